Context: an optimization exercise on an open-source flow, tuned for small area, a short achievable clock period and few clock cycles per item. The choices shown serve that exercise and are no tape-out recipe.
RTL that was checked went through simulation tests only; none was proved equivalent to the original.
The runs stand in the order in which they began. Some may have run side by side, so a run need not build on the results above it, and the first need not be the original design.
Some runs may be left out. An edit can pass the tests and still lose a function that they never use.
Only the layout flow was run in runs 3 and 4; the RTL was not checked for function there.
No activity file was given, so power comes from the tool's default toggle rates.

## flow/run.sh

```bash
#!/bin/bash
# synth_recipe.tcl (not shown) runs the flow's synth.tcl, then flattens the netlist and writes it again
# the make line also repeats each setting of config.mk as NAME=value (left out here)
make -C /OpenROAD-flow-scripts/flow DESIGN_CONFIG=/design/flow/config.mk WORK_HOME=/design/flow/orfs CLKGATE_MAP_FILE= SYNTH_SCRIPT=/design/flow/synth_recipe.tcl finish
```

## flow/config.mk

```make
export PLATFORM = sky130hd
export DESIGN_NAME = page_replacement_fifo_lru
export DESIGN_NICKNAME = page_replacement_fifo_lru
export VERILOG_FILES = /design/flow/design.v
export SDC_FILE = /design/flow/constraint.sdc
export NUM_CORES = 4
export LEC_CHECK = 0
export CAP_MARGIN = 20
export CORE_MARGIN = 2
export CORE_UTILIZATION = 40
export SLEW_MARGIN = 20
```

## flow/constraint.sdc

```tcl
create_clock -name core_clock -period 8.0 [get_ports {clk}]
set_input_delay 1.6000 -clock core_clock [delete_from_list [all_inputs] [get_ports {clk}]]
set_output_delay 1.6000 -clock core_clock [all_outputs]
set_load 0.01 [all_outputs]
```

## flow/design.v

```verilog
`default_nettype none
module page_replacement_fifo_lru #(
  localparam int PAGE_W     = 5,
  localparam int FRAME_W    = 5,
  localparam int TOTAL_W    = 16,
  localparam int CFG_IDX_W  = 1,
  localparam int CFG_DATA_W = 6
) (
  input  wire                   clk,
  input  wire                   rst,
  input  wire                   req_valid,
  output logic                  req_ready,
  input  wire  [PAGE_W-1:0]     req_page_number,
  output logic                  rsp_valid,
  input  wire                   rsp_ready,
  output logic                  rsp_fault,
  output logic [FRAME_W-1:0]    rsp_frame,
  output logic                  rsp_evicted_valid,
  output logic [PAGE_W-1:0]     rsp_evicted_page,
  output logic [TOTAL_W-1:0]    rsp_fault_total,
  input  wire                   cfg_valid,
  output logic                  cfg_ready,
  input  wire  [CFG_IDX_W-1:0]  cfg_index,
  input  wire  [CFG_DATA_W-1:0] cfg_data
);
  localparam int NUM_PAGES  = 32;
  localparam int MAX_FRAMES = 32;
  localparam int CNT_W      = 6;
  localparam int TIME_W     = 32;
  localparam logic [CFG_IDX_W-1:0] CFG_POLICY = 1'd0;
  localparam logic [CFG_IDX_W-1:0] CFG_FRAMES = 1'd1;
  localparam logic POLICY_FIFO = 1'b0;
  localparam logic POLICY_LRU  = 1'b1;
  localparam logic [CNT_W-1:0] FRAMES_RESET = 6'd4;
  localparam logic [2:0] S_IDLE   = 3'd0;   
  localparam logic [2:0] S_LOOK   = 3'd1;   
  localparam logic [2:0] S_SCAN   = 3'd2;   
  localparam logic [2:0] S_RING   = 3'd3;   
  localparam logic [2:0] S_FVIC   = 3'd4;   
  localparam logic [2:0] S_COMMIT = 3'd5;   
  localparam logic [2:0] S_FIN    = 3'd6;   
  logic             policy;
  logic [CNT_W-1:0] frames_in_use;
  logic [2:0]           state;
  logic [NUM_PAGES-1:0] resident;
  logic [TIME_W-1:0]    use_clock;
  logic [PAGE_W-1:0]    order_head;
  logic [CNT_W-1:0]     order_count;
  logic [CNT_W-1:0]     frames_taken;
  logic [TOTAL_W-1:0]   fault_count;
  logic [PAGE_W-1:0]  pg;
  logic               hit;
  logic [FRAME_W-1:0] frame_sel;
  logic               ev_valid;
  logic [PAGE_W-1:0]  victim;
  logic [CNT_W-1:0]  cnt;
  logic              chk_valid;
  logic [PAGE_W-1:0] chk_idx;
  logic              found;
  logic              best_found;
  logic [PAGE_W-1:0] best_page;
  logic [TIME_W-1:0] best_age;
  logic               out_valid;
  logic               out_fault;
  logic [FRAME_W-1:0] out_frame;
  logic               out_ev_valid;
  logic [PAGE_W-1:0]  out_ev_page;
  logic [TOTAL_W-1:0] out_total;
  logic [FRAME_W-1:0] frame_mem   [NUM_PAGES];
  logic [TIME_W-1:0]  lastuse_mem [NUM_PAGES];
  logic [PAGE_W-1:0]  ring_mem    [MAX_FRAMES];
  logic [PAGE_W-1:0]  frame_rd_addr;
  logic [FRAME_W-1:0] frame_rdata;
  logic [PAGE_W-1:0]  lastuse_rd_addr;
  logic [TIME_W-1:0]  lastuse_rdata;
  logic [PAGE_W-1:0]  ring_rd_addr;
  logic [PAGE_W-1:0]  ring_rdata;
  logic               ring_we;
  logic [PAGE_W-1:0]  ring_wa;
  logic [PAGE_W-1:0]  ring_wd;
  logic               req_fire;
  logic               rsp_fire;
  logic [CNT_W-1:0]   frame_limit;
  logic [TIME_W-1:0]  age;
  logic               scan_take;
  logic               scan_last;
  logic               ring_match;
  logic               ring_last;
  assign req_ready = (state == S_IDLE);
  assign cfg_ready = 1'b1;
  assign req_fire  = req_valid && req_ready;
  assign rsp_fire  = out_valid && rsp_ready;
  assign rsp_valid         = out_valid;
  assign rsp_fault         = out_fault;
  assign rsp_frame         = out_frame;
  assign rsp_evicted_valid = out_ev_valid;
  assign rsp_evicted_page  = out_ev_page;
  assign rsp_fault_total   = out_total;
  always_comb begin
    if (frames_in_use == '0) begin
      frame_limit = CNT_W'(1);
    end else if (frames_in_use > CNT_W'(MAX_FRAMES)) begin
      frame_limit = CNT_W'(MAX_FRAMES);
    end else begin
      frame_limit = frames_in_use;
    end
  end
  assign age       = use_clock - lastuse_rdata;
  assign scan_take = chk_valid && resident[chk_idx] && (!best_found || age > best_age);
  assign scan_last = chk_valid && (chk_idx == PAGE_W'(NUM_PAGES - 1));
  assign ring_match = chk_valid && !found && (ring_rdata == victim);
  assign ring_last  = chk_valid && ({1'b0, chk_idx} == order_count - CNT_W'(1));
  always_comb begin
    case (state)
      S_IDLE:  frame_rd_addr = req_page_number;
      S_LOOK:  frame_rd_addr = ring_rdata;       
      default: frame_rd_addr = victim;
    endcase
  end
  assign lastuse_rd_addr = cnt[PAGE_W-1:0];
  assign ring_rd_addr    = (state == S_RING) ? order_head + cnt[PAGE_W-1:0] : order_head;
  always_comb begin
    ring_we = 1'b0;
    ring_wa = order_head + order_count[PAGE_W-1:0];
    ring_wd = pg;
    if (state == S_RING && chk_valid && found) begin
      ring_we = 1'b1;
      ring_wa = order_head + chk_idx - PAGE_W'(1);
      ring_wd = ring_rdata;
    end else if (state == S_COMMIT && !hit && order_count < CNT_W'(MAX_FRAMES)) begin
      ring_we = 1'b1;
    end
  end
  always_ff @(posedge clk) begin
    frame_rdata <= frame_mem[frame_rd_addr];
    if (state == S_COMMIT) begin
      frame_mem[pg] <= frame_sel;
    end
  end
  always_ff @(posedge clk) begin
    lastuse_rdata <= lastuse_mem[lastuse_rd_addr];
    if (state == S_COMMIT) begin
      lastuse_mem[pg] <= use_clock;
    end
  end
  always_ff @(posedge clk) begin
    ring_rdata <= ring_mem[ring_rd_addr];
    if (ring_we) begin
      ring_mem[ring_wa] <= ring_wd;
    end
  end
  always_ff @(posedge clk) begin
    case (state)
      S_IDLE: begin
        if (req_fire) begin
          pg       <= req_page_number;
          hit      <= resident[req_page_number];
          ev_valid <= 1'b0;
        end
      end
      S_LOOK: begin
        if (hit) begin
          frame_sel <= frame_rdata;
        end else if (frames_taken < frame_limit) begin
          frame_sel <= frames_taken[FRAME_W-1:0];
        end else if (order_count == '0) begin
          frame_sel <= '0;
        end else if (policy == POLICY_FIFO) begin
          victim   <= ring_rdata;
          ev_valid <= 1'b1;
        end
      end
      S_SCAN: begin
        if (scan_take) begin
          best_page <= chk_idx;
          best_age  <= age;
        end
        if (scan_last) begin
          victim   <= scan_take ? chk_idx : best_page;
          ev_valid <= 1'b1;
        end
      end
      S_FVIC: begin
        frame_sel <= frame_rdata;
      end
      default: begin
      end
    endcase
    if ((state == S_SCAN || state == S_RING)) begin
      chk_idx <= cnt[PAGE_W-1:0];
    end
  end
  always_ff @(posedge clk) begin
    if (rst) begin
      state         <= S_IDLE;
      policy        <= POLICY_FIFO;
      frames_in_use <= FRAMES_RESET;
      resident      <= '0;
      use_clock     <= '0;
      order_head    <= '0;
      order_count   <= '0;
      frames_taken  <= '0;
      fault_count   <= '0;
      cnt           <= '0;
      chk_valid     <= 1'b0;
      found         <= 1'b0;
      best_found    <= 1'b0;
      out_valid     <= 1'b0;
    end else begin
      if (cfg_valid && cfg_ready) begin
        case (cfg_index)
          CFG_POLICY: policy        <= cfg_data[0];
          CFG_FRAMES: frames_in_use <= cfg_data;
          default: begin
          end
        endcase
      end
      if (rsp_fire && state != S_FIN) begin
        out_valid <= 1'b0;
      end
      case (state)
        S_IDLE: begin
          if (req_fire) begin
            state <= S_LOOK;
          end
        end
        S_LOOK: begin
          if (hit) begin
            state <= S_COMMIT;
          end else if (frames_taken < frame_limit) begin
            frames_taken <= frames_taken + CNT_W'(1);
            state        <= S_COMMIT;
          end else if (order_count == '0) begin
            state <= S_COMMIT;
          end else if (policy == POLICY_FIFO) begin
            order_head  <= order_head + PAGE_W'(1);
            order_count <= order_count - CNT_W'(1);
            state       <= S_FVIC;
          end else begin
            cnt        <= '0;
            chk_valid  <= 1'b0;
            best_found <= 1'b0;
            state      <= S_SCAN;
          end
        end
        S_SCAN: begin
          if (scan_take) begin
            best_found <= 1'b1;
          end
          if (scan_last) begin
            cnt       <= '0;
            chk_valid <= 1'b0;
            found     <= 1'b0;
            state     <= S_RING;
          end else if (cnt < CNT_W'(NUM_PAGES)) begin
            cnt       <= cnt + CNT_W'(1);
            chk_valid <= 1'b1;
          end else begin
            chk_valid <= 1'b0;
          end
        end
        S_RING: begin
          if (ring_match) begin
            found <= 1'b1;
          end
          if (ring_last) begin
            chk_valid <= 1'b0;
            if (found || ring_match) begin
              order_count <= order_count - CNT_W'(1);
            end
            state <= S_FVIC;
          end else if (cnt < order_count) begin
            cnt       <= cnt + CNT_W'(1);
            chk_valid <= 1'b1;
          end else begin
            chk_valid <= 1'b0;
          end
        end
        S_FVIC: begin
          state <= S_COMMIT;
        end
        S_COMMIT: begin
          resident  <= (resident & ~(NUM_PAGES'(ev_valid) << victim))
                     | (NUM_PAGES'(1) << pg);
          use_clock <= use_clock + TIME_W'(1);
          if (!hit) begin
            if (fault_count != '1) begin
              fault_count <= fault_count + TOTAL_W'(1);
            end
            if (order_count < CNT_W'(MAX_FRAMES)) begin
              order_count <= order_count + CNT_W'(1);
            end
          end
          state <= S_FIN;
        end
        S_FIN: begin
          if (!out_valid || rsp_ready) begin
            out_valid    <= 1'b1;
            out_fault    <= !hit;
            out_frame    <= frame_sel;
            out_ev_valid <= ev_valid;
            out_ev_page  <= ev_valid ? victim : '0;
            out_total    <= fault_count;
            state        <= S_IDLE;
          end
        end
        default: begin
          state <= S_IDLE;
        end
      endcase
    end
  end
endmodule
`default_nettype wire
```

==> results of run 1 <==
[Yosys cell counts (all sizes together) (35+ instances only)]
master  count
edfxtp   1431
mux4      380
nand2     171
mux2i     166
dfxtp     159
nor2      155
inv       148
a21oi     114
clkbuf    100
ha         96
o21ai      85
nand3      62
buf        54
xor2       52
mux2       49
xnor2      43
a21o       35
[worst min path at each step]
stage,start,end,cells past startpoint
floorplan,fault_count[5],out_total[5],0
global placement,fault_count[14],out_total[14],0
detailed placement,frames_in_use[0],frames_in_use[0],2
CTS,frames_in_use[0],frames_in_use[0],2
global route,fault_count[15],out_total[15],0
finish,frames_in_use[0],frames_in_use[0],2
[power groups by stage]
stage / clock network (mW) / registers (mW) / logic (mW)
after floorplan: 0 / 9.54 / 1.84
after global placement: 0 / 9.69 / 2.32
after detailed placement: 0 / 9.69 / 2.33
after CTS: 7.75 / 9.52 / 2.34
after global routing: 8.09 / 9.54 / 2.51
final: 7.61 / 9.51 / 2.30
[area by class of cell]
class	instances	area, um^2	area share [%]
Timing Repair Buffer	128	1126	1.537
Sequential cell	1590	46180	63.04
Tap cell	2160	2703	3.689
Multi-Input combinational cell	1639	17360	23.69
Clock inverter	61	788.3	1.076
Antenna cell	1	2.502	0.003416
Inverter	148	555.5	0.7583
Clock buffer	235	4544	6.203
[per-stage QoR]
step           hold slack, ps  power [mW]  instance area (um^2)  instances  utilization (%)
2_1_floorplan           406.4       11.38                 64620       3531                -
3_3_place_gp            455.1       12.00                 67870       5663            42.27
3_5_place_dp            453.1       12.03                 67910       5665            42.29
4_1_cts                 460.6       19.61                 73240       5961            45.61
5_1_grt                 495.5       20.14                 73260       5962            45.63
6_report                460.4       19.42                 73260       5962            45.63
[worst max-delay path, cell delays in order (launching register included)]
cell      delay, ps
dfxtp_2         510
fa_1            560
a211oi_1        300
o21ai_1         160
a211oi_1        520
nand3b_1        200
a31oi_1         170
a221oi_1        560
mux2i_1         250
nand3_1         120
ha_1            300
nand4_1         150
nor4_1          630
o31ai_1         190
a221oi_2        830
and2_1          240
buf_4           390
[logic make-up after synthesis]
kind of cell / count (synthesis) / synth area share [%]
flip-flops: 1590 / 71.43
multiplexers: 595 / 16.68
AND/OR/NAND/NOR: 534 / 3.834
AO/OA/AOI/OAI: 314 / 2.967
buffers and inverters: 302 / 1.812
adder cells (fa/ha/maj): 100 / 1.983
XOR/XNOR: 95 / 1.288
other: 1 / 0.005804
[registers in the layout (all words and copies together), names as in the netlist, 3 cells and up]
name and cells:
lastuse_rdata 32, lastuse_mem 1024, state 3, frame_rdata 5, ring_rdata 5, order_head 5
best_page 5, best_age 32, frames_in_use 6, cnt 6, out_frame 5, fault_count 16
out_ev_page 5, pg 5, frame_sel 5, order_count 6, victim 5, resident 32
chk_idx 5, use_clock 32, frames_taken 6, ring_mem 160, frame_mem 160, out_total 16
[metal layers]
layer	up-vias	wire length [um]	part of all wire [%]
met5	-	0	0
met4	0	3952	2.6
met3	226	8593	5.5
met2	1012	74760	48
met1	17240	67610	44
li1	14330	-	-
==> reports/metrics.yaml, run 1 <==
status:
  status: "complete, no violations"
floorplanning:
  die_x_um: 405.9
  core-area_mm2: 0.1606
  row_count: 147
  die_area_mm2: 0.1648
  initial_core_util_pct: 40.24
  die_h_um: 405.9
  pin_count: 48
cts:
  worstSkewPairLatency_ps: 780
  clockBufferDepth: 3
  cts_hold_buffers: 0
  cts-root-buf: "clkbuf_16"
  cts_tree: "built"
  cts_buffers: 162
  post-cts-setup-buffers: 0
  postCtsResizedCells: 0
  cts_num_sinks: 1590
  clk_pin_slew_ps: 60
  cts_htree_levels: 4
synth:
  synth_seq_area_share_pct: 71.43
  avgSynthCellArea_um2: 18.30
  yosys_most_used_dff: "edfxtp_1"
  ys_ff_latch: 1590
  ys_top_cells_by_area: "edfxtp_1 (67%), mux4_2 (13%), dfxtp_1 (4.9%), mux2i_1 (2.6%), ha_1 (1.9%)"
  synth_top_area_share_pct: 66.50
  ys_types: 74
  yosysTopAreaCell: "edfxtp_1"
  ys_warn_count: 1
  netlist_instances: 3531
  synth_edf_count: 1431
  synth_area_mm2: 0.06462
  syn_nets: 3648
  synthArstFlopShare_pct: 0
global_route:
  grt_pass1_vias: 32830
  top_usage_layer: "met2"
  use_met1_pct: 26.69
  grt_antenna_before_repair: 2
  grt.total_usage_pct: 18.95
  grt_max_degree: 142
  use_met2_pct: 30.71
  grt_pass1_wl_mm: 227.0
  grt_use_met3_pct: 2.873
  grt_overflow: 0
setup_path:
  cp_data_required_time_ps: 8420
  r2r_start: "use_clock[1]"
  arrival_ps: 6910
  cp-endpoint: "best_age[31]"
  cp-end-kind: "flip-flop"
  r2r-end: "best_age[31]"
  critPathLaunchType: "flip-flop"
  r2r_slack_ps: 1510
  r2r_cells: 16
  criticalPathCategory: "reg -> reg"
  worstPathMaxFanout: 37
  crit_path_start: "use_clock[1]"
route:
  ant_nets: 0
  post_drt_wl_per_cell_um: 25.98
  drtIter0Drc: 3327
  drcViolationCount: 0
  first_pass_iters: 5
  vias: 32810
  routed_wl_mm: 154.9
  viasPerCell: 5.503
placement:
  place_ws_ps: 1350
  port_buffers: 46
  dp_hpwl_mm: 80.34
  place_congestion: 0.8616
finish:
  fill_cells: 13580
  nNetsFinal: 3786
  drive_above_1_share_pct: 21.07
  area_growth_syn_to_layout_pct: 13.38
  final_common_cell: "edfxtp_1"
  layout_common_cells: "edfxtp_1 (1431), mux4_2 (380), nand2_1 (169)"
pwr:
  power_density_mw_per_mm2: 265.0
  clkPwrFrac_pct: 39.2
  seqPwrFrac_pct: 49.0
  internal_power_mw: 14.85
  sw_frac_of_total_pct: 23.53
  power_frac_comb_pct: 11.8
  p_sw_mw: 4.568
  ir_worst_vdd_mv: 0.2478
  power.leakage_nw: 24.89
min_path:
  hold_path_class: "reg -> reg"
sta:
  fin_ws_ps: 1514
  tns_ps: 0
  fmax_mhz: 154.2
  tightest_slew_ps: 1154
  post-route-period-util_pct: 81.07
  min_period_ps: 6486
  slew_headroom_pct: 23.08
  setup_violations: 0
  worst_clock_skew_ps: 41.92
  hold_viol: 0
  maxSlewViolCount: 0
  rsz0062_at_grt: "false"
run:
  cap_violations: 0
Testbench counts, summed over its fixed seeds: cycles 205,027, refs 14,400.
==> inputs of run 2 (changes only) <==
==> flow/design.v (replaced) <==
`default_nettype none
module page_replacement_fifo_lru #(
  localparam int PAGE_W     = 5,
  localparam int FRAME_W    = 5,
  localparam int TOTAL_W    = 16,
  localparam int CFG_IDX_W  = 1,
  localparam int CFG_DATA_W = 6
) (
  input  wire                   clk,
  input  wire                   rst,
  input  wire                   req_valid,
  output logic                  req_ready,
  input  wire  [PAGE_W-1:0]     req_page_number,
  output logic                  rsp_valid,
  input  wire                   rsp_ready,
  output logic                  rsp_fault,
  output logic [FRAME_W-1:0]    rsp_frame,
  output logic                  rsp_evicted_valid,
  output logic [PAGE_W-1:0]     rsp_evicted_page,
  output logic [TOTAL_W-1:0]    rsp_fault_total,
  input  wire                   cfg_valid,
  output logic                  cfg_ready,
  input  wire  [CFG_IDX_W-1:0]  cfg_index,
  input  wire  [CFG_DATA_W-1:0] cfg_data
);
  localparam int N     = 32;
  localparam int CNT_W = 6;
  logic             policy;           
  logic [CNT_W-1:0] frames_in_use;
  logic [CNT_W-1:0]   taken;          
  logic [TOTAL_W-1:0] fault_count;
  logic [PAGE_W-1:0]  lq   [N];       
  logic [PAGE_W-1:0]  lr_p [N];       
  logic [FRAME_W-1:0] lr_f [N];       
  logic              in_v,  sk_v;
  logic [PAGE_W-1:0] in_p,  sk_p;
  logic               out_valid;
  logic               out_fault;
  logic [FRAME_W-1:0] out_frame;
  logic               out_ev_valid;
  logic [PAGE_W-1:0]  out_ev_page;
  logic [TOTAL_W-1:0] out_total;
  logic go;
  assign req_ready = !sk_v;
  assign cfg_ready = 1'b1;
  assign go        = in_v && (!out_valid || rsp_ready);
  assign rsp_valid         = out_valid;
  assign rsp_fault         = out_fault;
  assign rsp_frame         = out_frame;
  assign rsp_evicted_valid = out_ev_valid;
  assign rsp_evicted_page  = out_ev_page;
  assign rsp_fault_total   = out_total;
  logic [CNT_W-1:0] frame_limit;
  logic             full;             
  logic [N-1:0]     valid;            
  logic [N-1:0]     at_top;           
  logic [N-1:0]     at_new;           
  always_comb begin
    if (frames_in_use == '0)                 frame_limit = CNT_W'(1);
    else if (frames_in_use > CNT_W'(N))      frame_limit = CNT_W'(N);
    else                                     frame_limit = frames_in_use;
  end
  assign full = !(taken < frame_limit);
  always_comb begin
    for (int i = 0; i < N; i++) begin
      valid[i]  = CNT_W'(i) < taken;
      at_top[i] = CNT_W'(i + 1) == taken;
      at_new[i] = CNT_W'(i) == taken;
    end
  end
  logic [N-1:0] m_hit, m_fv, m_lv;
  always_comb begin
    for (int i = 0; i < N; i++) begin
      m_hit[i] = valid[i] && (lr_p[i] == in_p);
      m_fv[i]  = valid[i] && (lr_p[i] == lq[0]);
      m_lv[i]  = valid[i] && (lq[i] == lr_p[0]);
    end
  end
  logic [N-1:0] p_hit, p_fv, p_lv;
  always_comb begin
    p_hit[0] = m_hit[0];
    p_fv[0]  = m_fv[0];
    p_lv[0]  = m_lv[0];
    for (int i = 1; i < N; i++) begin
      p_hit[i] = p_hit[i-1] | m_hit[i];
      p_fv[i]  = p_fv[i-1]  | m_fv[i];
      p_lv[i]  = p_lv[i-1]  | m_lv[i];
    end
  end
  logic hit, evict;
  assign hit   = |m_hit;
  assign evict = !hit && full;
  logic [FRAME_W-1:0] hit_frame, fv_frame, new_frame;
  always_comb begin
    hit_frame = '0;
    fv_frame  = '0;
    for (int i = 0; i < N; i++) begin
      hit_frame = hit_frame | ({FRAME_W{m_hit[i]}} & lr_f[i]);
      fv_frame  = fv_frame  | ({FRAME_W{m_fv[i]}}  & lr_f[i]);
    end
  end
  logic [PAGE_W-1:0] victim;
  assign victim = policy ? lr_p[0] : lq[0];
  always_comb begin
    if (hit)         new_frame = hit_frame;
    else if (!full)  new_frame = taken[FRAME_W-1:0];
    else if (policy) new_frame = lr_f[0];
    else             new_frame = fv_frame;
  end
  logic [N-1:0] sh_r, ld_r, sh_q, ld_q;
  always_comb begin
    for (int i = 0; i < N; i++) begin
      sh_r[i] = hit ? p_hit[i] : (full && (policy || p_fv[i]));
      ld_r[i] = (hit || full) ? at_top[i] : at_new[i];
      sh_q[i] = evict && (!policy || p_lv[i]);
      ld_q[i] = !hit && (full ? at_top[i] : at_new[i]);
    end
  end
  always_ff @(posedge clk) begin
    if (go) begin
      for (int i = 0; i < N; i++) begin
        if (ld_r[i]) begin
          lr_p[i] <= in_p;
          lr_f[i] <= new_frame;
        end else if (sh_r[i]) begin
          lr_p[i] <= lr_p[(i + 1) % N];
          lr_f[i] <= lr_f[(i + 1) % N];
        end
        if (ld_q[i]) begin
          lq[i] <= in_p;
        end else if (sh_q[i]) begin
          lq[i] <= lq[(i + 1) % N];
        end
      end
    end
  end
  logic [TOTAL_W-1:0] total_next;
  assign total_next = (!hit && fault_count != '1) ? fault_count + TOTAL_W'(1) : fault_count;
  always_ff @(posedge clk) begin
    if (rst) begin
      policy        <= 1'b0;
      frames_in_use <= CNT_W'(4);
      taken         <= '0;
      fault_count   <= '0;
      in_v          <= 1'b0;
      sk_v          <= 1'b0;
      out_valid     <= 1'b0;
    end else begin
      if (cfg_valid) begin
        if (cfg_index == 1'b0) policy <= cfg_data[0];
        else                   frames_in_use <= cfg_data;
      end
      if (!in_v || go) begin
        if (sk_v) begin
          in_v <= 1'b1;
          sk_v <= 1'b0;
        end else begin
          in_v <= req_valid;
        end
      end else if (req_valid && !sk_v) begin
        sk_v <= 1'b1;
      end
      if (out_valid && rsp_ready) out_valid <= 1'b0;
      if (go) begin
        out_valid   <= 1'b1;
        fault_count <= total_next;
        if (!hit && !full) taken <= taken + CNT_W'(1);
      end
    end
  end
  always_ff @(posedge clk) begin
    if (!in_v || go) begin
      in_p <= sk_v ? sk_p : req_page_number;
    end
    if (!sk_v) begin
      sk_p <= req_page_number;
    end
    if (go) begin
      out_fault    <= !hit;
      out_frame    <= new_frame;
      out_ev_valid <= evict;
      out_ev_page  <= evict ? victim : '0;
      out_total    <= total_next;
    end
  end
endmodule
`default_nettype wire
==> run 2 against run 1 <==
Compared with the run above: critical endpoint is now lr_p[14][4]; hold slack lost 4.3 ps; register-to-register slack got worse by 530 ps; combinational power is 66% lower; largest cell class unchanged; clock skew down 13 ps; design area down 49%; wire length down 9.5%.
==> reports/metrics.yaml, run 2 <==
status:
  status: "complete, no violations"
finish:
  fill_cells: 7578  # -44%
  utilization_pct: 45.90  # +0.27 points
  seq_area_mm2: 0.01615  # -65%
  multi_input_area_mm2: 0.01608  # -7.4%
  layout_common_cells: "edfxtp_1 (513), mux2_2 (327), xor2_1 (321)"
  final_area_mm2: 0.03769  # -49%
  final_common_cell: "edfxtp_1"
  area_growth_syn_to_layout_pct: 13.57
  drive_above_1_share_pct: 20.79  # -0.28 points
  nNetsFinal: 3043  # -20%
  top_regs: "lq x160, lr_f x160, lr_p x160"
  fin_cells: 4147  # -30%
sta:
  post-route-period-util_pct: 87.68  # +6.6 points
  tns_ps: 0  # unchanged
  slew_headroom_pct: 20.80  # -2.3 points
  rsz0062_at_grt: "false"
  worst_clock_skew_ps: 29.18  # -12.73 ps
  min_period_ps: 7014  # +528.7 ps
  fmax_mhz: 142.6  # -7.5%
  hold_viol: 0  # unchanged
  tightest_slew_ps: 1185  # +31.70 ps
  setup_violations: 0  # unchanged
  maxSlewViolCount: 0  # unchanged
placement:
  place_congestion: 1.052  # +22%
  dp_hpwl_mm: 103.7  # +29%
  port_buffers: 46  # unchanged
  placed_area_mm2: 0.03539  # -48%
  dp.cells: 4017  # -29%
synth:
  synth_area_mm2: 0.03318  # -49%
  avgSynthCellArea_um2: 11.13  # -39%
  synthArstFlopShare_pct: 0  # unchanged
  yosysTopAreaCell: "edfxtp_1"
  netlist_instances: 2981  # -16%
  ys_top_cells_by_area: "edfxtp_1 (46%), mux2_2 (11%), xor2_1 (8.5%), xnor2_1 (4.8%), a21oi_1 (3.6%)"
  synth_commonest_cells: "edfxtp_1 (513), mux2_2 (327), xor2_1 (321)"
  ys_ff_latch: 550  # -65%
  yosys_most_used_dff: "edfxtp_1"
  synth_edf_count: 513  # -64%
  synth_top_area_share_pct: 46.43  # -20 points
  syn_nets: 3007  # -18%
  ys_types: 73  # -1.4%
  post-synth-top-count-cell: "edfxtp_1"
  synth_seq_area_share_pct: 48.66  # -23 points
  ys_warn_count: 4  # +3
global_route:
  grt_pass1_vias: 25790  # -21%
  grt_antenna_before_repair: 6  # +4
  grt_pass1_wl_mm: 196.9  # -13%
  grt.total_usage_pct: 32.21  # +13 points
  grt_overflow: 0  # unchanged
  grt_max_degree: 97  # -32%
setup_path:
  cp-end-kind: "flip-flop"
  critical_path_buf_inv_count: 1  # unchanged
  worstPathMaxFanout: 14  # -62%
  path_delay_family: "simple AND/OR/NAND/NOR gates"
  r2r_cells: 11  # -5
  cp_data_required_time_ps: 8370  # -50 ps
  r2r_slack_ps: 990  # -530 ps
  critPathLaunchType: "flip-flop"
  critical-path-slowest-cell: "or4_1"
  arrival_ps: 7390  # +480 ps
  cpPeakStageDelay_ps: 880  # +50 ps
  r2r_start: "taken[1]"
  crit_path_cell_trace: "ha_1, o211ai_1, a2111oi_0, and3_1, nor4_1, or4b_2, or4_1, buf_4, mux2i_2, nor2_1, mux2_2"
  r2r-end: "lr_p[14][4]"
  criticalPathCategory: "reg -> reg"
floorplanning:
  core-area_mm2: 0.08211  # -49%
  pin_count: 48  # unchanged
  row_count: 105  # -29%
  initial_core_util_pct: 40.41  # +0.17 points
  die_x_um: 292.0  # -28%
  die_area_mm2: 0.08528  # -48%
  die_h_um: 292.0  # -28%
cts:
  cts_tree: "built"
  cts-root-buf: "clkbuf_16"
  cts_hold_buffers: 0  # unchanged
  worstSkewPairLatency_ps: 640  # -140 ps
  cts_htree_levels: 3  # -1
  post-cts-setup-buffers: 0  # unchanged
  cts_buffers: 68  # -58%
  clk_pin_slew_ps: 60  # about the same
  cts_num_sinks: 550  # -65%
  postCtsResizedCells: 0  # unchanged
  clockBufferDepth: 3  # unchanged
pwr:
  power.leakage_nw: 12.68  # -49%
  power_density_mw_per_mm2: 191.3  # -28%
  total_power_mw: 7.210  # -63%
  ir_worst_vdd_mv: 0.2079  # -16%
route:
  vias: 26620  # -19%
  post_drt_wl_per_cell_um: 33.81  # +30%
  viasPerCell: 6.418  # +17%
  drcViolationCount: 0  # unchanged
  drtIter0Drc: 3499  # +5.2%
  routed_wl_mm: 140.2  # -9.5%
  ant_nets: 0  # unchanged
  first_pass_iters: 8  # +3
min_path:
  whs_path_depth: 2  # unchanged
  worstHoldStart: "frames_in_use[0]"
  hold_end: "frames_in_use[0]"
  hold_path_class: "reg -> reg"
run:
  cap_violations: 0  # unchanged
run 2: routing by layer:
metal	vias to the layer above	track usage, %	share of wire [%]
met4	4	16.28	5.7
met5	-	0	0.018
met1	13480	42.63	40
met3	378	6.599	8.9
met2	1532	50.10	45
li1	11220	-	-
run 2: worst reg2reg max path, delay by kind of cell (launching register included):
family	cells	cell delay, ps
compound gates	2	810
mux	2	1230
simple gates	5	3110
flops	1	540
fa+ha+maj	1	730
buf+inv	1	340
run 2: report_power, final:
group	leakage [nW]	internal, mW	switching (mW)
registers	4.94	3.18	0.0685
logic	6.61	0.251	0.524
clock network	1.13	1.89	1.30
run 2: worst max-delay path by stage:
stage          startpoint          end  depth (start not counted)
2_1_floorplan    taken[1]  lr_f[16][0]                         16
3_3_place_gp     taken[1]   lr_p[3][3]                         12
3_5_place_dp     taken[1]  lr_p[10][3]                         11
4_1_cts          taken[1]  lr_p[10][3]                         11
5_1_grt          taken[1]  lr_p[14][4]                         11
6_report         taken[1]  lr_p[14][4]                         11
run 2: kinds of logic (layout without fill, tap and decap cells):
| group | count (synthesis) | in the layout | synth area share, % |
|---|---|---|---|
| simple gates | 688 | 688 | 10.48 |
| compound gates | 604 | 604 | 11.73 |
| flops | 550 | 550 | 48.66 |
| xor+xnor | 504 | 504 | 13.30 |
| mux | 358 | 358 | 12.17 |
| buf+inv | 267 | 359 | 3.314 |
| fa+ha+maj | 9 | 9 | 0.3394 |
| other cells | 1 | 5 | 0.01130 |
run 2: layout make-up:
class                      count  area share [%]
antenna                        4         0.02656
timing repair buffer         200           4.529
clock buffer                  88           5.050
multi-input combinational   2164           42.68
inverter                      33          0.3287
clock inverter                38          0.9960
sequential                   550           42.84
tap                         1070           3.552
run 2: stage by stage:
| step | hold slack [ps] | setup slack [ps] |
|---|---|---|
| floorplan | 433.2 | 2916 |
| global placement | 453.5 | 1409 |
| detailed placement | 449.5 | 1376 |
| CTS | 457.4 | 1355 |
| global route | 473.7 | 995.2 |
| finish | 456.1 | 985.7 |
Testbench counts for the RTL of run 2, summed over its fixed seeds: cycles 14,528, refs 14,400.
==> inputs of run 3 (changes only) <==
--- a/flow/design.v
+++ b/flow/design.v
@@ -63,9 +63,8 @@
   assign full = !(taken < frame_limit);
   always_comb begin
     for (int i = 0; i < N; i++) begin
-      valid[i]  = CNT_W'(i) < taken;
-      at_top[i] = CNT_W'(i + 1) == taken;
-      at_new[i] = CNT_W'(i) == taken;
+      at_top[i] = valid[i] && (i == N - 1 || !valid[(i + 1) % N]);
+      at_new[i] = !valid[i] && (i == 0 || valid[(i + N - 1) % N]);
     end
   end
   logic [N-1:0] m_hit, m_fv, m_lv;
@@ -116,22 +115,28 @@
       ld_q[i] = !hit && (full ? at_top[i] : at_new[i]);
     end
   end
+  logic [N-1:0] kp_r, mv_r, nw_r, kp_q, mv_q, nw_q;
+  always_comb begin
+    for (int i = 0; i < N; i++) begin
+      nw_r[i] = go && ld_r[i];
+      mv_r[i] = go && !ld_r[i] && sh_r[i];
+      kp_r[i] = !nw_r[i] && !mv_r[i];
+      nw_q[i] = go && ld_q[i];
+      mv_q[i] = go && !ld_q[i] && sh_q[i];
+      kp_q[i] = !nw_q[i] && !mv_q[i];
+    end
+  end
   always_ff @(posedge clk) begin
-    if (go) begin
-      for (int i = 0; i < N; i++) begin
-        if (ld_r[i]) begin
-          lr_p[i] <= in_p;
-          lr_f[i] <= new_frame;
-        end else if (sh_r[i]) begin
-          lr_p[i] <= lr_p[(i + 1) % N];
-          lr_f[i] <= lr_f[(i + 1) % N];
-        end
-        if (ld_q[i]) begin
-          lq[i] <= in_p;
-        end else if (sh_q[i]) begin
-          lq[i] <= lq[(i + 1) % N];
-        end
-      end
+    for (int i = 0; i < N; i++) begin
+      lr_p[i] <= ({PAGE_W{nw_r[i]}}  & in_p)
+               | ({PAGE_W{mv_r[i]}}  & lr_p[(i + 1) % N])
+               | ({PAGE_W{kp_r[i]}}  & lr_p[i]);
+      lr_f[i] <= ({FRAME_W{nw_r[i]}} & new_frame)
+               | ({FRAME_W{mv_r[i]}} & lr_f[(i + 1) % N])
+               | ({FRAME_W{kp_r[i]}} & lr_f[i]);
+      lq[i]   <= ({PAGE_W{nw_q[i]}}  & in_p)
+               | ({PAGE_W{mv_q[i]}}  & lq[(i + 1) % N])
+               | ({PAGE_W{kp_q[i]}}  & lq[i]);
     end
   end
   logic [TOTAL_W-1:0] total_next;
@@ -141,6 +146,7 @@
       policy        <= 1'b0;
       frames_in_use <= CNT_W'(4);
       taken         <= '0;
+      valid         <= '0;
       fault_count   <= '0;
       in_v          <= 1'b0;
       sk_v          <= 1'b0;
@@ -164,7 +170,10 @@
       if (go) begin
         out_valid   <= 1'b1;
         fault_count <= total_next;
-        if (!hit && !full) taken <= taken + CNT_W'(1);
+        if (!hit && !full) begin
+          taken <= taken + CNT_W'(1);
+          valid <= {valid[N-2:0], 1'b1};
+        end
       end
     end
   end
--- a/flow/config.mk
+++ b/flow/config.mk
@@ -5,7 +5,9 @@
 export SDC_FILE = /design/flow/constraint.sdc
 export NUM_CORES = 4
 export LEC_CHECK = 0
+export ABC_CLOCK_PERIOD_IN_PS = 3000
 export CAP_MARGIN = 20
 export CORE_MARGIN = 2
 export CORE_UTILIZATION = 40
+export SETUP_SLACK_MARGIN = 4.5
 export SLEW_MARGIN = 20
==> run 3 against run 2 <==
Compared with the run above: core utilization rose by 13 points; flip-flop and latch count up 32; hold slack about the same; critical path depth rose by 4; clock-buffer cell count increased by 9; sequential share of layout area down 19 points; sequential power rose by 7.4%; critical path type unchanged.
==> reports/metrics.yaml, run 3 <==
status:
  status: "complete, no violations"
finish:
  fill_cells: 6758  # -11%
  nNetsFinal: 4260  # +40%
  layout_common_cells: "dfxtp_1 (539), a221o_1 (375), xor2_1 (351)"
  utilization_pct: 59.21  # +13 points
  final_area_mm2: 0.04971  # +32%
  fin_cells: 5438  # +31%
  top_regs: "lq x160, lr_f x160, lr_p x160"
  final_common_cell: "dfxtp_1"
  area_growth_syn_to_layout_pct: 46.21
  drive_above_1_share_pct: 35.60  # +15 points
global_route:
  grt_antenna_before_repair: 17  # +11
  grt_pass1_vias: 34250  # +33%
  grt_overflow: 0  # unchanged
  grt.total_usage_pct: 40.88  # +8.7 points
  grt_pass1_wl_mm: 256.6  # +30%
  grt_max_degree: 65  # -33%
cts:
  cts_buffers: 69  # +1.5%
  cts_htree_levels: 3  # unchanged
  clockBufferDepth: 3  # unchanged
  cts_tree: "built"
  cts_num_sinks: 582  # +5.8%
  worstSkewPairLatency_ps: 670  # +30 ps
  cts-root-buf: "clkbuf_16"
  clk_pin_slew_ps: 60  # about the same
route:
  drtIter0Drc: 6102  # +74%
  first_pass_iters: 10  # +2
  ant_nets: 0  # unchanged
  vias: 38020  # +43%
  drcViolationCount: 0  # unchanged
  post_drt_wl_per_cell_um: 35.63  # +5.4%
  viasPerCell: 6.991  # +8.9%
  routed_wl_mm: 193.8  # +38%
setup_path:
  criticalPathCategory: "reg -> reg"
  critPathLaunchType: "flip-flop"
  r2r_cells: 15  # +4
  cp-end-kind: "flip-flop"
  r2r-end: "lr_f[1][0]"
  arrival_ps: 4600  # -2790 ps
  cp_data_required_time_ps: 8540  # +170 ps
  r2r_slack_ps: 3940  # +2950 ps
  r2r_start: "in_p[3]"
  worstPathMaxFanout: 6  # -8
pwr:
  power_frac_comb_pct: 30.6  # +20 points
  internal_power_mw: 6.359  # +20%
  total_power_mw: 9.800  # +36%
  power_density_mw_per_mm2: 197.1  # +3.0%
  seqPwrFrac_pct: 35.5  # -9.5 points
  sw_frac_of_total_pct: 35.11  # +8.8 points
  clkPwrFrac_pct: 34.0  # -10 points
  ir_worst_vdd_mv: 0.2176  # +4.7%
  power.leakage_nw: 20.05  # +58%
  p_sw_mw: 3.440  # +81%
sta:
  min_period_ps: 4061  # -2953 ps
  hold_viol: 0  # unchanged
  worst_clock_skew_ps: 33.60  # +4.416 ps
  setup_violations: 0  # unchanged
  tightest_slew_ps: 1156  # -29.08 ps
  tns_ps: 0  # unchanged
  slew_headroom_pct: 22.75  # +1.9 points
  rsz0062_at_grt: "true"
  maxSlewViolCount: 0  # unchanged
  whs_ps: 456.3  # +0.1750 ps
  fmax_mhz: 246.3  # +73%
  fin_ws_ps: 3939  # +2953 ps
  post-route-period-util_pct: 50.76  # -37 points
floorplanning:
  die_h_um: 295.5  # +1.2%
  core-area_mm2: 0.08395  # +2.2%
  die_x_um: 295.5  # +1.2%
  row_count: 106  # +0.95%
  die_area_mm2: 0.08734  # +2.4%
  initial_core_util_pct: 40.50  # +0.085 points
  pin_count: 48  # unchanged
min_path:
  hold_path_class: "reg -> reg"
  whs_path_depth: 2  # unchanged
  hold_end: "frames_in_use[0]"
  worstHoldStart: "frames_in_use[0]"
placement:
  place_ws_ps: 2401  # +1025 ps
  port_buffers: 46  # unchanged
  place_congestion: 1.099  # +4.5%
  placed_area_mm2: 0.03496  # -1.2%
  dp_hpwl_mm: 104.3  # +0.59%
  dp.cells: 4725  # +18%
synth:
  ys_warn_count: 4  # unchanged
  yosysTopAreaCell: "dfxtp_1"
  syn_nets: 3787  # +26%
  post-synth-top-count-cell: "dfxtp_1"
  synth_top_area_share_pct: 32.33  # -14 points
  avgSynthCellArea_um2: 9.035  # -19%
  synthArstFlopShare_pct: 0  # unchanged
  synth_seq_area_share_pct: 35.24  # -13 points
  ys_types: 104  # +42%
  netlist_instances: 3763  # +26%
  yosys_most_used_dff: "dfxtp_1"
  ys_top_cells_by_area: "dfxtp_1 (32%), a221o_1 (11%), xor2_1 (9.8%), and3_1 (3.3%), xnor2_1 (3.2%)"
  ys_ff_latch: 582  # +5.8%
  synth_area_mm2: 0.03400  # +2.5%
  synth_edf_count: 33  # -94%
  synth_commonest_cells: "dfxtp_1 (549), xor2_1 (382), a221o_1 (375)"
run:
  cap_violations: 0  # unchanged
==> run 3: cells by family after synthesis <==
| logic type | synth area share (%) |
|---|---|
| compound gates | 24.55 |
| fa+ha+maj | 0.2576 |
| buf+inv | 5.528 |
| simple gates | 20.38 |
| other cells | 0.01103 |
| xor+xnor | 13.06 |
| flops | 35.24 |
| mux | 0.9642 |
==> run 3: how the worst max path moves through the flow <==
stage / start / endpoint / slack (ps) / cells after the start
3_3_place_gp: in_p[1] / lr_p[22][2] / 2450 / 12
2_1_floorplan: rsp_ready / lr_f[5][3] / 4500 / 10
4_1_cts: in_p[2] / lr_f[5][3] / 4190 / 15
5_1_grt: lq[0][3] / lr_f[28][0] / 4020 / 14
6_report: in_p[3] / lr_f[1][0] / 3940 / 15
3_5_place_dp: in_p[1] / lr_f[5][3] / 2400 / 12
==> run 3: cell type report <==
type / count / area (um^2) / area share [%]
multi-input cells: 2860 / 25320 / 50.94
flip-flops and latches: 582 / 12020 / 24.17
repair buffers: 653 / 8273 / 16.64
clock buffers: 97 / 1994 / 4.012
well taps: 1134 / 1419 / 2.854
clock inverters: 27 / 345.3 / 0.6947
inverters: 69 / 292.8 / 0.5890
diodes: 15 / 37.54 / 0.07551
repair inverters: 1 / 8.758 / 0.01762
==> run 3: critical path, cell delays in order, from the launching register on <==
cell and delay [ps]:
edfxtp_1 400, buf_6 170, clkbuf_16 180, buf_16 180, xor2_1 280, nor4_4 70
nand4_1 460, o2111ai_1 340, nor3_4 490, nand4_1 240, a31oi_4 200, o311a_4 290
buf_12 140, buf_16 150, nor2_1 60, a221o_1 260
==> run 3: layer usage <==
metal | vias to the layer above | global-route usage, % | part of all wire, %
li1 | 15260 | - | -
met1 | 18380 | 49.45 | 36
met2 | 3263 | 56.37 | 39
met3 | 1094 | 19.89 | 16
met4 | 16 | 27.55 | 9.3
met5 | - | 3.880 | 0.28
==> run 3: power by group through the flow <==
stage	registers [mW]	clock network, mW	logic [mW]
after floorplan	3.35	0	1.36
after global placement	3.52	0	1.65
after detailed placement	3.52	0	1.67
after CTS	3.44	3.32	2.51
after global routing	3.48	3.44	3.04
final	3.48	3.33	2.99
==> run 3: timing repair <==
item                       CTS  global route
cloned                      76            31
pin swaps                  221           369
setup buffers              302           164
resized for setup          849           587
setup endpoints to repair  562           554
hold buffers                 0             0
==> inputs of run 4 (changes only) <==
==> flow/design.v (replaced) <==
`default_nettype none
module page_replacement_fifo_lru #(
  localparam int PAGE_W     = 5,
  localparam int FRAME_W    = 5,
  localparam int TOTAL_W    = 16,
  localparam int CFG_IDX_W  = 1,
  localparam int CFG_DATA_W = 6
) (
  input  wire                   clk,
  input  wire                   rst,
  input  wire                   req_valid,
  output logic                  req_ready,
  input  wire  [PAGE_W-1:0]     req_page_number,
  output logic                  rsp_valid,
  input  wire                   rsp_ready,
  output logic                  rsp_fault,
  output logic [FRAME_W-1:0]    rsp_frame,
  output logic                  rsp_evicted_valid,
  output logic [PAGE_W-1:0]     rsp_evicted_page,
  output logic [TOTAL_W-1:0]    rsp_fault_total,
  input  wire                   cfg_valid,
  output logic                  cfg_ready,
  input  wire  [CFG_IDX_W-1:0]  cfg_index,
  input  wire  [CFG_DATA_W-1:0] cfg_data
);
  localparam int N     = 32;
  localparam int CNT_W = 6;
  localparam int RSP_W = 1 + FRAME_W + 1 + PAGE_W + TOTAL_W;
  logic             policy;           
  logic [CNT_W-1:0] frames_in_use;
  logic [CNT_W-1:0]   taken;          
  logic [N-1:0]       valid;          
  logic [TOTAL_W-1:0] fault_count;
  logic [N-1:0][PAGE_W-1:0]  lq;
  logic [N-1:0][PAGE_W-1:0]  lr_p;
  logic [N-1:0][FRAME_W-1:0] lr_f;
  logic [N-1:0]       f_vec, v_vec;
  logic              in_v,  sk_v;
  logic [PAGE_W-1:0] in_p,  sk_p;
  logic               c_v;
  logic [PAGE_W-1:0]  c_p;
  logic               hit_c;
  logic [FRAME_W-1:0] hf_c;
  logic [N-1:0]       t_vec;
  logic             ov0, ov1;
  logic [RSP_W-1:0] o0, o1;
  logic go, adv_b;
  assign req_ready = !sk_v;
  assign cfg_ready = 1'b1;
  assign go        = c_v && !ov1;
  assign adv_b     = in_v && (!c_v || go);
  assign rsp_valid = ov0;
  assign {rsp_fault, rsp_frame, rsp_evicted_valid, rsp_evicted_page, rsp_fault_total} = o0;
  logic [CNT_W-1:0] frame_limit;
  logic             full, evict;
  logic [N-1:0]     at_top, at_new;
  always_comb begin
    if (frames_in_use == '0)            frame_limit = CNT_W'(1);
    else if (frames_in_use > CNT_W'(N)) frame_limit = CNT_W'(N);
    else                                frame_limit = frames_in_use;
  end
  assign full  = !(taken < frame_limit);
  assign evict = !hit_c && full;
  always_comb begin
    for (int i = 0; i < N; i++) begin
      at_top[i] = valid[i] && (i == N - 1 || !valid[(i + 1) % N]);
      at_new[i] = !valid[i] && (i == 0 || valid[(i + N - 1) % N]);
    end
  end
  logic [N-1:0] sh_r, ld_r, sh_q, ld_q;
  logic [N-1:0] kp_r, mv_r, nw_r, kp_q, mv_q, nw_q;
  always_comb begin
    for (int i = 0; i < N; i++) begin
      sh_r[i] = hit_c ? t_vec[i] : (full && (policy || f_vec[i]));
      ld_r[i] = (hit_c || full) ? at_top[i] : at_new[i];
      sh_q[i] = evict && (!policy || v_vec[i]);
      ld_q[i] = !hit_c && (full ? at_top[i] : at_new[i]);
      nw_r[i] = go && ld_r[i];
      mv_r[i] = go && !ld_r[i] && sh_r[i];
      kp_r[i] = !nw_r[i] && !mv_r[i];
      nw_q[i] = go && ld_q[i];
      mv_q[i] = go && !ld_q[i] && sh_q[i];
      kp_q[i] = !nw_q[i] && !mv_q[i];
    end
  end
  logic [PAGE_W-1:0]  victim;
  logic [FRAME_W-1:0] fv_frame, new_frame;
  assign victim = policy ? lr_p[0] : lq[0];
  always_comb begin
    fv_frame = '0;
    for (int i = 0; i < N; i++) begin
      if (valid[i] && f_vec[i] && (i == 0 || !f_vec[(i + N - 1) % N])) begin
        fv_frame = fv_frame | lr_f[i];
      end
    end
  end
  always_comb begin
    if (hit_c)       new_frame = hf_c;
    else if (!full)  new_frame = taken[FRAME_W-1:0];
    else if (policy) new_frame = lr_f[0];
    else             new_frame = fv_frame;
  end
  always_ff @(posedge clk) begin
    for (int i = 0; i < N; i++) begin
      lr_p[i] <= ({PAGE_W{nw_r[i]}}  & c_p)
               | ({PAGE_W{mv_r[i]}}  & lr_p[(i + 1) % N])
               | ({PAGE_W{kp_r[i]}}  & lr_p[i]);
      lr_f[i] <= ({FRAME_W{nw_r[i]}} & new_frame)
               | ({FRAME_W{mv_r[i]}} & lr_f[(i + 1) % N])
               | ({FRAME_W{kp_r[i]}} & lr_f[i]);
      lq[i]   <= ({PAGE_W{nw_q[i]}}  & c_p)
               | ({PAGE_W{mv_q[i]}}  & lq[(i + 1) % N])
               | ({PAGE_W{kp_q[i]}}  & lq[i]);
    end
  end
  function automatic logic [N-1:0] prefix_match(input logic [PAGE_W-1:0] key,
                                                input logic [N-1:0][PAGE_W-1:0] list,
                                                input logic [N-1:0] vld);
    logic [N-1:0] pm;
    logic         acc;
    acc = 1'b0;
    for (int i = 0; i < N; i++) begin
      acc   = acc | (vld[i] && (list[i] == key));
      pm[i] = acc;
    end
    prefix_match = pm;
  endfunction
  logic [N-1:0] c_t, c_f0, c_f1, c_v0, c_v1;
  assign c_t  = prefix_match(in_p,    lr_p, valid);
  assign c_f0 = prefix_match(lq[0],   lr_p, valid);
  assign c_f1 = prefix_match(lq[1],   lr_p, valid);
  assign c_v0 = prefix_match(lr_p[0], lq,   valid);
  assign c_v1 = prefix_match(lr_p[1], lq,   valid);
  logic               eq_c, kill_t, hit_b;
  logic [FRAME_W-1:0] hf_cur, hf_b;
  logic [N-1:0]       t_b;
  assign eq_c   = (in_p == c_p);
  assign kill_t = hit_c ? eq_c : (evict && (in_p == victim));
  always_comb begin
    hf_cur = '0;
    for (int i = 0; i < N; i++) begin
      if (valid[i] && (lr_p[i] == in_p)) hf_cur = hf_cur | lr_f[i];
    end
  end
  assign hit_b = go ? (eq_c || (c_t[N-1] && !kill_t)) : c_t[N-1];
  assign hf_b  = (go && eq_c) ? new_frame : hf_cur;
  always_comb begin
    for (int i = 0; i < N; i++) begin
      if (nw_r[i])      t_b[i] = (c_t[i] && !kill_t) || eq_c;
      else if (mv_r[i]) t_b[i] = c_t[(i + 1) % N] && !kill_t;
      else              t_b[i] = c_t[i];
    end
  end
  logic [PAGE_W-1:0] fkey, vkey;
  logic [N-1:0]      cf, cv, f_next, v_next;
  logic              eq_f, kill_f, eq_v;
  assign fkey   = mv_q[0] ? lq[1] : lq[0];
  assign cf     = mv_q[0] ? c_f1 : c_f0;
  assign eq_f   = (fkey == c_p);
  assign kill_f = hit_c && eq_f;
  assign vkey   = mv_r[0] ? lr_p[1] : lr_p[0];
  assign cv     = mv_r[0] ? c_v1 : c_v0;
  assign eq_v   = (vkey == c_p);
  always_comb begin
    for (int i = 0; i < N; i++) begin
      if (nw_q[0])      f_next[i] = 1'b1;
      else if (nw_r[i]) f_next[i] = (cf[i] && !kill_f) || eq_f;
      else if (mv_r[i]) f_next[i] = cf[(i + 1) % N] && !kill_f;
      else              f_next[i] = cf[i];
      if (nw_r[0])      v_next[i] = 1'b1;
      else if (nw_q[i]) v_next[i] = cv[i] || eq_v;
      else if (mv_q[i]) v_next[i] = cv[(i + 1) % N];
      else              v_next[i] = cv[i];
    end
  end
  always_ff @(posedge clk) begin
    f_vec <= f_next;
    v_vec <= v_next;
    if (adv_b) begin
      c_p   <= in_p;
      hit_c <= hit_b;
      hf_c  <= hf_b;
      t_vec <= t_b;
    end
  end
  logic [TOTAL_W-1:0] total_next;
  logic [RSP_W-1:0]   rsp_new;
  assign total_next = (!hit_c && fault_count != '1) ? fault_count + TOTAL_W'(1) : fault_count;
  assign rsp_new    = {!hit_c, new_frame, evict, evict ? victim : PAGE_W'(0), total_next};
  always_ff @(posedge clk) begin
    if (rst) begin
      policy        <= 1'b0;
      frames_in_use <= CNT_W'(4);
      taken         <= '0;
      valid         <= '0;
      fault_count   <= '0;
      in_v          <= 1'b0;
      sk_v          <= 1'b0;
      c_v           <= 1'b0;
      ov0           <= 1'b0;
      ov1           <= 1'b0;
    end else begin
      if (cfg_valid) begin
        if (cfg_index == 1'b0) policy <= cfg_data[0];
        else                   frames_in_use <= cfg_data;
      end
      if (!in_v || adv_b) begin
        in_v <= sk_v || req_valid;
        sk_v <= 1'b0;
      end else if (req_valid) begin
        sk_v <= 1'b1;
      end
      if (adv_b)   c_v <= 1'b1;
      else if (go) c_v <= 1'b0;
      if (go) begin
        fault_count <= total_next;
        if (!hit_c && !full) begin
          taken <= taken + CNT_W'(1);
          valid <= {valid[N-2:0], 1'b1};
        end
      end
      if (ov0 && rsp_ready) begin
        ov0 <= ov1 || go;
        ov1 <= ov1 && go;
      end else begin
        if (!ov0)    ov0 <= go;
        else if (go) ov1 <= 1'b1;
      end
    end
  end
  always_ff @(posedge clk) begin
    if (!in_v || adv_b) begin
      in_p <= sk_v ? sk_p : req_page_number;
    end
    if (!sk_v) begin
      sk_p <= req_page_number;
    end
    if (ov0 && rsp_ready) begin
      o0 <= ov1 ? o1 : rsp_new;
      if (ov1) o1 <= rsp_new;
    end else if (!ov0) begin
      o0 <= rsp_new;
    end else if (!ov1) begin
      o1 <= rsp_new;
    end
  end
endmodule
`default_nettype wire
==> run 4 against run 3 <==
Compared with the run above: clock-buffer cell count rose by 26; maximum frequency rose by 12%; power rose by 15%; synthesized cell count rose by 39%.
==> reports/metrics.yaml, run 4 <==
status:
  status: "complete, no violations"
setup_path:
  critical-path-slowest-cell: "dfxtp_1"
  cp-end-kind: "flip-flop"
  r2r_cells: 10  # -5
  worstPathMaxFanout: 35  # +29
  cp_data_required_time_ps: 8380  # -160 ps
  r2r_start: "valid[0]"
  r2r_slack_ps: 4370  # +430 ps
  critical_path_buf_inv_count: 1  # -4
  criticalPathCategory: "reg -> reg"
  crit_path_cell_trace: "and2_1, a221oi_1, nand4_1, nor4_1, nor3_1, a21oi_1, nor2_1, a21oi_4, buf_4, o21ai_0"
  crit_path_start: "valid[0]"
  cp-endpoint: "o0[25]"
  critPathLaunchType: "flip-flop"
  r2r-end: "o0[25]"
  cp.depth: 10  # -5
  cpPeakStageDelay_ps: 550  # +60 ps
  path_delay_family: "simple AND/OR/NAND/NOR gates"
  arrival_ps: 4020  # -580 ps
floorplanning:
  die_x_um: 333.2  # +13%
  pin_count: 48  # unchanged
  core-area_mm2: 0.1074  # +28%
  die_area_mm2: 0.1110  # +27%
  row_count: 120  # +13%
  initial_core_util_pct: 40.39  # -0.11 points
  die_h_um: 333.2  # +13%
route:
  viasPerCell: 6.546  # -6.4%
  routed_wl_mm: 196.1  # +1.2%
  drtIter0Drc: 6657  # +9.1%
  post_drt_wl_per_cell_um: 29.74  # -17%
  top_layer: "met5"
  wl_met1_mm: 77.40  # +11%
  drcViolationCount: 0  # unchanged
  wl_met3_mm: 22.31  # -28%
  first_pass_iters: 22  # +12
  ant_nets: 0  # unchanged
  vias: 43170  # +14%
  wl_met2_mm: 82.21  # +9.7%
global_route:
  grt_max_degree: 67  # +3.1%
  grt.total_usage_pct: 33.46  # -7.4 points
  grt_antenna_before_repair: 8  # -9
  grt_overflow: 0  # unchanged
  grt_pass1_vias: 40270  # +18%
  grt_pass1_wl_mm: 279.0  # +8.7%
finish:
  multi_input_area_mm2: 0.02651  # +4.7%
  fill_cells: 10290  # +52%
  layout_common_cells: "xor2_1 (620), dfxtp_1 (589), nand2_1 (549)"
  drive_above_1_share_pct: 12.06  # -24 points
  final_common_cell: "xor2_1"
  final_area_mm2: 0.05013  # +0.84%
  top_regs: "lq x160, lr_f x160, lr_p x160"
  area_growth_syn_to_layout_pct: 15.61
  utilization_pct: 46.69  # -13 points
  seq_area_mm2: 0.01549  # +29%
  nNetsFinal: 5143  # +21%
synth:
  avgSynthCellArea_um2: 8.278  # -8.4%
  ys_types: 81  # -22%
  ys_warn_count: 1  # -3
  synthArstFlopShare_pct: 0  # unchanged
  ys_top_cells_by_area: "dfxtp_1 (28%), xor2_1 (13%), a22oi_1 (8.0%), edfxtp_1 (7.2%), nand2_1 (4.9%)"
  netlist_instances: 5238  # +39%
  synth_commonest_cells: "xor2_1 (621), dfxtp_1 (615), nand2_1 (566)"
  post-synth-top-count-cell: "xor2_1"
  syn_nets: 5262  # +39%
  yosysTopAreaCell: "dfxtp_1"
  synth_seq_area_share_pct: 35.60  # +0.35 points
  ys_ff_latch: 719  # +24%
  synth_top_area_share_pct: 28.39  # -3.9 points
  synth_edf_count: 104  # +220%
  yosys_most_used_dff: "dfxtp_1"
  synth_area_mm2: 0.04336  # +28%
pwr:
  power.leakage_nw: 21.49  # +7.1%
  ir_worst_vdd_mv: 0.1610  # -26%
  power_density_mw_per_mm2: 225.0  # +14%
sta:
  slew_headroom_pct: 31.41  # +8.7 points
  tns_ps: 0  # unchanged
  tightest_slew_ps: 1018  # -138.3 ps
  maxSlewViolCount: 0  # unchanged
  whs_ps: 470.7  # +14.40 ps
  min_period_ps: 3635  # -426.0 ps
  fmax_mhz: 275.1  # +12%
  hold_viol: 0  # unchanged
  worst_clock_skew_ps: 39.76  # +6.165 ps
  setup_violations: 0  # unchanged
  post-route-period-util_pct: 45.44  # -5.3 points
  rsz0062_at_grt: "true"
cts:
  cts-root-buf: "clkbuf_16"
  clockBufferDepth: 3  # unchanged
  cts_tree: "built"
  clk_pin_slew_ps: 60  # about the same
  cts_buffers: 83  # +20%
  cts_htree_levels: 3  # unchanged
  cts_num_sinks: 719  # +24%
  worstSkewPairLatency_ps: 690  # +20 ps
placement:
  placed_area_mm2: 0.04464  # +28%
  place_congestion: 1.085  # -1.3%
  port_buffers: 46  # unchanged
  dp_hpwl_mm: 132.8  # +27%
run:
  cap_violations: 0  # unchanged
min_path:
  hold_path_class: "reg -> reg"
[run 4: cell count changes after synthesis, sizes merged, moves of 95 or more]
cell | previous run | this run
a21oi | 93 | 227
a221o | 375 | 56
a222oi | 2 | 129
a22oi | 114 | 462
and2 | 162 | 28
clkbuf | 146 | 302
inv | 68 | 163
nand2 | 227 | 567
o21ai | 106 | 272
xor2 | 382 | 621
[run 4: layout make-up]
type                            instances  area share, %
Timing Repair Buffer                  283          5.758
Tap cell                             1403          3.502
Clock buffer                          123          5.017
Clock inverter                         32         0.6540
Antenna cell                            3        0.01498
Multi-Input combinational cell       3866          52.89
Sequential cell                       719          30.91
Inverter                              166          1.251
[run 4: worst min-delay path by stage]
stage	from	to	slack, ps	cells after the start
after floorplan	in_p[0]	c_p[0]	430	0
after global placement	sk_p[0]	sk_p[0]	460	1
after detailed placement	sk_p[0]	sk_p[0]	460	1
after CTS	sk_p[0]	sk_p[0]	480	1
after global routing	sk_p[0]	sk_p[0]	490	1
final	sk_p[0]	sk_p[0]	470	1
[run 4: through the flow]
step	cells	worst slack [ps]	power, mW
after floorplan	5238	4563	6.272
after global placement	6322	2955	6.992
after detailed placement	6323	2812	7.045
after CTS	6525	4476	11.13
after global routing	6592	4338	11.63
final	6595	4365	11.28
[run 4: cell families after synthesis]
group / synth area share [%]
simple gates: 18.00
compound gates: 22.86
xor+xnor: 16.68
flops: 35.60
buf+inv: 6.149
mux: 0.4934
fa+ha+maj: 0.2020
other cells: 0.008648
[run 4: where the power goes]
part           total, mW  switching, mW  internal [mW]
clock               4.00           1.65           2.35
combinational       2.62           1.48           1.13
sequential          4.67          0.669           4.00
[run 4: per-layer routing]
metal  vias to the layer above  track usage, %
li1                      18690               -
met1                     20870           44.09
met2                      2874           49.73
met3                       721           6.907
met4                        12           21.37
met5                         -               0
[run 4: what timing repair did]
item,4_1_cts,5_1_grt
cloned,4,6
endpoints found under the setup margin,592,360
setup buffers,43,61
resized for setup,221,160
hold endpoints to repair,0,0
hold buffers,0,0
pin swaps,25,35
==> inputs of run 5 (changes only) <==
--- a/flow/design.v
+++ b/flow/design.v
@@ -25,7 +25,7 @@
 );
   localparam int N     = 32;
   localparam int CNT_W = 6;
-  localparam int RSP_W = 1 + FRAME_W + 1 + PAGE_W + TOTAL_W;
+  localparam int RSP_W = 1 + FRAME_W + 1 + PAGE_W;
   logic             policy;           
   logic [CNT_W-1:0] frames_in_use;
   logic [CNT_W-1:0]   taken;          
@@ -42,24 +42,30 @@
   logic               hit_c;
   logic [FRAME_W-1:0] hf_c;
   logic [N-1:0]       t_vec;
-  logic             ov0, ov1;
-  logic [RSP_W-1:0] o0, o1;
+  logic               ov0, ov1;
+  logic [RSP_W-1:0]   o0, o1;
+  logic [TOTAL_W-1:0] o0_total;
   logic go, adv_b;
   assign req_ready = !sk_v;
   assign cfg_ready = 1'b1;
-  assign go        = c_v && !ov1;
+  logic f_wait;
+  assign go        = c_v && !ov1 && !f_wait;
   assign adv_b     = in_v && (!c_v || go);
   assign rsp_valid = ov0;
-  assign {rsp_fault, rsp_frame, rsp_evicted_valid, rsp_evicted_page, rsp_fault_total} = o0;
+  assign {rsp_fault, rsp_frame, rsp_evicted_valid, rsp_evicted_page} = o0;
+  assign rsp_fault_total = o0_total;
   logic [CNT_W-1:0] frame_limit;
-  logic             full, evict;
+  logic             full;             
+  logic             evict;
   logic [N-1:0]     at_top, at_new;
   always_comb begin
     if (frames_in_use == '0)            frame_limit = CNT_W'(1);
     else if (frames_in_use > CNT_W'(N)) frame_limit = CNT_W'(N);
     else                                frame_limit = frames_in_use;
   end
-  assign full  = !(taken < frame_limit);
+  logic taken_inc, full_next;
+  assign taken_inc = go && !hit_c && !full;
+  assign full_next = taken_inc ? !((taken + CNT_W'(1)) < frame_limit) : !(taken < frame_limit);
   assign evict = !hit_c && full;
   always_comb begin
     for (int i = 0; i < N; i++) begin
@@ -86,12 +92,11 @@
   logic [PAGE_W-1:0]  victim;
   logic [FRAME_W-1:0] fv_frame, new_frame;
   assign victim = policy ? lr_p[0] : lq[0];
-  always_comb begin
-    fv_frame = '0;
-    for (int i = 0; i < N; i++) begin
-      if (valid[i] && f_vec[i] && (i == 0 || !f_vec[(i + N - 1) % N])) begin
-        fv_frame = fv_frame | lr_f[i];
-      end
+  logic [FRAME_W-1:0] fv_cur;
+  always_comb begin
+    fv_cur = '0;
+    for (int i = 0; i < N; i++) begin
+      if (valid[i] && (lr_p[i] == lq[0])) fv_cur = fv_cur | lr_f[i];
     end
   end
   always_comb begin
@@ -117,18 +122,19 @@
                                                 input logic [N-1:0][PAGE_W-1:0] list,
                                                 input logic [N-1:0] vld);
     logic [N-1:0] pm;
-    logic         acc;
-    acc = 1'b0;
-    for (int i = 0; i < N; i++) begin
-      acc   = acc | (vld[i] && (list[i] == key));
-      pm[i] = acc;
+    for (int i = 0; i < N; i++) begin
+      pm[i] = vld[i] && (list[i] == key);
+    end
+    for (int d = 1; d < N; d = d * 2) begin
+      for (int i = 0; i < N; i++) begin
+        if ((i / d) % 2 == 1) pm[i] = pm[i] | pm[(i / d) * d - 1];
+      end
     end
     prefix_match = pm;
   endfunction
-  logic [N-1:0] c_t, c_f0, c_f1, c_v0, c_v1;
+  logic [N-1:0] c_t, c_f0, c_v0, c_v1;
   assign c_t  = prefix_match(in_p,    lr_p, valid);
   assign c_f0 = prefix_match(lq[0],   lr_p, valid);
-  assign c_f1 = prefix_match(lq[1],   lr_p, valid);
   assign c_v0 = prefix_match(lr_p[0], lq,   valid);
   assign c_v1 = prefix_match(lr_p[1], lq,   valid);
   logic               eq_c, kill_t, hit_b;
@@ -151,12 +157,11 @@
       else              t_b[i] = c_t[i];
     end
   end
-  logic [PAGE_W-1:0] fkey, vkey;
+  logic [PAGE_W-1:0] vkey;
   logic [N-1:0]      cf, cv, f_next, v_next;
   logic              eq_f, kill_f, eq_v;
-  assign fkey   = mv_q[0] ? lq[1] : lq[0];
-  assign cf     = mv_q[0] ? c_f1 : c_f0;
-  assign eq_f   = (fkey == c_p);
+  assign cf     = c_f0;
+  assign eq_f   = (lq[0] == c_p);
   assign kill_f = hit_c && eq_f;
   assign vkey   = mv_r[0] ? lr_p[1] : lr_p[0];
   assign cv     = mv_r[0] ? c_v1 : c_v0;
@@ -174,8 +179,10 @@
     end
   end
   always_ff @(posedge clk) begin
-    f_vec <= f_next;
-    v_vec <= v_next;
+    f_vec   <= f_next;
+    fv_frame <= nw_q[0] ? new_frame : fv_cur;
+    v_vec   <= v_next;
+    f_wait  <= mv_q[0] && adv_b && !hit_b && full_next && !policy;
     if (adv_b) begin
       c_p   <= in_p;
       hit_c <= hit_b;
@@ -186,12 +193,13 @@
   logic [TOTAL_W-1:0] total_next;
   logic [RSP_W-1:0]   rsp_new;
   assign total_next = (!hit_c && fault_count != '1) ? fault_count + TOTAL_W'(1) : fault_count;
-  assign rsp_new    = {!hit_c, new_frame, evict, evict ? victim : PAGE_W'(0), total_next};
+  assign rsp_new    = {!hit_c, new_frame, evict, evict ? victim : PAGE_W'(0)};
   always_ff @(posedge clk) begin
     if (rst) begin
       policy        <= 1'b0;
       frames_in_use <= CNT_W'(4);
       taken         <= '0;
+      full          <= 1'b0;
       valid         <= '0;
       fault_count   <= '0;
       in_v          <= 1'b0;
@@ -212,9 +220,10 @@
       end
       if (adv_b)   c_v <= 1'b1;
       else if (go) c_v <= 1'b0;
+      full <= full_next;
       if (go) begin
         fault_count <= total_next;
-        if (!hit_c && !full) begin
+        if (taken_inc) begin
           taken <= taken + CNT_W'(1);
           valid <= {valid[N-2:0], 1'b1};
         end
@@ -236,10 +245,12 @@
       sk_p <= req_page_number;
     end
     if (ov0 && rsp_ready) begin
-      o0 <= ov1 ? o1 : rsp_new;
+      o0       <= ov1 ? o1 : rsp_new;
+      o0_total <= ov1 ? fault_count : total_next;
       if (ov1) o1 <= rsp_new;
     end else if (!ov0) begin
-      o0 <= rsp_new;
+      o0       <= rsp_new;
+      o0_total <= total_next;
     end else if (!ov1) begin
       o1 <= rsp_new;
     end
--- a/flow/config.mk
+++ b/flow/config.mk
@@ -5,9 +5,8 @@
 export SDC_FILE = /design/flow/constraint.sdc
 export NUM_CORES = 4
 export LEC_CHECK = 0
-export ABC_CLOCK_PERIOD_IN_PS = 3000
 export CAP_MARGIN = 20
 export CORE_MARGIN = 2
-export CORE_UTILIZATION = 40
-export SETUP_SLACK_MARGIN = 4.5
+export CORE_UTILIZATION = 30
+export SETUP_SLACK_MARGIN = 5
 export SLEW_MARGIN = 20
==> run 5 against run 4 <==
Compared with the run above: flip-flop and latch count down 9; first-iteration DRC count up 9.8%; die area increased by 25%; wire length up 0.62%; critical path depth grew 2; core utilization down 10 points; hold slack worse by 4.5 ps; largest power group unchanged; global-route usage is 6.3 points lower; synthesized area shrank 6.3%; clock power down 2%; still clean on timing, DRC and antenna; highest routed layer unchanged; register-to-register slack improved by 250 ps; cell count grew 0.86%.
==> reports/metrics.yaml, run 5 <==
route:
  drcViolationCount: 0  # unchanged
  drtIter0Drc: 7307  # +9.8%
  post_drt_wl_per_cell_um: 29.67  # -0.24%
  routed_wl_mm: 197.3  # +0.62%
  viasPerCell: 6.268  # -4.2%
  ant_nets: 0  # unchanged
  first_pass_iters: 11  # -50%
  vias: 41700  # -3.4%
sta:
  tightest_slew_ps: 1109  # +90.52 ps
  slew_headroom_pct: 25.66  # -5.8 points
  hold_viol: 0  # unchanged
  min_period_ps: 3389  # -246.2 ps
  post-route-period-util_pct: 42.36  # -3.1 points
  tns_ps: 0  # unchanged
  rsz0062_at_grt: "true"
  maxSlewViolCount: 0  # unchanged
  setup_violations: 0  # unchanged
  fmax_mhz: 295.1  # +7.3%
  whs_ps: 466.2  # -4.454 ps
  worst_clock_skew_ps: 45.76  # +5.999 ps
cts:
  cts_hold_buffers: 0  # unchanged
  clockBufferDepth: 3  # unchanged
  cts_num_sinks: 710  # -1.3%
  clk_pin_slew_ps: 60  # about the same
  cts_htree_levels: 3  # unchanged
  cts-root-buf: "clkbuf_16"
  worstSkewPairLatency_ps: 710  # +20 ps
  cts_buffers: 82  # -1.2%
  cts_tree: "built"
global_route:
  grt_pass1_vias: 38650  # -4.0%
  grt_antenna_before_repair: 9  # +1
  grt_overflow: 0  # unchanged
  grt_max_degree: 68  # +1.5%
  grt_pass1_wl_mm: 278.9  # about the same
  grt.total_usage_pct: 27.21  # -6.3 points
setup_path:
  cp_data_required_time_ps: 8550  # +170 ps
  criticalPathCategory: "reg -> reg"
  critPathLaunchType: "flip-flop"
  arrival_ps: 3940  # -80 ps
  worstPathMaxFanout: 4  # -89%
  cp-end-kind: "flip-flop"
floorplanning:
  die_x_um: 372.1  # +12%
  row_count: 135  # +13%
  core-area_mm2: 0.1350  # +26%
  pin_count: 48  # unchanged
  die_h_um: 372.1  # +12%
  initial_core_util_pct: 30.12  # -10 points
  die_area_mm2: 0.1384  # +25%
synth:
  ys_top_cells_by_area: "dfxtp_1 (31%), xor2_1 (10%), edfxtp_1 (6.5%), a222oi_1 (5.5%), a22oi_1 (4.8%)"
  synth_area_mm2: 0.04065  # -6.3%
  synth_seq_area_share_pct: 37.14  # +1.5 points
  avgSynthCellArea_um2: 8.570  # +3.5%
  netlist_instances: 4743  # -9.5%
  synthArstFlopShare_pct: 0  # unchanged
  synth_edf_count: 88  # -15%
  syn_nets: 4772  # -9.3%
  yosysTopAreaCell: "dfxtp_1"
  ys_ff_latch: 710  # -1.3%
  post-synth-top-count-cell: "dfxtp_1"
  synth_commonest_cells: "dfxtp_1 (622), xor2_1 (480), nand2_1 (472)"
  yosys_most_used_dff: "dfxtp_1"
  ys_types: 92  # +14%
  ys_warn_count: 1  # unchanged
  synth_top_area_share_pct: 30.63  # +2.2 points
run:
  cap_violations: 0  # unchanged
finish:
  final_common_cell: "dfxtp_1"
  area_growth_syn_to_layout_pct: 21.52
  nNetsFinal: 4824  # -6.2%
  fin_cells: 6652  # +0.86%
  top_regs: "lq x160, lr_f x160, lr_p x160"
  fill_cells: 13370  # +30%
  layout_common_cells: "dfxtp_1 (598), xor2_1 (477), nand2_1 (465)"
  drive_above_1_share_pct: 15.08  # +3.0 points
status:
  status: "complete, no violations"
pwr:
  power_density_mw_per_mm2: 241.6  # +7.4%
  total_power_mw: 11.93  # +5.8%
  power.leakage_nw: 21.29  # -0.89%
  ir_worst_vdd_mv: 0.1477  # -8.2%
placement:
  port_buffers: 46  # unchanged
  place_congestion: 1.097  # +1.1%
  dp.cells: 6300  # -0.36%
  dp_hpwl_mm: 121.4  # -8.6%
min_path:
  hold_path_class: "reg -> reg"
## run 5: cell types whose count changed in the layout (fill, tap and decap cells not counted), moves of 84 or more
| cell | change |
|---|---|
| xor2_1 | -143 |
| a222oi_1 | +94 |
| inv_1 | +101 |
| a22oi_1 | -209 |
| o21ai_0 | -87 |
| nand2_1 | -84 |
## run 5: logic make-up (layout without fill, tap and decap cells)
| logic type | Yosys count | after routing | synth area share [%] |
|---|---|---|---|
| xor+xnor | 682 | 682 | 14.70 |
| fa+ha+maj | 12 | 12 | 0.3694 |
| compound gates | 1215 | 1215 | 22.59 |
| simple gates | 1427 | 1429 | 16.94 |
| flops | 710 | 710 | 37.14 |
| mux | 55 | 55 | 1.438 |
| other cells | 1 | 10 | 0.009226 |
| buf+inv | 641 | 758 | 6.815 |
## run 5: final timing paths
check / from / to / slack [ps] / depth (start not counted)
worst max-delay path: hit_c / v_vec[31] / 4610 / 12
worst min register to register: frames_in_use[0] / frames_in_use[0] / 470 / 2
worst min-delay path: frames_in_use[0] / frames_in_use[0] / 470 / 2
worst max register to register: hit_c / v_vec[31] / 4610 / 12
## run 5: power by group
group	internal (mW)	leakage, nW	switching, mW
registers	4.07	5.98	0.848
logic	1.37	14.0	1.71
clock network	2.26	1.36	1.68
total	7.69	21.3	4.24
## run 5: layout make-up
class | count | area, um^2 | area share (%)
diodes | 9 | 22.52 | 0.04560
clock buffers | 122 | 2404 | 4.866
clock inverters | 29 | 359.1 | 0.7270
inverters | 264 | 998.5 | 2.021
multi-input cells | 3394 | 24100 | 48.79
flip-flops and latches | 710 | 15150 | 30.68
well taps | 1781 | 2228 | 4.512
repair buffers | 342 | 4120 | 8.342
repair inverters | 1 | 7.507 | 0.01520
## run 5: repair_timing
item,CTS,global route
pin swaps,65,52
setup buffers,118,43
gates resized for setup,389,139
gates cloned,25,6
setup endpoints to repair,557,266
## run 5: metrics by stage
stage          instance area (um^2)  util, %  worst slack, ps
2_1_floorplan                 40660        -             5007
5_1_grt                       49370    36.58             4575
6_report                      49390    36.60             4611
3_3_place_gp                  42460    31.46             3506
3_5_place_dp                  42460    31.46             3476
4_1_cts                       48320    35.80             4743
## run 5: layer usage
metal	global-route usage (%)	routed length [um]	vias up
met1	35.13	74310	20120
met2	39.68	80580	3319
li1	-	-	17420
met4	16.56	14820	8
met5	0	139	-
met3	8.055	27490	834
## run 5: critical path: stages, from the launching register on
cell,delay [ps]
edfxtp_1,530
or2_4,310
buf_12,130
a21o_4,220
nor3_4,290
buf_12,170
buf_12,120
mux2i_4,260
nand4_2,150
or3_4,370
buf_4,160
nor4_4,410
o21ai_1,110
Testbench counts for the RTL of run 5, summed over its fixed seeds: cycles 14,939, refs 14,400.
==> inputs of run 6 (changes only) <==
--- a/flow/config.mk
+++ b/flow/config.mk
@@ -8,5 +8,8 @@
 export CAP_MARGIN = 20
 export CORE_MARGIN = 2
 export CORE_UTILIZATION = 30
+export CTS_BUF_LIST = sky130_fd_sc_hd__clkbuf_8
+export CTS_CLUSTER_DIAMETER = 60
+export CTS_CLUSTER_SIZE = 14
 export SETUP_SLACK_MARGIN = 5
 export SLEW_MARGIN = 20
==> run 6 against run 5 <==
Compared with the run above: highest routed layer unchanged; still clean; core utilization fell by 0.36 points; register-to-register slack better by 140 ps; design area is 0.99% lower; clock-buffer cell count decreased by 31; wire length is 2.5% higher.
==> reports/metrics.yaml, run 6 <==
global_route:
  grt_overflow: 0  # unchanged
  grt_max_degree: 68  # unchanged
  grt_antenna_before_repair: 11  # +2
  grt_pass1_wl_mm: 281.7  # +0.99%
  grt.total_usage_pct: 27.56  # +0.35 points
  grt_pass1_vias: 38770  # +0.30%
sta:
  post-route-period-util_pct: 40.56  # -1.8 points
  tns_ps: 0  # unchanged
  fmax_mhz: 308.2  # +4.4%
  worst_clock_skew_ps: 66.95  # +21.18 ps
  setup_violations: 0  # unchanged
  tightest_slew_ps: 1109  # +0.6839 ps
  rsz0062_at_grt: "true"
  hold_viol: 0  # unchanged
  slew_headroom_pct: 25.62  # -0.046 points
  maxSlewViolCount: 0  # unchanged
  min_period_ps: 3245  # -144.1 ps
pwr:
  p_sw_mw: 4.255  # +0.44%
  power.leakage_nw: 21.09  # -0.96%
  ir_worst_vdd_mv: 0.1346  # -8.9%
  sw_frac_of_total_pct: 38.60  # +3.1 points
  seqPwrFrac_pct: 44.5  # +3.3 points
  power_frac_comb_pct: 29.1  # +3.4 points
  total_power_mw: 11.02  # -7.6%
  internal_power_mw: 6.769  # -12%
  power_density_mw_per_mm2: 225.4  # -6.7%
  clkPwrFrac_pct: 26.4  # -6.6 points
synth:
  synth_commonest_cells: "dfxtp_1 (622), xor2_1 (480), nand2_1 (472)"
  yosys_most_used_dff: "dfxtp_1"
  ys_warn_count: 1  # unchanged
  synth-adder-area-share_pct: 0.3694  # unchanged
  netlist_instances: 4743  # unchanged
  synthMuxAreaShare_pct: 1.438  # unchanged
  yosys.area_share.simple_pct: 16.94  # unchanged
  synth_compound_area_share_pct: 22.59  # unchanged
  synth_area_mm2: 0.04065  # unchanged
  yosysTopAreaCell: "dfxtp_1"
  ys_types: 92  # unchanged
  synth_edf_count: 88  # unchanged
  synth_seq_area_share_pct: 37.14  # unchanged
  synth_top_area_share_pct: 30.63  # unchanged
  syn_nets: 4772  # unchanged
  synth_comb_area_leader: "compound AO/OA/AOI/OAI gates"
  post-synth-top-count-cell: "dfxtp_1"
  synthArstFlopShare_pct: 0  # unchanged
  ys_top_cells_by_area: "dfxtp_1 (31%), xor2_1 (10%), edfxtp_1 (6.5%), a222oi_1 (5.5%), a22oi_1 (4.8%)"
  ys_ff_latch: 710  # unchanged
  avgSynthCellArea_um2: 8.570  # unchanged
  synthXorXnorAreaFrac_pct: 14.70  # unchanged
setup_path:
  cpPeakStageDelay_ps: 430  # -100 ps
  r2r_start: "hit_c"
  criticalPathCategory: "reg -> reg"
  critical_path_buf_inv_count: 7  # +3
  critical-path-slowest-cell: "edfxtp_1"
  path_delay_family: "simple AND/OR/NAND/NOR gates"
  arrival_ps: 3940  # about the same
  r2r_slack_ps: 4760  # +140 ps
  crit_path_cell_trace: "buf_6, or2_4, buf_12, a21o_4, nor3_4, buf_6, buf_12, buf_12, buf_6, mux2i_1, xor2_1, and4_4, clkbuf_16, nand2_1, nand4_1"
  worstPathMaxFanout: 7  # +3
  cp-end-kind: "flip-flop"
  critPathLaunchType: "flip-flop"
  r2r-end: "v_vec[27]"
  crit_path_start: "hit_c"
  r2r_cells: 15  # +3
  cp_data_required_time_ps: 8700  # +150 ps
min_path:
  hold_end: "frames_in_use[0]"
  hold_path_class: "reg -> reg"
  whs_path_depth: 2  # unchanged
  worstHoldStart: "frames_in_use[0]"
cts:
  cts-root-buf: "clkbuf_8"
  cts_tree: "built"
  cts_htree_levels: 3  # unchanged
  worstSkewPairLatency_ps: 820  # +110 ps
  cts_hold_buffers: 0  # unchanged
  cts_num_sinks: 710  # unchanged
  clk_pin_slew_ps: 100  # +40 ps
  cts_buffers: 81  # -1.2%
  clockBufferDepth: 3  # unchanged
route:
  viasPerCell: 6.290  # +0.35%
  ant_nets: 0  # unchanged
  post_drt_wl_per_cell_um: 30.32  # +2.2%
  routed_wl_mm: 202.2  # +2.5%
  first_pass_iters: 14  # +3
  drtIter0Drc: 7497  # +2.6%
  drcViolationCount: 0  # unchanged
  vias: 41950  # +0.61%
finish:
  top_regs: "lq x160, lr_f x160, lr_p x160"
  multi_input_area_mm2: 0.02429  # +0.79%
  layout_common_cells: "dfxtp_1 (599), xor2_1 (470), nand2_1 (457)"
  area_growth_syn_to_layout_pct: 20.31
  nNetsFinal: 4845  # +0.44%
  drive_above_1_share_pct: 16.82  # +1.7 points
  final_common_cell: "dfxtp_1"
  fill_cells: 13440  # +0.53%
  seq_area_mm2: 0.01516  # about the same
floorplanning:
  die_x_um: 372.1  # unchanged
  die_h_um: 372.1  # unchanged
  core-area_mm2: 0.1350  # unchanged
  die_area_mm2: 0.1384  # unchanged
  pin_count: 48  # unchanged
  row_count: 135  # unchanged
  initial_core_util_pct: 30.12  # unchanged
placement:
  dp_hpwl_mm: 121.4  # unchanged
  place_congestion: 1.097  # unchanged
  port_buffers: 46  # unchanged
status:
  status: "complete, no violations"
run:
  cap_violations: 0  # unchanged
## run 6: worst max-delay path by stage
stage | depth (start not counted) | slack (ps) | endpoint
after floorplan | 7 | 5010 | f_wait
after global placement | 10 | 3510 | v_vec[31]
after detailed placement | 10 | 3480 | v_vec[31]
after CTS | 12 | 4780 | v_vec[31]
after global routing | 15 | 4680 | v_vec[19]
final | 15 | 4760 | v_vec[27]
## run 6: metal layers
layer / wire (um) / global-route usage [%]
met5: 42 / 0
met4: 17830 / 18.63
met3: 28560 / 8.064
met2: 80800 / 39.75
met1: 74970 / 35.30
## run 6: power by group through the flow
stage	Combinational [mW]	Sequential [mW]	Clock [mW]
final	3.21	4.90	2.91
after global routing	3.35	4.90	3.05
after CTS	2.93	4.83	2.90
after detailed placement	2.40	4.92	0
after global placement	2.34	4.92	0
after floorplan	1.92	4.49	0
## run 6: worst min-delay path: cells and delay by family, from the launching register on
family          cells  cell delay (ps)
simple gates        1               60
flops               1              320
compound gates      1               60
## run 6: kinds of logic (layout without fill, tap and decap cells)
| group | count (synthesis) | in the layout |
|---|---|---|
| buffers and inverters | 641 | 778 |
| AO/OA/AOI/OAI | 1215 | 1215 |
| XOR/XNOR | 682 | 682 |
| adder cells (fa/ha/maj) | 12 | 12 |
| other | 1 | 7 |
| AND/OR/NAND/NOR | 1427 | 1429 |
| flip-flops | 710 | 710 |
| multiplexers | 55 | 55 |
## run 6: area by class of cell
type	count	area share (%)
multi-input combinational	3394	49.67
sequential	710	31.00
timing repair buffer	364	8.973
tap	1781	4.557
clock buffer	91	2.561
inverter	264	2.042
clock inverter	58	1.154
antenna	6	0.03070
timing repair inverter	1	0.01535
## run 6: through the flow
step	worst slack (ps)	cell area [um^2]	utilization [%]	hold slack [ps]	instances
floorplan	5007	40660	-	427.7	4743
global placement	3506	42460	31.46	451.5	6300
detailed placement	3476	42460	31.46	457.2	6300
CTS	4784	47550	35.24	470.5	6611
global route	4676	48890	36.23	486.7	6665
finish	4755	48900	36.24	472.6	6669
## run 6: repair_timing
item                       CTS  global route
cloned                      27             8
gates resized for setup    485           172
setup endpoints to repair  553           300
pin swaps                   74            59
setup buffers              135            44
==> inputs of run 7 (changes only) <==
--- a/flow/design.v
+++ b/flow/design.v
@@ -40,7 +40,6 @@
   logic               c_v;
   logic [PAGE_W-1:0]  c_p;
   logic               hit_c;
-  logic [FRAME_W-1:0] hf_c;
   logic [N-1:0]       t_vec;
   logic               ov0, ov1;
   logic [RSP_W-1:0]   o0, o1;
@@ -77,9 +76,9 @@
   logic [N-1:0] kp_r, mv_r, nw_r, kp_q, mv_q, nw_q;
   always_comb begin
     for (int i = 0; i < N; i++) begin
-      sh_r[i] = hit_c ? t_vec[i] : (full && (policy || f_vec[i]));
+      sh_r[i] = (i < N - 1) && (hit_c ? t_vec[i] : (full && (policy || f_vec[i])));
       ld_r[i] = (hit_c || full) ? at_top[i] : at_new[i];
-      sh_q[i] = evict && (!policy || v_vec[i]);
+      sh_q[i] = (i < N - 1) && evict && (!policy || v_vec[i]);
       ld_q[i] = !hit_c && (full ? at_top[i] : at_new[i]);
       nw_r[i] = go && ld_r[i];
       mv_r[i] = go && !ld_r[i] && sh_r[i];
@@ -92,11 +91,13 @@
   logic [PAGE_W-1:0]  victim;
   logic [FRAME_W-1:0] fv_frame, new_frame;
   assign victim = policy ? lr_p[0] : lq[0];
-  logic [FRAME_W-1:0] fv_cur;
-  always_comb begin
-    fv_cur = '0;
-    for (int i = 0; i < N; i++) begin
-      if (valid[i] && (lr_p[i] == lq[0])) fv_cur = fv_cur | lr_f[i];
+  logic [FRAME_W-1:0] hf_c;
+  always_comb begin
+    hf_c     = '0;
+    fv_frame = '0;
+    for (int i = 0; i < N; i++) begin
+      if (valid[i] && t_vec[i] && (i == 0 || !t_vec[(i + N - 1) % N])) hf_c = hf_c | lr_f[i];
+      if (valid[i] && f_vec[i] && (i == 0 || !f_vec[(i + N - 1) % N])) fv_frame = fv_frame | lr_f[i];
     end
   end
   always_comb begin
@@ -138,18 +139,10 @@
   assign c_v0 = prefix_match(lr_p[0], lq,   valid);
   assign c_v1 = prefix_match(lr_p[1], lq,   valid);
   logic               eq_c, kill_t, hit_b;
-  logic [FRAME_W-1:0] hf_cur, hf_b;
   logic [N-1:0]       t_b;
   assign eq_c   = (in_p == c_p);
   assign kill_t = hit_c ? eq_c : (evict && (in_p == victim));
-  always_comb begin
-    hf_cur = '0;
-    for (int i = 0; i < N; i++) begin
-      if (valid[i] && (lr_p[i] == in_p)) hf_cur = hf_cur | lr_f[i];
-    end
-  end
   assign hit_b = go ? (eq_c || (c_t[N-1] && !kill_t)) : c_t[N-1];
-  assign hf_b  = (go && eq_c) ? new_frame : hf_cur;
   always_comb begin
     for (int i = 0; i < N; i++) begin
       if (nw_r[i])      t_b[i] = (c_t[i] && !kill_t) || eq_c;
@@ -157,15 +150,12 @@
       else              t_b[i] = c_t[i];
     end
   end
-  logic [PAGE_W-1:0] vkey;
   logic [N-1:0]      cf, cv, f_next, v_next;
-  logic              eq_f, kill_f, eq_v;
+  logic              eq_f, kill_f;
   assign cf     = c_f0;
   assign eq_f   = (lq[0] == c_p);
   assign kill_f = hit_c && eq_f;
-  assign vkey   = mv_r[0] ? lr_p[1] : lr_p[0];
   assign cv     = mv_r[0] ? c_v1 : c_v0;
-  assign eq_v   = (vkey == c_p);
   always_comb begin
     for (int i = 0; i < N; i++) begin
       if (nw_q[0])      f_next[i] = 1'b1;
@@ -173,20 +163,17 @@
       else if (mv_r[i]) f_next[i] = cf[(i + 1) % N] && !kill_f;
       else              f_next[i] = cf[i];
       if (nw_r[0])      v_next[i] = 1'b1;
-      else if (nw_q[i]) v_next[i] = cv[i] || eq_v;
       else if (mv_q[i]) v_next[i] = cv[(i + 1) % N];
       else              v_next[i] = cv[i];
     end
   end
   always_ff @(posedge clk) begin
     f_vec   <= f_next;
-    fv_frame <= nw_q[0] ? new_frame : fv_cur;
     v_vec   <= v_next;
     f_wait  <= mv_q[0] && adv_b && !hit_b && full_next && !policy;
     if (adv_b) begin
       c_p   <= in_p;
       hit_c <= hit_b;
-      hf_c  <= hf_b;
       t_vec <= t_b;
     end
   end
==> run 7 against run 6 <==
Compared with the run above: design area decreased by 4.0%; core utilization down 0.97 points; critical endpoint is now t_vec[23]; non-clock buffer count is 57 lower; first-iteration DRC count down 21%; cell count down 1.8%; register-to-register slack better by 130 ps; sequential power is 7.6% lower; via count is 5.2% lower.
==> reports/metrics.yaml, run 7 <==
setup_path:
  arrival_ps: 3640  # -300 ps
  r2r_start: "in_p[3]"
  cp_data_required_time_ps: 8520  # -180 ps
  r2r-end: "t_vec[23]"
  r2r_cells: 12  # -3
  critPathLaunchType: "flip-flop"
  criticalPathCategory: "reg -> reg"
  r2r_slack_ps: 4880  # +130 ps
  worstPathMaxFanout: 14  # +7
  cp-end-kind: "flip-flop"
global_route:
  use_met1_pct: 32.15  # -3.1 points
  grt_use_met3_pct: 5.620  # -2.4 points
  grt.total_usage_pct: 25.13  # -2.4 points
  grt_antenna_before_repair: 4  # -7
  use_met2_pct: 38.81  # -0.94 points
  top_usage_layer: "met2"
  grt_pass1_wl_mm: 258.5  # -8.2%
  grt_overflow: 0  # unchanged
  grt_pass1_vias: 37460  # -3.4%
  grt_max_degree: 68  # unchanged
route:
  routed_wl_mm: 179.5  # -11%
  first_pass_iters: 13  # -1
  drtIter0Drc: 5956  # -21%
  vias: 39760  # -5.2%
  ant_nets: 0  # unchanged
  viasPerCell: 6.074  # -3.4%
  post_drt_wl_per_cell_um: 27.42  # -9.6%
  drcViolationCount: 0  # unchanged
synth:
  synth_commonest_cells: "dfxtp_1 (601), nand2_1 (559), xor2_1 (502)"
  synth_edf_count: 98  # +11%
  syn_nets: 4708  # -1.3%
  synth_area_mm2: 0.04012  # -1.3%
  ys_types: 85  # -7.6%
  synth_seq_area_share_pct: 37.33  # +0.19 points
  avgSynthCellArea_um2: 8.574  # about the same
  ys_ff_latch: 699  # -1.5%
  yosysTopAreaCell: "dfxtp_1"
  netlist_instances: 4679  # -1.3%
  ys_top_cells_by_area: "dfxtp_1 (30%), xor2_1 (11%), a22oi_1 (7.6%), edfxtp_1 (7.3%), nand2_1 (5.2%)"
  post-synth-top-count-cell: "dfxtp_1"
  synth_top_area_share_pct: 29.99  # -0.64 points
  synthArstFlopShare_pct: 0  # unchanged
  ys_warn_count: 1  # unchanged
  yosys_most_used_dff: "dfxtp_1"
placement:
  placed_area_mm2: 0.04182  # -1.5%
  port_buffers: 46  # unchanged
  dp_hpwl_mm: 117.6  # -3.1%
  place_ws_ps: 3229  # -247.4 ps
  place_congestion: 0.9979  # -9.0%
cts:
  cts-root-buf: "clkbuf_8"
  clockBufferDepth: 3  # unchanged
  cts_hold_buffers: 0  # unchanged
  worstSkewPairLatency_ps: 780  # -40 ps
  clk_pin_slew_ps: 90  # about the same
  cts_buffers: 76  # -6.2%
  cts_tree: "built"
  cts_num_sinks: 699  # -1.5%
  cts_htree_levels: 3  # unchanged
sta:
  post-route-period-util_pct: 38.95  # -1.6 points
  worst_clock_skew_ps: 74.20  # +7.256 ps
  fin_ws_ps: 4884  # +128.9 ps
  tightest_slew_ps: 1073  # -36.18 ps
  rsz0062_at_grt: "true"
  tns_ps: 0  # unchanged
  setup_violations: 0  # unchanged
  slew_headroom_pct: 27.70  # +2.1 points
  maxSlewViolCount: 0  # unchanged
  hold_viol: 0  # unchanged
  min_period_ps: 3116  # -128.9 ps
  fmax_mhz: 321.0  # +4.1%
pwr:
  clkPwrFrac_pct: 27.3  # +0.9 points
  seqPwrFrac_pct: 44.9  # +0.4 points
  power_density_mw_per_mm2: 214.8  # -4.7%
  p_sw_mw: 3.646  # -14%
  power_frac_comb_pct: 27.8  # -1.3 points
  internal_power_mw: 6.438  # -4.9%
  total_power_mw: 10.08  # -8.5%
  ir_worst_vdd_mv: 0.1155  # -14%
  power.leakage_nw: 20.13  # -4.6%
  sw_frac_of_total_pct: 36.15  # -2.4 points
floorplanning:
  core-area_mm2: 0.1331  # -1.4%
  row_count: 134  # -0.74%
  initial_core_util_pct: 30.14  # about the same
  die_area_mm2: 0.1367  # -1.3%
  die_h_um: 369.7  # -0.65%
  die_x_um: 369.7  # -0.65%
  pin_count: 48  # unchanged
finish:
  nNetsFinal: 4747  # -2.0%
  seq_area_mm2: 0.01503  # -0.86%
  multi_input_area_mm2: 0.02382  # -2.0%
  final_area_mm2: 0.04694  # -4.0%
  utilization_pct: 35.26  # -0.97 points
  area_growth_syn_to_layout_pct: 17.01
  drive_above_1_share_pct: 13.52  # -3.3 points
  top_regs: "lq x155, lr_f x155, lr_p x155"
  final_common_cell: "dfxtp_1"
  fill_cells: 13580  # +1.1%
  layout_common_cells: "dfxtp_1 (578), nand2_1 (556), xor2_1 (497)"
min_path:
  whs_path_depth: 2  # unchanged
  hold_end: "frames_in_use[0]"
  worstHoldStart: "frames_in_use[0]"
  hold_path_class: "reg -> reg"
run:
  cap_violations: 0  # unchanged
status:
  status: "complete, no violations"
[run 7: cell types whose count changed after synthesis, sizes merged, moves of 44 or more]
cell	change
a221o	-86
nand3	-44
o21ai	+94
nor2	-104
a22oi	+146
a222oi	-78
nand2	+86
and3b	+60
inv	-85
[run 7: kinds of logic after synthesis]
| kind of cell | after synthesis | synth area share (%) |
|---|---|---|
| buf+inv | 531 | 5.848 |
| compound gates | 1295 | 22.94 |
| flops | 699 | 37.33 |
| simple gates | 1429 | 17.75 |
| mux | 35 | 0.9668 |
| fa+ha+maj | 12 | 0.3743 |
| other cells | 1 | 0.009348 |
| xor+xnor | 677 | 14.78 |
[run 7: layout make-up]
cell class	count	share of cell area (%)
multi-input cells	3454	50.74
flip-flops and latches	699	32.02
repair buffers	307	7.498
well taps	1768	4.713
clock buffers	82	2.404
inverters	180	1.439
clock inverters	55	1.189
diodes	1	0.005331
[run 7: power by group through the flow]
stage | Sequential [mW] | Combinational (mW) | Clock, mW
3_3_place_gp | 4.62 | 2.05 | 0
4_1_cts | 4.50 | 2.63 | 2.78
2_1_floorplan | 4.30 | 1.78 | 0
6_report | 4.53 | 2.80 | 2.75
5_1_grt | 4.55 | 2.97 | 2.91
3_5_place_dp | 4.62 | 2.12 | 0
[run 7: worst max path at each step]
stage	from	to	slack [ps]
3_5_place_dp	full	v_vec[22]	3230
3_3_place_gp	full	v_vec[28]	3350
2_1_floorplan	hit_c	v_vec[27]	5060
5_1_grt	in_p[3]	t_vec[23]	4730
6_report	in_p[3]	t_vec[23]	4880
4_1_cts	in_p[0]	t_vec[23]	4900
[run 7: per-layer routing]
| metal | share of wire, % | routed length, um | vias to the layer above |
|---|---|---|---|
| met5 | 0 | 0 | - |
| met2 | 43 | 77980 | 2530 |
| li1 | - | - | 17140 |
| met1 | 39 | 70770 | 19430 |
| met3 | 11 | 19010 | 657 |
| met4 | 6.5 | 11700 | 0 |
[run 7: critical path: stages (launching register included)]
cell      delay, ps
edfxtp_1        400
buf_4           160
buf_12          150
xor2_1          160
nor4_1           70
and3_2          240
nor4_4          360
nand4_1         170
buf_6           180
or2_4           260
nor4_4          300
o21ai_1         110
a221o_1         290
[run 7: repair_timing]
| item | CTS | global route |
|---|---|---|
| endpoints found under the hold margin | 0 | 0 |
| gates resized for setup | 313 | 124 |
| setup endpoints to repair | 644 | 244 |
| setup buffers | 104 | 52 |
| cloned | 24 | 2 |
| pin swaps | 27 | 44 |
[run 7: metrics by stage]
| step | instances | hold slack (ps) |
|---|---|---|
| CTS | 6491 | 477.7 |
| floorplan | 4679 | 420.6 |
| detailed placement | 6226 | 461.8 |
| global route | 6546 | 496.1 |
| finish | 6546 | 474.8 |
| global placement | 6225 | 456.7 |
Testbench counts for the RTL of run 7, summed over its fixed seeds: cycles 14,939, refs 14,400.
==> inputs of run 8 (changes only) <==
--- a/flow/config.mk
+++ b/flow/config.mk
@@ -11,5 +11,6 @@
 export CTS_BUF_LIST = sky130_fd_sc_hd__clkbuf_8
 export CTS_CLUSTER_DIAMETER = 60
 export CTS_CLUSTER_SIZE = 14
+export PLACE_DENSITY = 0.75
 export SETUP_SLACK_MARGIN = 5
 export SLEW_MARGIN = 20
==> run 8 against run 7 <==
Compared with the run above: clock-buffer cell count down 13; sequential share of layout area up 0.53 points; largest cell class unchanged; cell count down 0.49%; power down 5.0%; combinational power about the same; highest routed layer is now met5.
==> reports/metrics.yaml, run 8 <==
setup_path:
  worstPathMaxFanout: 14  # unchanged
  critPathLaunchType: "flip-flop"
  arrival_ps: 3600  # -40 ps
  criticalPathCategory: "reg -> reg"
  cp-end-kind: "flip-flop"
  cp_data_required_time_ps: 8490  # -30 ps
cts:
  clockBufferDepth: 3  # unchanged
  cts_buffers: 66  # -13%
  cts-root-buf: "clkbuf_8"
  clk_pin_slew_ps: 100  # about the same
  cts_hold_buffers: 0  # unchanged
  cts_htree_levels: 3  # unchanged
  cts_tree: "built"
  worstSkewPairLatency_ps: 760  # -20 ps
  cts_num_sinks: 699  # unchanged
synth:
  netlist_instances: 4679  # unchanged
  syn_nets: 4708  # unchanged
  synth_commonest_cells: "dfxtp_1 (601), nand2_1 (559), xor2_1 (502)"
  yosysTopAreaCell: "dfxtp_1"
  synth_area_mm2: 0.04012  # unchanged
  synth_edf_count: 98  # unchanged
  avgSynthCellArea_um2: 8.574  # unchanged
  synth_seq_area_share_pct: 37.33  # unchanged
  ys_ff_latch: 699  # unchanged
  synth_top_area_share_pct: 29.99  # unchanged
  synthArstFlopShare_pct: 0  # unchanged
  ys_top_cells_by_area: "dfxtp_1 (30%), xor2_1 (11%), a22oi_1 (7.6%), edfxtp_1 (7.3%), nand2_1 (5.2%)"
  yosys_most_used_dff: "dfxtp_1"
  post-synth-top-count-cell: "dfxtp_1"
  ys_types: 85  # unchanged
  ys_warn_count: 1  # unchanged
route:
  drcViolationCount: 0  # unchanged
  post_drt_wl_per_cell_um: 26.40  # -3.7%
  ant_nets: 0  # unchanged
  first_pass_iters: 14  # +1
  routed_wl_mm: 172.0  # -4.2%
  viasPerCell: 6.295  # +3.6%
  vias: 41000  # +3.1%
  drtIter0Drc: 7620  # +28%
placement:
  placed_area_mm2: 0.04167  # -0.35%
  port_buffers: 46  # unchanged
  place_congestion: 1.052  # +5.4%
  dp_hpwl_mm: 108.2  # -8.0%
global_route:
  grt_max_degree: 76  # +12%
  use_met2_pct: 35.92  # -2.9 points
  top_usage_layer: "met2"
  grt_pass1_vias: 38040  # +1.6%
  grt_overflow: 0  # unchanged
  grt_use_met3_pct: 6.379  # +0.76 points
  grt_antenna_before_repair: 9  # +5
  grt.total_usage_pct: 23.30  # -1.8 points
  use_met1_pct: 28.48  # -3.7 points
  grt_pass1_wl_mm: 245.2  # -5.2%
sta:
  post-route-period-util_pct: 38.92  # about the same
  worst_clock_skew_ps: 69.96  # -4.245 ps
  maxSlewViolCount: 0  # unchanged
  rsz0062_at_grt: "true"
  tightest_slew_ps: 1103  # +30.35 ps
  tns_ps: 0  # unchanged
  slew_headroom_pct: 26.44  # -1.3 points
  hold_viol: 0  # unchanged
  setup_violations: 0  # unchanged
  fmax_mhz: 321.2  # about the same
  min_period_ps: 3113  # -2.380 ps
floorplanning:
  initial_core_util_pct: 30.14  # unchanged
  row_count: 134  # unchanged
  die_area_mm2: 0.1367  # unchanged
  die_h_um: 369.7  # unchanged
  die_x_um: 369.7  # unchanged
  pin_count: 48  # unchanged
  core-area_mm2: 0.1331  # unchanged
finish:
  area_growth_syn_to_layout_pct: 15.24
  final_area_mm2: 0.04623  # -1.5%
  layout_common_cells: "dfxtp_1 (580), nand2_1 (556), xor2_1 (496)"
  drive_above_1_share_pct: 12.15  # -1.4 points
  top_regs: "lq x155, lr_f x155, lr_p x155"
  final_common_cell: "dfxtp_1"
  nNetsFinal: 4729  # -0.38%
run:
  cap_violations: 0  # unchanged
min_path:
  hold_path_class: "reg -> reg"
status:
  status: "complete, no violations"
pwr:
  total_power_mw: 9.581  # -5.0%
  power_density_mw_per_mm2: 207.2  # -3.5%
  ir_worst_vdd_mv: 0.1197  # +3.6%
  power.leakage_nw: 19.77  # -1.8%
run 8: layout make-up:
type | instances | area (um^2)
fill | 13280 | 86890
inverter | 180 | 675.6
clock inverter | 40 | 247.7
timing repair buffer | 300 | 3406
antenna | 5 | 12.51
tap | 1768 | 2212
sequential | 699 | 15050
clock buffer | 69 | 949.7
multi-input combinational | 3453 | 23680
run 8: metal layers:
layer	wire length, um	share of wire (%)
met5	60	0.035
met4	15150	8.8
met3	24180	14
met2	73070	42
met1	59530	35
run 8: cell families (layout without fill, tap and decap cells):
group | Yosys count | in the layout | share of synthesized area [%]
fa+ha+maj | 12 | 12 | 0.3743
buf+inv | 531 | 589 | 5.848
flops | 699 | 699 | 37.33
compound gates | 1295 | 1299 | 22.94
simple gates | 1429 | 1429 | 17.75
mux | 35 | 35 | 0.9668
xor+xnor | 677 | 677 | 14.78
other cells | 1 | 6 | 0.009348
run 8: stage by stage:
| step | setup slack (ps) | util, % | hold WS (ps) | std cells |
|---|---|---|---|---|
| 2_1_floorplan | 5056 | - | 420.6 | 4679 |
| 3_3_place_gp | 3694 | 31.28 | 452.2 | 6203 |
| 3_5_place_dp | 3577 | 31.30 | 467.4 | 6205 |
| 4_1_cts | 4965 | 33.59 | 484.2 | 6400 |
| 5_1_grt | 4849 | 34.72 | 499.5 | 6512 |
| 6_report | 4887 | 34.73 | 481.6 | 6514 |
run 8: critical path: stages, from the launching register on:
cell      delay [ps]
edfxtp_1         470
buf_12           180
or2_4            240
buf_12           140
buf_4            130
buf_12           120
a21oi_1          500
and3_2           590
nor2_4           180
o21ai_0          210
nand2_1           60
run 8: what timing repair did:
action                                 4_1_cts  5_1_grt
cloned                                      18        9
resized for setup                          233      153
pin swaps                                   25       28
setup endpoints to repair                  543      387
setup buffers                               68      100
endpoints found under the hold margin        0        0
run 8: path summary, 6_finish.rpt:
check / from / to / slack (ps) / cells past startpoint
hold / removal: sk_p[0] / sk_p[0] / 480 / 1
setup reg to reg: hit_c / t_vec[10] / 4890 / 10
hold reg to reg: sk_p[0] / sk_p[0] / 480 / 1
setup / recovery: hit_c / t_vec[10] / 4890 / 10
run 8: report_power, final:
| group | total (mW) | leakage, nW | internal [mW] | switching [mW] |
|---|---|---|---|---|
| clock network | 2.20 | 0.670 | 0.852 | 1.35 |
| logic | 2.81 | 13.2 | 1.26 | 1.55 |
| registers | 4.57 | 5.89 | 3.94 | 0.629 |
==> inputs of run 9 (changes only) <==
--- a/flow/design.v
+++ b/flow/design.v
@@ -30,7 +30,6 @@
   logic [CNT_W-1:0] frames_in_use;
   logic [CNT_W-1:0]   taken;          
   logic [N-1:0]       valid;          
-  logic [TOTAL_W-1:0] fault_count;
   logic [N-1:0][PAGE_W-1:0]  lq;
   logic [N-1:0][PAGE_W-1:0]  lr_p;
   logic [N-1:0][FRAME_W-1:0] lr_f;
@@ -179,7 +178,9 @@
   end
   logic [TOTAL_W-1:0] total_next;
   logic [RSP_W-1:0]   rsp_new;
-  assign total_next = (!hit_c && fault_count != '1) ? fault_count + TOTAL_W'(1) : fault_count;
+  logic [TOTAL_W-1:0] o1_total;
+  assign total_next = (!hit_c && o0_total != '1) ? o0_total + TOTAL_W'(1) : o0_total;
+  assign o1_total   = (o1[RSP_W-1] && o0_total != '1) ? o0_total + TOTAL_W'(1) : o0_total;
   assign rsp_new    = {!hit_c, new_frame, evict, evict ? victim : PAGE_W'(0)};
   always_ff @(posedge clk) begin
     if (rst) begin
@@ -188,7 +189,7 @@
       taken         <= '0;
       full          <= 1'b0;
       valid         <= '0;
-      fault_count   <= '0;
+      o0_total      <= '0;
       in_v          <= 1'b0;
       sk_v          <= 1'b0;
       c_v           <= 1'b0;
@@ -209,7 +210,6 @@
       else if (go) c_v <= 1'b0;
       full <= full_next;
       if (go) begin
-        fault_count <= total_next;
         if (taken_inc) begin
           taken <= taken + CNT_W'(1);
           valid <= {valid[N-2:0], 1'b1};
@@ -218,7 +218,12 @@
       if (ov0 && rsp_ready) begin
         ov0 <= ov1 || go;
         ov1 <= ov1 && go;
-      end else begin
+        if (ov1)     o0_total <= o1_total;
+        else if (go) o0_total <= total_next;
+      end else if (!ov0 && go) begin
+        o0_total <= total_next;
+      end
+      if (!(ov0 && rsp_ready)) begin
         if (!ov0)    ov0 <= go;
         else if (go) ov1 <= 1'b1;
       end
@@ -232,12 +237,10 @@
       sk_p <= req_page_number;
     end
     if (ov0 && rsp_ready) begin
-      o0       <= ov1 ? o1 : rsp_new;
-      o0_total <= ov1 ? fault_count : total_next;
+      o0 <= ov1 ? o1 : rsp_new;
       if (ov1) o1 <= rsp_new;
     end else if (!ov0) begin
-      o0       <= rsp_new;
-      o0_total <= total_next;
+      o0 <= rsp_new;
     end else if (!ov1) begin
       o1 <= rsp_new;
     end
==> run 9 against run 8 <==
Compared with the run above: critical path depth grew 1; cell count shrank 1.4%; clock power grew 12%; non-clock buffer count shrank 14; register-to-register slack lost 160 ps; largest power group unchanged; largest cell class unchanged; sequential share of layout area shrank 0.82 points; clock skew grew 21 ps; power grew 3.5%; wire length grew 4.6%; highest routed layer unchanged.
==> reports/metrics.yaml, run 9 <==
cts:
  cts_num_sinks: 683  # -2.3%
  cts-root-buf: "clkbuf_8"
  clk_pin_slew_ps: 80  # -20 ps
  clockBufferDepth: 3  # unchanged
  cts_htree_levels: 3  # unchanged
  cts_hold_buffers: 0  # unchanged
  cts_buffers: 69  # +4.5%
  worstSkewPairLatency_ps: 800  # +40 ps
  cts_tree: "built"
global_route:
  grt_max_degree: 67  # -12%
  grt_pass1_vias: 37350  # -1.8%
  grt_overflow: 0  # unchanged
  grt_pass1_wl_mm: 257.6  # +5.1%
  grt_antenna_before_repair: 10  # +1
  grt.total_usage_pct: 25.23  # +1.9 points
min_path:
  hold_end: "sk_p[4]"
  hold_path_class: "reg -> reg"
  worstHoldStart: "sk_p[4]"
  whs_path_depth: 1  # unchanged
finish:
  final_common_cell: "dfxtp_1"
  area_growth_syn_to_layout_pct: 17.11
  layout_common_cells: "dfxtp_1 (562), nand2_1 (518), xor2_1 (500)"
  nNetsFinal: 4663  # -1.4%
  fill_cells: 12920  # -2.7%
  drive_above_1_share_pct: 12.84  # +0.70 points
  fin_cells: 6426  # -1.4%
  final_area_mm2: 0.04597  # -0.56%
  top_regs: "lq x155, lr_f x155, lr_p x155"
placement:
  place_congestion: 1.069  # +1.6%
  dp_hpwl_mm: 118.4  # +9.4%
  port_buffers: 46  # unchanged
  dp.cells: 6176  # -0.47%
  placed_area_mm2: 0.04140  # -0.66%
route:
  routed_wl_mm: 179.9  # +4.6%
  first_pass_iters: 12  # -2
  post_drt_wl_per_cell_um: 28.00  # +6.0%
  ant_nets: 0  # unchanged
  drtIter0Drc: 6424  # -16%
  drcViolationCount: 0  # unchanged
  vias: 40270  # -1.8%
  viasPerCell: 6.267  # -0.45%
synth:
  yosysTopAreaCell: "dfxtp_1"
  ys_top_cells_by_area: "dfxtp_1 (31%), xor2_1 (11%), a22oi_1 (8.3%), edfxtp_1 (6.3%), nand2_1 (5.0%)"
  synth_commonest_cells: "dfxtp_1 (601), nand2_1 (522), xor2_1 (508)"
  avgSynthCellArea_um2: 8.526  # -0.56%
  ys_ff_latch: 683  # -2.3%
  synthArstFlopShare_pct: 0  # unchanged
  post-synth-top-count-cell: "dfxtp_1"
  syn_nets: 4633  # -1.6%
  ys_warn_count: 1  # unchanged
  netlist_instances: 4604  # -1.6%
  yosys_most_used_dff: "dfxtp_1"
  synth_area_mm2: 0.03925  # -2.2%
  synth_seq_area_share_pct: 36.92  # -0.40 points
  synth_top_area_share_pct: 30.65  # +0.66 points
  synth_edf_count: 82  # -16%
  ys_types: 86  # +1.2%
setup_path:
  arrival_ps: 3740  # +140 ps
  criticalPathCategory: "reg -> reg"
  r2r_cells: 11  # +1
  r2r_slack_ps: 4720  # -160 ps
  r2r-end: "t_vec[31]"
  cp-end-kind: "flip-flop"
  critPathLaunchType: "flip-flop"
  worstPathMaxFanout: 12  # -2
  cp_data_required_time_ps: 8460  # -30 ps
  r2r_start: "in_p[2]"
sta:
  fmax_mhz: 305.2  # -5.0%
  tns_ps: 0  # unchanged
  tightest_slew_ps: 1196  # +92.38 ps
  hold_viol: 0  # unchanged
  whs_ps: 483.9  # +2.290 ps
  setup_violations: 0  # unchanged
  min_period_ps: 3277  # +163.3 ps
  maxSlewViolCount: 0  # unchanged
  worst_clock_skew_ps: 90.76  # +20.80 ps
  rsz0062_at_grt: "true"
  slew_headroom_pct: 20.28  # -6.2 points
  post-route-period-util_pct: 40.96  # +2.0 points
floorplanning:
  die_x_um: 365.7  # -1.1%
  pin_count: 48  # unchanged
  die_h_um: 365.7  # -1.1%
  die_area_mm2: 0.1338  # -2.1%
  initial_core_util_pct: 30.28  # +0.14 points
  core-area_mm2: 0.1296  # -2.6%
  row_count: 132  # -1.5%
pwr:
  power_density_mw_per_mm2: 215.6  # +4.0%
  total_power_mw: 9.912  # +3.5%
  clkPwrFrac_pct: 24.8  # +1.8 points
  ir_worst_vdd_mv: 0.1172  # -2.1%
  internal_power_mw: 6.151  # +1.7%
  sw_frac_of_total_pct: 37.94  # +1.1 points
  power.leakage_nw: 20.00  # +1.2%
  p_sw_mw: 3.760  # +6.5%
  seqPwrFrac_pct: 47.4  # -0.3 points
  power_frac_comb_pct: 27.7  # -1.7 points
status:
  status: "complete, no violations"
run:
  cap_violations: 0  # unchanged
## run 9: cell type report
class	instances	area, um^2	area share [%]
diodes	5	12.51	0.02722
clock buffers	74	1018	2.215
clock inverters	42	407.9	0.8873
inverters	174	653.1	1.421
multi-input cells	3420	23770	51.70
flip-flops and latches	683	14580	31.72
well taps	1742	2180	4.741
repair buffers	286	3349	7.286
## run 9: cell families after synthesis
| kind of cell | Yosys count | synth area share, % |
|---|---|---|
| other cells | 1 | 0.009553 |
| compound gates | 1295 | 23.65 |
| fa+ha+maj | 12 | 0.3825 |
| mux | 31 | 0.8511 |
| buf+inv | 504 | 5.358 |
| xor+xnor | 664 | 14.82 |
| simple gates | 1414 | 18.01 |
| flops | 683 | 36.92 |
## run 9: critical path: stages, from the launching register on
cell and delay, ps:
edfxtp_1 420, buf_12 170, buf_16 170, xor2_2 170, nor4_2 70, a32o_2 320
or3_4 450, nor4_4 180, buf_6 230, nand4_4 210, nor4b_4 450, o21ai_1 110
## run 9: repair_timing
item	in CTS	in global routing
endpoints found under the setup margin	576	270
cloned	17	3
pin swaps	29	35
gates resized for setup	309	133
setup buffers	71	38
## run 9: how the worst max path moves through the flow
stage	start	endpoint	cells after the start
final	in_p[2]	t_vec[31]	11
after global routing	in_p[4]	t_vec[31]	10
after detailed placement	full	lr_f[76]	10
after floorplan	rsp_ready	o0_total[13]	6
after global placement	full	lr_f[76]	10
after CTS	in_p[0]	t_vec[31]	10
## run 9: routing by layer
metal  GRT usage, %  wire length, um  vias up
li1               -                -    16940
met1          31.41            65620    19200
met2          37.89            75190     3211
met3          6.490            23620      910
met4          17.78            15400       10
met5              0               69        -
## run 9: stage by stage
stage                     worst slack [ps]  utilization [%]
after floorplan                       5007                -
after global placement                3656            31.93
after detailed placement              3506            31.93
after CTS                             4803            34.69
after global routing                  4699            35.45
final                                 4723            35.46
## run 9: power by group through the flow
stage               clock network (mW)  logic, mW  registers (mW)
finish                            2.46       2.75            4.70
global route                      2.58       2.92            4.70
CTS                               2.47       2.57            4.64
detailed placement                   0       2.19            4.74
global placement                     0       2.11            4.74
floorplan                            0       1.79            4.32
Testbench counts for the RTL of run 9, summed over its fixed seeds: cycles 14,939, refs 14,400.
==> inputs of run 10 (changes only) <==
--- a/flow/config.mk
+++ b/flow/config.mk
@@ -11,6 +11,5 @@
 export CTS_BUF_LIST = sky130_fd_sc_hd__clkbuf_8
 export CTS_CLUSTER_DIAMETER = 60
 export CTS_CLUSTER_SIZE = 14
-export PLACE_DENSITY = 0.75
 export SETUP_SLACK_MARGIN = 5
 export SLEW_MARGIN = 20
==> run 10 against run 9 <==
Compared with the run above: still clean on timing, DRC and antenna; hold slack worse by 18 ps; design area about the same; non-clock buffer count up 10; die area unchanged; critical path depth unchanged; combinational power up 1%; synthesized area unchanged; global-route usage up 0.092 points; clock-buffer cell count up 11; register-to-register slack better by 190 ps; highest routed layer unchanged.
==> reports/metrics.yaml, run 10 <==
sta:
  setup_violations: 0  # unchanged
  hold_viol: 0  # unchanged
  post-route-period-util_pct: 38.62  # -2.3 points
  fmax_mhz: 323.6  # +6.0%
  worst_clock_skew_ps: 93.64  # +2.879 ps
  slew_headroom_pct: 28.80  # +8.5 points
  tns_ps: 0  # unchanged
  rsz0062_at_grt: "true"
  tightest_slew_ps: 1068  # -127.8 ps
  maxSlewViolCount: 0  # unchanged
  min_period_ps: 3090  # -186.8 ps
synth:
  syn_nets: 4633  # unchanged
  ys_ff_latch: 683  # unchanged
  ys_types: 86  # unchanged
  synth_area_mm2: 0.03925  # unchanged
  synth_commonest_cells: "dfxtp_1 (601), nand2_1 (522), xor2_1 (508)"
  synth_top_area_share_pct: 30.65  # unchanged
  ys_top_cells_by_area: "dfxtp_1 (31%), xor2_1 (11%), a22oi_1 (8.3%), edfxtp_1 (6.3%), nand2_1 (5.0%)"
  avgSynthCellArea_um2: 8.526  # unchanged
  post-synth-top-count-cell: "dfxtp_1"
  ys_warn_count: 1  # unchanged
  netlist_instances: 4604  # unchanged
  synthArstFlopShare_pct: 0  # unchanged
  synth_seq_area_share_pct: 36.92  # unchanged
  synth_edf_count: 82  # unchanged
  yosysTopAreaCell: "dfxtp_1"
  yosys_most_used_dff: "dfxtp_1"
min_path:
  hold_end: "valid[1]"
  whs_path_depth: 2  # +1
  hold_path_class: "reg -> reg"
  worstHoldStart: "valid[0]"
setup_path:
  cp-end-kind: "flip-flop"
  r2r_cells: 11  # unchanged
  r2r_slack_ps: 4910  # +190 ps
  r2r-end: "hit_c"
  cpPeakStageDelay_ps: 520  # +70 ps
  r2r_start: "in_p[1]"
  critPathLaunchType: "flip-flop"
  crit_path_cell_trace: "buf_4, buf_12, xnor2_1, and2_1, a32o_2, or4b_4, nor3_4, nand4_4, nor4b_4, buf_6, o21ai_1"
  critical-path-slowest-cell: "or4b_4"
  cp_data_required_time_ps: 8520  # +60 ps
  crit_path_start: "in_p[1]"
  worstPathMaxFanout: 17  # +5
  criticalPathCategory: "reg -> reg"
  arrival_ps: 3610  # -130 ps
pwr:
  ir_worst_vdd_mv: 0.1725  # +47%
  power_density_mw_per_mm2: 221.2  # +2.6%
  power.leakage_nw: 20.00  # about the same
  total_power_mw: 10.17  # +2.6%
placement:
  place_congestion: 1.035  # -3.2%
  dp_hpwl_mm: 120.8  # +2.0%
  placed_area_mm2: 0.04142  # about the same
  port_buffers: 46  # unchanged
finish:
  fill_cells: 13260  # +2.6%
  nNetsFinal: 4681  # +0.39%
  top_regs: "lq x155, lr_f x155, lr_p x155"
  area_growth_syn_to_layout_pct: 17.09  # about the same
  final_common_cell: "dfxtp_1"
  utilization_pct: 35.45  # about the same
  layout_common_cells: "dfxtp_1 (566), nand2_1 (519), xor2_1 (504)"
  final_area_mm2: 0.04596  # about the same
  drive_above_1_share_pct: 13.45  # +0.60 points
floorplanning:
  pin_count: 48  # unchanged
  die_h_um: 365.7  # unchanged
  row_count: 132  # unchanged
  core-area_mm2: 0.1296  # unchanged
  initial_core_util_pct: 30.28  # unchanged
  die_area_mm2: 0.1338  # unchanged
  die_x_um: 365.7  # unchanged
route:
  routed_wl_mm: 181.4  # +0.81%
  drtIter0Drc: 6056  # -5.7%
  top_layer: "met5"
  wl_met3_mm: 20.72  # -12%
  ant_nets: 0  # unchanged
  viasPerCell: 6.091  # -2.8%
  post_drt_wl_per_cell_um: 28.07  # +0.25%
  wl_met2_mm: 77.10  # +2.5%
  wl_met1_mm: 72.87  # +11%
  drcViolationCount: 0  # unchanged
  first_pass_iters: 13  # +1
  vias: 39360  # -2.3%
global_route:
  grt_antenna_before_repair: 6  # -4
  grt.total_usage_pct: 25.32  # +0.092 points
  grt_max_degree: 68  # +1.5%
  grt_overflow: 0  # unchanged
  grt_pass1_wl_mm: 256.8  # -0.32%
  grt_pass1_vias: 36040  # -3.5%
cts:
  cts_buffers: 77  # +12%
  cts_hold_buffers: 0  # unchanged
  cts_htree_levels: 3  # unchanged
  worstSkewPairLatency_ps: 810  # about the same
  cts_tree: "built"
  cts-root-buf: "clkbuf_8"
  cts_num_sinks: 683  # unchanged
  clk_pin_slew_ps: 90  # about the same
  clockBufferDepth: 3  # unchanged
status:
  status: "complete, no violations"
run:
  cap_violations: 0  # unchanged
[run 10: how the worst max path moves through the flow]
stage / end / slack, ps / cells after the start
2_1_floorplan: o0_total[13] / 5010 / 6
3_3_place_gp: t_vec[15] / 3570 / 9
3_5_place_dp: lr_f[79] / 3460 / 9
4_1_cts: f_vec[27] / 4930 / 9
5_1_grt: t_vec[23] / 4850 / 12
6_report: hit_c / 4910 / 11
[run 10: layout make-up]
type | count | area, um^2 | share of cell area [%]
timing repair buffer | 296 | 3183 | 6.925
clock inverter | 56 | 519.2 | 1.130
antenna | 6 | 15.01 | 0.03267
clock buffer | 85 | 1170 | 2.545
sequential | 683 | 14580 | 31.71
multi-input combinational | 3420 | 23670 | 51.49
tap | 1742 | 2180 | 4.742
inverter | 174 | 653.1 | 1.421
[run 10: power by group]
group          internal (mW)  switching [mW]
registers               3.90           0.754
logic                   1.22            1.57
clock network           1.20            1.52
[run 10: what timing repair did]
action	CTS	global route
setup buffers	70	51
pin swaps	21	27
cloned	11	5
gates resized for setup	328	101
setup endpoints to repair	615	202
[run 10: logic make-up (layout without fill, tap and decap cells)]
group / Yosys count / in the layout / share of synthesized area, %
mux: 31 / 31 / 0.8511
simple gates: 1414 / 1417 / 18.01
compound gates: 1295 / 1295 / 23.65
fa+ha+maj: 12 / 12 / 0.3825
other cells: 1 / 7 / 0.009553
buf+inv: 504 / 611 / 5.358
xor+xnor: 664 / 664 / 14.82
flops: 683 / 683 / 36.92
[run 10: layer usage]
layer | global-route usage, % | up-vias
met1 | 33.69 | 19240
met3 | 5.250 | 565
met5 | 0 | -
li1 | - | 16970
met2 | 38.41 | 2584
met4 | 13.29 | 2
[run 10: stage by stage]
stage	setup slack, ps	std cells	hold WS (ps)
6_report	4910	6462	466.4
5_1_grt	4850	6457	480.3
4_1_cts	4928	6400	467.8
3_5_place_dp	3456	6178	463.2
3_3_place_gp	3568	6177	459.5
2_1_floorplan	5007	4604	427.7
[run 10: worst max-delay path: cells and delay by family (launching register included)]
family / cells / cell delay, ps
compound gates: 2 / 340
xor+xnor: 1 / 160
buf+inv: 3 / 530
flops: 1 / 370
simple gates: 5 / 1400

[re-timing with driven ports]
The flow's constraints put no driver on any port. The routed layouts listed below were extracted and timed again, unchanged, in two steps. Step 1 (the two cells are an assumption about what drives the block):
set clk [get_ports {clk}]
set_driving_cell -lib_cell sky130_fd_sc_hd__clkbuf_16 $clk
set_driving_cell -lib_cell sky130_fd_sc_hd__buf_2 [delete_from_list [all_inputs] $clk]
Step 2 adds t to the input delays and takes it off the output delays; t is the mean of the earliest and latest rising clock arrival at the registers after step 1. Input paths then give back, and output paths get back, about the clock's delay inside the block. Three values: ideal ports, drivers, drivers and shift; two values: the first two.
run | t, ns | slack for setup (ns) | worst setup path after step 2 | worst register clock-pin slew, ns
run 1 | 0.841 | 1.514 / 1.514 / 1.514 | register to register | 0.07 / 0.07
run 2 | 0.690 | 0.986 / 0.986 / 0.986 | register to register | 0.07 / 0.07
run 3 | 0.728 | 3.939 / 3.939 / 3.487 | input to register | 0.07 / 0.07
run 4 | 0.748 | 4.365 / 4.365 / 4.365 | register to register | 0.07 / 0.07
run 5 | 0.758 | 4.611 / 4.611 / 4.405 | input to register | 0.07 / 0.07
run 6 | 0.856 | 4.755 / 4.755 / 4.425 | input to register | 0.11 / 0.11
run 7 | 0.807 | 4.884 / 4.884 / 4.440 | input to register | 0.10 / 0.10
run 8 | 0.807 | 4.887 / 4.887 / 4.324 | input to register | 0.11 / 0.11
run 9 | 0.827 | 4.723 / 4.723 / 4.375 | input to register | 0.11 / 0.11
run 10 | 0.842 | 4.910 / 4.910 / 4.330 | input to register | 0.10 / 0.10
After both steps setup and hold are still met in every run listed. For run 10, which loses most, drivers alone change the setup slack by 0.000 ns; drivers and shift together by -0.580 ns.
